From an optimization exercise on the open Yosys and OpenROAD flow, aimed at small area and a short achievable clock period; shortcuts taken in it are not production practice.
At most, simulation tests tie the RTL to the original design; equivalence was not proved.
Order is by start time. A run may have started before the one above it ended, and the first run may already hold edits.
The series may have gaps, and a smaller design here may also do less where the tests do not look.
For run 3, only the layout was checked, not whether the RTL still works.
Power figures rest on the tool's default switching activity, not on a simulated workload.

===== flow/design.v =====
module vector_sequencer #(
    parameter int DATA_W  = 25,
    parameter int RES_W   = 25,
    parameter int DEPTH   = 64,
    parameter int AW      = 6,
    parameter int TIMEOUT = 255
) (
    input  logic              clk,
    input  logic              rst,
    input  logic              load_we,
    input  logic [AW-1:0]     load_addr,
    input  logic [DATA_W-1:0] load_data,
    input  logic [AW:0]       n_vec,
    input  logic              start,
    output logic              busy,
    output logic              done,
    output logic              err_timeout,
    output logic [DATA_W-1:0] dp_line,
    output logic              dp_set,
    input  logic              dp_calc,
    input  logic [RES_W-1:0]  dp_result,
    input  logic [AW-1:0]     res_addr,
    output logic [RES_W-1:0]  res_data,
    output logic [1:0]        dbg_state
);
    localparam int TW = $clog2(TIMEOUT + 1);
    typedef enum logic [1:0] {
        S_IDLE   = 2'd0,
        S_ISSUE  = 2'd1,
        S_WAIT   = 2'd2,
        S_FINISH = 2'd3
    } state_t;
    state_t              state_q, state_d;
    logic [AW-1:0]       idx_q, idx_d;
    logic [AW-1:0]       last_q, last_d;       
    logic [TW-1:0]       tcnt_q, tcnt_d;
    logic                err_q, err_d;
    logic [DATA_W-1:0]   line_q, line_d;
    logic [RES_W-1:0]    res_data_q;
    logic [DATA_W-1:0]   in_mem  [DEPTH];
    logic [RES_W-1:0]    res_mem [DEPTH];
    logic                in_we;
    logic                res_we;
    logic [RES_W-1:0]    res_wdata;
    logic                timed_out;
    assign timed_out = (tcnt_q == TW'(TIMEOUT - 1));
    always_comb begin
        state_d   = state_q;
        idx_d     = idx_q;
        last_d    = last_q;
        tcnt_d    = tcnt_q;
        err_d     = err_q;
        line_d    = line_q;
        in_we     = 1'b0;
        res_we    = 1'b0;
        res_wdata = '0;
        case (state_q)
            S_IDLE: begin
                in_we = load_we;
                if (start) begin
                    state_d = S_ISSUE;
                    idx_d   = '0;
                    err_d   = 1'b0;
                    if (n_vec == '0 || n_vec >= (AW+1)'(DEPTH))
                        last_d = '1;
                    else
                        last_d = n_vec[AW-1:0] - AW'(1);
                end
            end
            S_ISSUE: begin
                line_d  = in_mem[idx_q];
                tcnt_d  = '0;
                state_d = S_WAIT;
            end
            S_WAIT: begin
                if (dp_calc || timed_out) begin
                    res_we    = 1'b1;
                    res_wdata = dp_calc ? dp_result : '1;
                    if (!dp_calc)
                        err_d = 1'b1;
                    if (idx_q == last_q) begin
                        state_d = S_FINISH;
                    end else begin
                        idx_d   = idx_q + AW'(1);
                        state_d = S_ISSUE;
                    end
                end else begin
                    tcnt_d = tcnt_q + TW'(1);
                end
            end
            S_FINISH: begin
                state_d = S_IDLE;
            end
            default: begin
                state_d = S_IDLE;
            end
        endcase
    end
    always_ff @(posedge clk or negedge rst) begin
        if (!rst) begin
            state_q    <= S_IDLE;
            idx_q      <= '0;
            last_q     <= '0;
            tcnt_q     <= '0;
            err_q      <= 1'b0;
            line_q     <= '0;
            res_data_q <= '0;
        end else begin
            state_q    <= state_d;
            idx_q      <= idx_d;
            last_q     <= last_d;
            tcnt_q     <= tcnt_d;
            err_q      <= err_d;
            line_q     <= line_d;
            res_data_q <= res_mem[res_addr];
        end
    end
    always_ff @(posedge clk) begin
        if (in_we)
            in_mem[load_addr] <= load_data;
        if (res_we)
            res_mem[idx_q] <= res_wdata;
    end
    assign busy        = (state_q != S_IDLE);
    assign done        = (state_q == S_FINISH);
    assign dp_set      = (state_q == S_ISSUE);
    assign err_timeout = err_q;
    assign dp_line     = line_q;
    assign res_data    = res_data_q;
    assign dbg_state   = state_q;
endmodule

===== flow/run.sh =====
#!/bin/bash
# synth_recipe.tcl (not shown) runs the flow's synth.tcl, then flattens the netlist and writes it again
# the make line also repeats each setting of config.mk as NAME=value (left out here)
make -C /OpenROAD-flow-scripts/flow DESIGN_CONFIG=/design/flow/config.mk WORK_HOME=/design/flow/orfs CLKGATE_MAP_FILE= SYNTH_SCRIPT=/design/flow/synth_recipe.tcl finish

===== flow/constraint.sdc =====
create_clock -name core_clock -period 5.0 [get_ports {clk}]
set_input_delay 1.0000 -clock core_clock [delete_from_list [all_inputs] [get_ports {clk}]]
set_output_delay 1.0000 -clock core_clock [all_outputs]
set_load 0.01 [all_outputs]

===== flow/config.mk =====
export PLATFORM = sky130hd
export DESIGN_NAME = vector_sequencer
export DESIGN_NICKNAME = vector_sequencer
export VERILOG_FILES = /design/flow/design.v
export SDC_FILE = /design/flow/constraint.sdc
export NUM_CORES = 4
export LEC_CHECK = 0
export CAP_MARGIN = 20
export CORE_MARGIN = 2
export CORE_UTILIZATION = 40
export SLEW_MARGIN = 20

==> results of run 1 <==
==> metrics by stage <==
stage / instances / setup slack [ns]
2_1_floorplan: 6130 / 0.656
3_3_place_gp: 10408 / 0.432
3_5_place_dp: 10408 / 0.443
4_1_cts: 11050 / 0.433
5_1_grt: 11053 / 0.445
6_report: 11059 / 0.320
==> power breakdown <==
| group | total, mW | leakage (nW) | internal, mW | switching [mW] |
|---|---|---|---|---|
| Sequential | 31.5 | 30.9 | 31.0 | 0.444 |
| Clock | 25.7 | 5.57 | 14.9 | 10.9 |
| Combinational | 6.43 | 10.1 | 2.05 | 4.38 |
| Total | 63.6 | 46.6 | 48.0 | 15.7 |
==> cell type report <==
| type | instances | area [sq um] |
|---|---|---|
| Fill cell | 25814 | 168000 |
| Multi-Input combinational cell | 2425 | 26900 |
| Sequential cell | 3273 | 97900 |
| Antenna cell | 9 | 22.5 |
| Clock buffer | 445 | 9300 |
| Clock inverter | 196 | 2150 |
| Timing Repair Buffer | 504 | 4450 |
| Tap cell | 4160 | 5200 |
| Inverter | 47 | 181 |
==> cells by family (layout without fill, tap and decap cells) <==
logic type	Yosys count	count (layout)	synth area share (%)
AOI/OAI and AO/OA	912	912	5.20
xor gates and xnor gates	13	13	0.0904
adders and majority gates	11	11	0.109
buffers and inverters	432	1192	1.68
DFF	3273	3273	77.7
muxes	955	955	13.3
other	0	9	0
and+or+nand+nor	534	534	1.90
==> final timing paths <==
path / to / from / slack [ns] / cells past startpoint
min in group asynchronous: res_data_q[10] / rst / 0.47 / 2
hold reg to reg: err_q / err_q / 0.51 / 2
hold / removal: in_mem[49][7] / load_data[7] / 0.32 / 1
setup / recovery: line_q[15] / idx_q[5] / 0.32 / 6
max in group asynchronous: idx_q[0] / rst / 3.42 / 3
setup reg to reg: line_q[15] / idx_q[5] / 0.32 / 6
==> sequential cells by signal (all words and copies together), names as in the netlist <==
| signal | cells |
|---|---|
| res_mem | 1600 |
| tcnt_q | 8 |
| last_q | 6 |
| idx_q | 6 |
| state_q | 2 |
| err_q | 1 |
| line_q | 25 |
| res_data_q | 25 |
| in_mem | 1600 |
==> what timing repair did <==
action | CTS | global route
endpoints found under the setup margin | 0 | 0
hold buffers | 1 | 0
setup buffers | 0 | 0
endpoints found under the hold margin | 6 | 0
==> critical path, delay by kind of cell (launching register included) <==
family           cells  cell delay, ns
AND/OR/NAND/NOR      2            1.20
flip-flops           1            1.07
AO/OA/AOI/OAI        4            2.23
==> per-layer routing <==
| metal | vias to the layer above | share of wire [%] | global-route usage [%] | wire length, microns |
|---|---|---|---|---|
| met5 | - | 0.037 | 0 | 137 |
| met3 | 634 | 9.1 | 4.07 | 33400 |
| met4 | 22 | 4.1 | 8.47 | 15200 |
| met1 | 35428 | 39 | 31.0 | 144000 |
| met2 | 3499 | 47 | 36.1 | 174000 |
| li1 | 26616 | - | - | - |
==> layout by cell type (no fill, tap or decap), types with 42 or more instances in the layout <==
master | netlist | final
a21oi_1 | 157 | 132
clkbuf_1 | 144 | 74
edfxtp_1 | 3200 | 3200
dfrtp_1 | 73 | 70
buf_4 | 51 | 342
o21ai_0 | 89 | 88
clkinv_1 | 5 | 69
mux4_2 | 560 | 560
clkdlybuf4s50_1 | 0 | 96
nor2_2 | 1 | 89
nor2_4 | 0 | 43
o22ai_1 | 77 | 77
nor2b_1 | 54 | 48
nor2_1 | 236 | 105
mux2_2 | 166 | 166
clkbuf_16 | 0 | 348
nand3_1 | 42 | 42
clkinv_2 | 0 | 61
a211oi_1 | 44 | 44
nand2_1 | 129 | 127
mux2i_1 | 229 | 229
a221oi_1 | 138 | 138
a22oi_1 | 147 | 147
==> cell usage after synthesis (6+ instances only) <==
cell type / count
a22oi_1: 147
ha_1: 11
a221o_1: 37
o211ai_1: 24
nand2b_1: 6
a221oi_1: 138
a222oi_1: 9
o2bb2ai_1: 18
and3_1: 11
buf_2: 149
o22ai_1: 77
dfrtp_1: 73
a21o_1: 9
and2_1: 6
a21oi_1: 157
xnor2_1: 11
buf_1: 26
mux2_2: 166
o31ai_1: 24
inv_1: 40
a32oi_1: 10
mux4_2: 560
nand3b_1: 7
nor3_1: 14
a211oi_1: 44
buf_6: 15
o21ai_1: 7
mux2i_1: 229
clkbuf_1: 144
a22o_1: 27
nand3_1: 42
nand2_1: 129
o21ai_0: 89
o221ai_1: 22
buf_4: 51
edfxtp_1: 3200
nor2_1: 236
nor2b_1: 54
o32a_1: 14
a31oi_1: 25
==> impl_results.md, run 1 <==
- Result of the run: finished clean
- Die area: ~320000 sq um
- Post-layout util: 46.5%
- Row Count: roughly 210
- Clk slew on worst S/H paths: 0.06 ns
- Grt total ovfl: 0
- Clock latency (worst-skew pair): 0.96 ns
- Final ANT Viol Nets: 0
- Fmax: 214 MHz
- Post-CTS resize count: 0
- Asr flop ratio synth: around 2.2%
- Post-Route Setup TNS: 0 ns
- Final nets: ~6700
- GPL Wtd Cong: approximately 0.9
- # H-tree levels: 5
- Layout area overhead: 16.0%
- CTS tree: built
- Die Height: between 500 and 600 microns
- #FFs+latches synth: 3273
- Drt via density: roughly 6
- Pwr Total: about 64 mW
- Design Area, Final: around 150000 sq um
- CP Capture Type: flop
- Sink Count: about 3300
- Final HPWL DP: roughly 210 mm
- Pwr per Cell Area: 436 nW/um^2
- HP Class: input port to flop
- Drt wl/cell: roughly 33 microns
- Deepest clock path buffer count: 4
- Count of different cell masters after synthesis: between 70 and 80
- Synth top area share: 76.3%
- CP required: ~5.7 ns
- Worst setup path class: flop to flop
- I/O Buffers: 129
- Post-Syn Instances: 6130
- Root buf cell: clkbuf_16
- Synthesized area: 126000 sq um
- TritonCTS buffer count: approximately 340
- Final WL: 366 mm
- Die W: 565 microns
- Worst hold slack: ~0.32 ns
- Sequential fraction of the synthesis area: slightly below 80%
- Syn Nets: roughly 6200
- Initial core utilization: between 40% and 50%
- Area leader, netlist: edfxtp_1
- DRT Pass-1 Iters: 6
- Mean post-synth cell area: just over 20 sq um
- Share of cells above drive strength 1: a little over a quarter
- Crit Path Max Fanout: 20
- IO Pins: 130
- Synth Warn #: 1
- Via count: 66199
- Antenna violations before repair: 32
- Post-synth EDFFs: between 3000 and 4000
- Fin crit share: 93.6%
- Core area: roughly 310000 sq um
- Vias in the first global route: between 60000 and 70000
- Pin count of the biggest net entering global routing: 110
- Final Max Tran Viols: 0
- Post-placement cell area: approximately 130000 sq um
- Slew @ Worst Pin: 1.31 ns
- RSZ-0062 raised after global routing: no
- P_leak: roughly 47 nW
- Headroom to the max-slew limit: about 12%
- Arrival time worst endpoint: 5.40 ns
- Final hold vios: 0
- Total track usage: 22.6%
- CP max stage delay: 1.07 ns
- Worst setup SP type: flop
- Ranking of synthesized cells by area: edfxtp_1, mux4_2, mux2i_1, mux2_2, dfrtp_1
- Ys flop type: edfxtp_1
- Worst path cell trace: or3b_2, nor2_1, a22oi_1, o2111ai_1, a211oi_1, a41oi_1
- DRC viols: 0
- Worst Skew: about 0.12 ns
- Iteration-0 DRC Markers: slightly below 9000
- VDD IR-drop max: around 0.32 mV
- First-pass GRT wire length: between 500 and 600 mm
- CP max-delay cell: dfrtp_1
- Maximum capacitance violations: 0
- Crit path time final: around 4.7 ns
- Setup Viol. Count Final: 0
==> inputs of run 2 (changes only) <==
==> flow/design.v (replaced) <==
module vector_sequencer #(
    parameter int DATA_W  = 25,
    parameter int RES_W   = 25,
    parameter int DEPTH   = 64,
    parameter int AW      = 6,
    parameter int TIMEOUT = 255
) (
    input  logic              clk,
    input  logic              rst,
    input  logic              load_we,
    input  logic [AW-1:0]     load_addr,
    input  logic [DATA_W-1:0] load_data,
    input  logic [AW:0]       n_vec,
    input  logic              start,
    output logic              busy,
    output logic              done,
    output logic              err_timeout,
    output logic [DATA_W-1:0] dp_line,
    output logic              dp_set,
    input  logic              dp_calc,
    input  logic [RES_W-1:0]  dp_result,
    input  logic [AW-1:0]     res_addr,
    output logic [RES_W-1:0]  res_data,
    output logic [1:0]        dbg_state
);
    localparam int TW = $clog2(TIMEOUT + 1);
    localparam logic [1:0] S_IDLE   = 2'd0;
    localparam logic [1:0] S_ISSUE  = 2'd1;
    localparam logic [1:0] S_WAIT   = 2'd2;
    localparam logic [1:0] S_FINISH = 2'd3;
    logic [1:0]          state_q, state_d;
    logic                busy_q, done_q, set_q;
    logic                err_q, err_d;
    logic [DATA_W-1:0]   line_q;
    logic [RES_W-1:0]    res_data_q;
    logic [AW-1:0]       idx_q, idx_d;
    logic [AW-1:0]       last_q, last_d;       
    logic [TW-1:0]       tcnt_q, tcnt_d;
    logic [DATA_W-1:0]   in_mem  [DEPTH];
    logic [RES_W-1:0]    ring [DEPTH];
    logic [AW-1:0]       rot_q;
    logic                pend_v;
    logic [AW-1:0]       pend_a;
    logic [RES_W-1:0]    pend_d;
    logic                wen;
    logic [AW-1:0]       waddr, wpos;
    logic [RES_W-1:0]    wbus;
    logic                direct_ok;
    logic                is_idle, is_issue, is_wait;
    logic                in_we, fire, res_we;
    logic [RES_W-1:0]    res_wdata;
    assign is_idle  = (state_q == S_IDLE);
    assign is_issue = (state_q == S_ISSUE);
    assign is_wait  = (state_q == S_WAIT);
    assign fire      = dp_calc || (tcnt_q == TW'(TIMEOUT - 1));
    assign res_we    = is_wait && fire;
    assign res_wdata = dp_result | {RES_W{~dp_calc}};
    assign in_we     = is_idle && load_we;
    always_comb begin
        state_d = state_q;
        idx_d   = idx_q;
        last_d  = last_q;
        tcnt_d  = tcnt_q;
        err_d   = err_q;
        case (state_q)
            S_IDLE: begin
                if (start) begin
                    state_d = S_ISSUE;
                    idx_d   = '0;
                    err_d   = 1'b0;
                    if (n_vec == '0 || n_vec >= (AW+1)'(DEPTH))
                        last_d = '1;
                    else
                        last_d = n_vec[AW-1:0] - AW'(1);
                end
            end
            S_ISSUE: begin
                tcnt_d  = '0;
                state_d = S_WAIT;
            end
            S_WAIT: begin
                if (fire) begin
                    if (!dp_calc)
                        err_d = 1'b1;
                    if (idx_q == last_q) begin
                        state_d = S_FINISH;
                    end else begin
                        idx_d   = idx_q + AW'(1);
                        state_d = S_ISSUE;
                    end
                end else begin
                    tcnt_d = tcnt_q + TW'(1);
                end
            end
            default: begin
                state_d = S_IDLE;
            end
        endcase
    end
    always_ff @(posedge clk or negedge rst) begin
        if (!rst) begin
            state_q    <= S_IDLE;
            busy_q     <= 1'b0;
            done_q     <= 1'b0;
            set_q      <= 1'b0;
            err_q      <= 1'b0;
            line_q     <= '0;
            res_data_q <= '0;
        end else begin
            state_q    <= state_d;
            busy_q     <= (state_d != S_IDLE);
            done_q     <= (state_d == S_FINISH);
            set_q      <= (state_d == S_ISSUE);
            err_q      <= err_d;
            if (is_issue)
                line_q <= in_rd;
            if (pend_v && pend_a == res_addr)
                res_data_q <= pend_d;
            else
                res_data_q <= ring_rd;
        end
    end
    always_ff @(posedge clk) begin
        idx_q  <= idx_d;
        last_q <= last_d;
        tcnt_q <= tcnt_d;
    end
    logic [AW-1:0]       rpos;
    logic [DEPTH-1:0]    rsel, isel;
    logic [RES_W-1:0]    ring_rd;
    logic [DATA_W-1:0]   in_rd;
    assign rpos = res_addr + rot_q;
    always_comb begin
        ring_rd = '0;
        in_rd   = '0;
        for (int i = 0; i < DEPTH; i++) begin
            rsel[i] = (rpos == AW'(i));
            isel[i] = (idx_q == AW'(i));
            ring_rd = ring_rd | (ring[i] & {RES_W{rsel[i]}});
            in_rd   = in_rd | (in_mem[i] & {DATA_W{isel[i]}});
        end
    end
    always_ff @(posedge clk) begin
        if (in_we)
            in_mem[load_addr] <= load_data;
    end
    assign direct_ok = idx_q[0] ^ rot_q[0];
    assign wen       = pend_v || (res_we && direct_ok);
    assign waddr     = pend_v ? pend_a : idx_q;
    assign wbus      = pend_v ? pend_d : res_wdata;
    assign wpos      = waddr + rot_q + AW'(1);
    always_ff @(posedge clk) begin
        rot_q  <= rot_q + AW'(1);
        pend_v <= res_we && !direct_ok;
        pend_a <= idx_q;
        pend_d <= res_wdata;
        for (int i = 0; i < DEPTH; i++) begin
            if (i % 2 == 0 && wen && wpos == AW'(i))
                ring[i] <= wbus;
            else
                ring[i] <= ring[(i + DEPTH - 1) % DEPTH];
        end
    end
    assign busy        = busy_q;
    assign done        = done_q;
    assign dp_set      = set_q;
    assign err_timeout = err_q;
    assign dp_line     = line_q;
    assign res_data    = res_data_q;
    assign dbg_state   = state_q;
endmodule
==> impl_results.md, run 2 <==
- Result of the run: finished clean
- Final Max Tran Viols: 0 (unchanged)
- Pwr Total: 73.2 mW (+15%)
- P_leak: 48.5 nW (+4.0%)
- Vias in the first global route: 83636 (+28%)
- Slew @ Worst Pin: 1.31 ns (-0.00735 ns)
- TritonCTS buffer count: 339 (-1.5%)
- Count of different cell masters after synthesis: 78 (+9.9%)
- VDD IR-drop max: 0.506 mV (+56%)
- Worst Skew: 0.0561 ns (-0.0611 ns)
- Count leader, synth: dfxtp_1
- Design Area, Final: 140000 sq um (-4.1%)
- Internal reg-to-reg setup slack: 0.65 ns (+0.33 ns)
- Die Height: 540 microns (-4.4%)
- Asr flop ratio synth: 1.69% (-0.54 points)
- Fin crit share: 90.7% (-2.9 points)
- CP required: 5.83 ns (+0.11 ns)
- Root buf cell: clkbuf_16
- IO Pins: 130 (unchanged)
- Die area: 292000 sq um (-8.6%)
- Deepest clock path buffer count: 4 (unchanged)
- Pwr per Cell Area: 523 nW/um^2 (+20%)
- Ys flop type: dfxtp_1
- CP Capture Type: flop
- Mean post-synth cell area: 13.8 sq um (-33%)
- FF+latch area: 82800 sq um (-15%)
- #FFs+latches synth: 3314 (+1.3%)
- Most frequent cells in the layout: dfxtp_1, edfxtp_1, nand2_1
- Synth top area share: 42.3% (-34 points)
- Drt via density: 6.70 (+12%)
- HP Class: input port to asynchronous set/reset pin
- Final WL: 569 mm (+55%)
- Clock latency (worst-skew pair): 0.92 ns (-0.04 ns)
- Most instantiated cells after synthesis: dfxtp_1, edfxtp_1, nand2_1
- Biggest regs: in_mem x1600, ring x1600
- Sequential fraction of the synthesis area: 72.0% (-5.7 points)
- Synth Warn #: 2 (+1)
- Core area: 286000 sq um (-9.1%)
- Worst setup path class: input port to flop
- DRT Pass-1 Iters: 9 (+3)
- Postcts setup bufs: 0 (unchanged)
- Drt wl/cell: 43.3 microns (+31%)
- Arrival time worst endpoint: 5.37 ns (-0.03 ns)
- DP Worst Slack: -0.372 ns (-0.814 ns)
- Area occupied by multi-input gates: 31600 sq um (+18%)
- Layout area overhead: 21.7%
- Final HPWL DP: 357 mm (+68%)
- Total track usage: 37.9% (+15 points)
- CTS tree: built
- Worst setup SP type: input port
- Final hold vios: 0 (unchanged)
- Pin count of the biggest net entering global routing: 65 (-41%)
- # H-tree levels: 5 (unchanged)
- Antenna violations before repair: 29 (-9.4%)
- Hold Buf Count CTS: 0 (-1)
- RSZ-0062 raised after global routing: no
- Post-Route Setup TNS: 0 ns (unchanged)
- Final setup margin: 0.466 ns (+0.147 ns)
- Post-layout util: 49.0% (+2.5 points)
- Setup Viol. Count Final: 0 (unchanged)
- Area leader, netlist: edfxtp_1
- Iteration-0 DRC Markers: 15732 (+77%)
- I/O Buffers: 129 (unchanged)
- Crit path time final: 4.53 ns (-0.147 ns)
- Row Count: 196 (-4.9%)
- GPL Wtd Cong: 1.02 (+14%)
- Final ANT Viol Nets: 0 (unchanged)
- Most common cell after layout, fill and taps aside: dfxtp_1
- Final nets: 9189 (+38%)
- First-pass GRT wire length: 751 mm (+47%)
- Syn Nets: 8437 (+36%)
- Headroom to the max-slew limit: 12.9% (+0.49 points)
- Post-placement cell area: 129000 sq um (-4.3%)
- Crit Path Max Fanout: 10 (-50%)
- Post-Syn Instances: 8342 (+36%)
- Die W: 540 microns (-4.4%)
- Filler Cell Count: 24386 (-5.5%)
- Share of cells above drive strength 1: 21.7% (-4.7 points)
- Via count: 88127 (+33%)
- DRC viols: 0 (unchanged)
- Post-CTS resize count: 0 (unchanged)
- Sink Count: 3314 (+1.3%)
- Post-synth EDFFs: 1620 (-49%)
- Fmax: 221 MHz (+3.2%)
- Maximum capacitance violations: 0 (unchanged)
- Grt total ovfl: 0 (unchanged)
- Synthesized area: 115000 sq um (-8.7%)
- Initial core utilization: 40.3% (+0.18 points)
- Clk slew on worst S/H paths: 0.07 ns (about the same)
- Ranking of synthesized cells by area: edfxtp_1, dfxtp_1, a22oi_1, mux2_2, nand2_1
## run 2: cell count changes in the layout (fill, tap and decap cells not counted), sizes merged, moves of 277 or more
cell and change:
buf +449, a22oi +547, mux2 +277, edfxtp -1580, mux4 -560, nand2 +575
o21ai +390, dfxtp +1638
## run 2: cell families (layout without fill, tap and decap cells)
logic type               count (synthesis)  in the layout  synth area share (%)
flip-flops                            3314           3314                  72.0
AO/OA/AOI/OAI                         2308           2308                  14.3
XOR/XNOR                                43             43                 0.340
adder cells (fa/ha/maj)                 21             21                 0.241
multiplexers                           517            517                  4.98
buffers and inverters                  561           1581                  1.94
other                                    0             28                     0
AND/OR/NAND/NOR                       1578           1578                  6.24
## run 2: layout make-up
cell class                      count  share of cell area, %
Antenna cell                       28                 0.0500
Tap cell                         3762                   3.36
Multi-Input combinational cell   4467                   22.6
Timing Repair Buffer              959                   6.92
Sequential cell                  3314                   59.1
Inverter                           13                 0.0348
Clock inverter                    141                   1.13
Clock buffer                      468                   6.82
## run 2: power by group
group,switching [mW],internal [mW]
clock network,11.1,14.9
logic,6.28,3.71
registers,3.78,33.5
## run 2: routing by layer
metal	global-route usage, %	routed length [microns]
met1	46.7	199000
met2	57.6	248000
met3	9.90	72000
met4	27.8	50500
met5	0	167
## run 2: per-stage QoR
step                std cells  hold WS, ns
global route            13131        0.229
CTS                     13123        0.243
global placement        12510        0.325
floorplan                8342        0.323
detailed placement      12514        0.331
finish                  13152        0.164
## run 2: critical path: stages
cell             delay, ns
clkdlybuf4s50_1       0.61
ha_2                  0.25
inv_1                 0.07
fa_2                  0.44
nand2b_1              0.20
o2bb2ai_2             0.24
xor2_4                0.22
buf_12                0.20
nor2_1                0.65
a22oi_1               0.19
o21ai_0               0.64
buf_4                 0.22
a22oi_1               0.07
and4_1                0.20
a21oi_1               0.13
## run 2: worst paths after layout
check | from | to | cells past startpoint
min in group core_clock | ring[2][20] | ring[3][20] | 0
hold / removal | rst | res_data_q[13] | 2
setup reg to reg | rot_q[0] | res_data_q[5] | 14
max in group asynchronous | rst | line_q[4] | 2
setup / recovery | res_addr[0] | res_data_q[5] | 15
hold reg to reg | ring[2][20] | ring[3][20] | 0
==> inputs of run 3 (changes only) <==
--- a/flow/design.v
+++ b/flow/design.v
@@ -37,15 +37,16 @@
     logic [AW-1:0]       last_q, last_d;       
     logic [TW-1:0]       tcnt_q, tcnt_d;
     logic [DATA_W-1:0]   in_mem  [DEPTH];
+    localparam int NINS = DEPTH / 4;
     logic [RES_W-1:0]    ring [DEPTH];
     logic [AW-1:0]       rot_q;
-    logic                pend_v;
-    logic [AW-1:0]       pend_a;
-    logic [RES_W-1:0]    pend_d;
+    logic                pv_q [2];
+    logic [AW-1:0]       pa_q [2];
+    logic [RES_W-1:0]    pd_q [2];
+    logic [1:0]          pcm;
+    logic [AW-1:0]       pos0, pos1, wpos;
     logic                wen;
-    logic [AW-1:0]       waddr, wpos;
     logic [RES_W-1:0]    wbus;
-    logic                direct_ok;
     logic                is_idle, is_issue, is_wait;
     logic                in_we, fire, res_we;
     logic [RES_W-1:0]    res_wdata;
@@ -114,8 +115,8 @@
             err_q      <= err_d;
             if (is_issue)
                 line_q <= in_rd;
-            if (pend_v && pend_a == res_addr)
-                res_data_q <= pend_d;
+            if (pv_q[res_addr[0]] && pa_q[res_addr[0]] == res_addr)
+                res_data_q <= pd_q[res_addr[0]];
             else
                 res_data_q <= ring_rd;
         end
@@ -144,18 +145,26 @@
         if (in_we)
             in_mem[load_addr] <= load_data;
     end
-    assign direct_ok = idx_q[0] ^ rot_q[0];
-    assign wen       = pend_v || (res_we && direct_ok);
-    assign waddr     = pend_v ? pend_a : idx_q;
-    assign wbus      = pend_v ? pend_d : res_wdata;
-    assign wpos      = waddr + rot_q + AW'(1);
+    assign pos0 = pa_q[0] + rot_q + AW'(1);
+    assign pos1 = pa_q[1] + rot_q + AW'(1);
+    assign pcm[0] = pv_q[0] && pos0[1:0] == 2'd0;
+    assign pcm[1] = pv_q[1] && pos1[1:0] == 2'd0;
+    assign wen  = pcm[0] || pcm[1];
+    assign wpos = pcm[1] ? pos1 : pos0;
+    assign wbus = pcm[1] ? pd_q[1] : pd_q[0];
     always_ff @(posedge clk) begin
-        rot_q  <= rot_q + AW'(1);
-        pend_v <= res_we && !direct_ok;
-        pend_a <= idx_q;
-        pend_d <= res_wdata;
+        rot_q <= rot_q + AW'(1);
+        for (int p = 0; p < 2; p++) begin
+            if (res_we && idx_q[0] == p[0]) begin
+                pv_q[p] <= 1'b1;
+                pa_q[p] <= idx_q;
+                pd_q[p] <= res_wdata;
+            end else if (pcm[p]) begin
+                pv_q[p] <= 1'b0;
+            end
+        end
         for (int i = 0; i < DEPTH; i++) begin
-            if (i % 2 == 0 && wen && wpos == AW'(i))
+            if (i % 4 == 0 && wen && wpos[AW-1:2] == (AW-2)'(i / 4))
                 ring[i] <= wbus;
             else
                 ring[i] <= ring[(i + DEPTH - 1) % DEPTH];
--- a/flow/config.mk
+++ b/flow/config.mk
@@ -7,5 +7,6 @@
 export LEC_CHECK = 0
 export CAP_MARGIN = 20
 export CORE_MARGIN = 2
-export CORE_UTILIZATION = 40
+export CORE_UTILIZATION = 55
+export SETUP_SLACK_MARGIN = 2.2
 export SLEW_MARGIN = 20
==> impl_results.md, run 3 <==
- Result of the run: finished clean
- Headroom to the max-slew limit: 13.9% (+1.0 points)
- Internal reg-to-reg setup slack: 1.12 ns (+0.47 ns)
- CP Capture Type: flop
- Ys flop type: edfxtp_1
- Syn Nets: 7490 (-11%)
- Setup crit start: rot_q[0]
- Ranking of synthesized cells by area: edfxtp_1, dfxtp_1, mux2_2, a22oi_1, a221oi_1
- Worst setup path class: flop to flop
- Synth top area share: 44.8% (+2.5 points)
- Clock latency (worst-skew pair): 0.97 ns (+0.05 ns)
- Drt wl/cell: 48.5 microns (+12%)
- Final setup margin: 1.12 ns (+0.658 ns)
- Initial core utilization: 55.2% (+15 points)
- CP required: 5.87 ns (+0.04 ns)
- Deepest clock path buffer count: 4 (unchanged)
- Part of the power in registers: 48.3% (-2.6 points)
- Row Count: 166 (-15%)
- Core area: 204000 sq um (-29%)
- HP Class: input port to asynchronous set/reset pin
- Mean post-synth cell area: 15.2 sq um (+11%)
- Filler Cell Count: 13090 (-46%)
- Antenna violations before repair: 44 (+52%)
- Die area: 209000 sq um (-29%)
- Post-placement cell area: 124000 sq um (-3.7%)
- Combinational group share of total power: 15.6% (+2.0 points)
- Share of cells above drive strength 1: 32.9% (+11 points)
- Final hold vios: 0 (unchanged)
- # H-tree levels: 5 (unchanged)
- Switch share: 28.1% (-0.77 points)
- DRT Pass-1 Iters: 9 (unchanged)
- CP endpoint: res_data_q[7]
- Root buf cell: clkbuf_16
- Final nets: 8893 (-3.2%)
- GPL Wtd Cong: 1.04 (+2.5%)
- Setup Viol. Count Final: 0 (unchanged)
- DRC viols: 0 (unchanged)
- Most common cell after layout, fill and taps aside: edfxtp_1
- R2r startpoint: rot_q[0]
- Area leader, netlist: edfxtp_1
- Grt total ovfl: 0 (unchanged)
- Worst reg2reg endpoint: res_data_q[7]
- Final ANT Viol Nets: 0 (unchanged)
- Iteration-0 DRC Markers: 17113 (+8.8%)
- TritonCTS buffer count: 344 (+1.5%)
- Pwr Total: 70.8 mW (-3.3%)
- DP Worst Slack: -0.327 ns (+0.0451 ns)
- Count leader, synth: edfxtp_1
- #FFs+latches synth: 3346 (+0.97%)
- Total track usage: 53.5% (+16 points)
- Internal cell power: 50.9 mW (-2.3%)
- Arrival time worst endpoint: 4.74 ns (-0.63 ns)
- First-pass GRT wire length: 743 mm (-1.1%)
- Crit Path Max Fanout: 5 (-5)
- Worst setup SP type: flop
- CTS tree: built
- Final HPWL DP: 330 mm (-7.3%)
- Clk pwr share: 36.1% (+0.7 points)
- I/O Buffers: 129 (unchanged)
- Fmax: 258 MHz (+17%)
- RSZ-0062 raised after global routing: yes
- Post-Syn Instances: 7391 (-11%)
- Fin crit share: 77.5% (-13 points)
- Via count: 87363 (-0.87%)
- Layout area overhead: 30.7%
- P_leak: 52.4 nW (+8.2%)
- Area occupied by multi-input gates: 31600 sq um (about the same)
- Slew @ Worst Pin: 1.29 ns (-0.0171 ns)
- Die W: 457 microns (-15%)
- Pin count of the biggest net entering global routing: 65 (unchanged)
- Most frequent cells in the layout: edfxtp_1, dfxtp_1, buf_4
- Clk slew on worst S/H paths: 0.06 ns (about the same)
- Synth Warn #: 5 (+3)
- Post-synth EDFFs: 1682 (+3.8%)
- Crit path time final: 3.88 ns (-0.658 ns)
- Worst reg2reg path depth: 16 (+2)
- Synthesized area: 113000 sq um (-2.1%)
- Vias in the first global route: 82247 (-1.7%)
- Asr flop ratio synth: 1.67% (-0.016 points)
- Design Area, Final: 147000 sq um (+5.1%)
- Sink Count: 3346 (+0.97%)
- Worst Skew: 0.0404 ns (-0.0157 ns)
- Drt via density: 7.42 (+11%)
- Final WL: 571 mm (+0.30%)
- IO Pins: 130 (unchanged)
- Net Sw Power: 19.9 mW (-5.9%)
- Maximum capacitance violations: 0 (unchanged)
- Die Height: 457 microns (-15%)
- Final Max Tran Viols: 0 (unchanged)
- Pwr per Cell Area: 481 nW/um^2 (-8.0%)
- Sequential fraction of the synthesis area: 74.6% (+2.6 points)
- Post-Route Setup TNS: 0 ns (unchanged)
- VDD IR-drop max: 0.413 mV (-18%)
- FF+latch area: 84100 sq um (+1.6%)
- Most instantiated cells after synthesis: edfxtp_1, dfxtp_1, a22oi_1
- Count of different cell masters after synthesis: 85 (+9.0%)
- Biggest regs: in_mem x1600, ring x1600, pd_q x50
-- run 3: changes by cell type after synthesis, moves of 24 or more --
| cell | before | now |
|---|---|---|
| edfxtp_1 | 1620 | 1682 |
| a221oi_1 | 285 | 362 |
| a22o_1 | 211 | 263 |
| nand3_1 | 177 | 219 |
| buf_2 | 93 | 129 |
| clkbuf_1 | 389 | 265 |
| nor2_1 | 292 | 245 |
| a21oi_1 | 257 | 219 |
| o21ai_0 | 471 | 66 |
| buf_1 | 63 | 33 |
| a31oi_1 | 84 | 60 |
| a22oi_1 | 694 | 618 |
| nand2_1 | 704 | 250 |
| dfxtp_1 | 1638 | 1608 |
-- run 3: what timing repair did --
action / in CTS / in global routing
hold buffers: 0 / 0
pin swaps: 297 / 169
gates cloned: 45 / 3
endpoints found under the setup margin: 1984 / 591
gates resized for setup: 865 / 275
setup buffers: 526 / 109
-- run 3: through the flow --
| step | hold WS (ns) | instances | utilization [%] |
|---|---|---|---|
| after floorplan | 0.323 | 7391 | - |
| after global placement | 0.329 | 10450 | 60.8 |
| after detailed placement | 0.331 | 10452 | 60.8 |
| after CTS | 0.0515 | 11624 | 70.9 |
| after global routing | 0.0592 | 11747 | 72.1 |
| final | 0.0778 | 11767 | 72.1 |
-- run 3: power by group through the flow --
stage               combinational (mW)  clock (mW)  sequential (mW)
finish                            11.0        25.6             34.2
global route                      11.0        26.4             34.3
CTS                               9.88        25.3             34.0
detailed placement                7.77           0             34.5
global placement                  7.71           0             34.6
floorplan                         3.72           0             33.5
-- run 3: cell families (layout without fill, tap and decap cells) --
family,Yosys count,count (layout),share of synthesized area (%)
xor gates and xnor gates,36,36,0.310
adders and majority gates,25,25,0.284
AOI/OAI and AO/OA,1917,1917,13.2
and+or+nand+nor,1092,1113,4.70
muxes,507,507,5.03
other,0,30,0
DFF,3346,3346,74.6
buffers and inverters,468,2105,1.86
-- run 3: worst max-delay path: stages, from the launching register on --
cell     delay, ns
dfxtp_4       0.36
ha_4          0.16
inv_2         0.05
fa_2          0.53
buf_4         0.19
buf_6         0.13
or2_4         0.26
nor2_4        0.14
o21ai_1       0.12
buf_4         0.17
buf_4         0.16
nor2_4        0.52
buf_6         0.24
a21oi_1       0.09
a22o_1        0.25
and4_1        0.21
a22oi_1       0.17
-- run 3: per-layer routing --
layer	routed length [microns]	share of wire (%)	vias up	GRT usage [%]
met1	178000	31	42789	61.1
li1	-	-	32270	-
met4	72800	13	28	52.5
met5	402	0.070	-	0.643
met3	82700	14	3130	19.4
met2	237000	42	9146	76.8
-- run 3: worst min path at each step --
stage,endpoint,slack (ns),cells after the start,from
global placement,ring[53][19],0.33,0,ring[52][19]
global route,line_q[16],0.06,1,rst
floorplan,ring[15][16],0.32,0,ring[14][16]
finish,line_q[19],0.08,1,rst
detailed placement,ring[18][23],0.33,0,ring[17][23]
CTS,line_q[16],0.05,1,rst
-- run 3: final cells by class --
| type | count | share of cell area (%) |
|---|---|---|
| diodes | 30 | 0.0510 |
| clock buffers | 467 | 6.50 |
| clock inverters | 134 | 0.921 |
| inverters | 12 | 0.0323 |
| multi-input cells | 3598 | 21.5 |
| flip-flops and latches | 3346 | 57.1 |
| well taps | 2688 | 2.28 |
| repair buffers | 1492 | 11.6 |
==> inputs of run 4 (changes only) <==
==> flow/design.v (replaced) <==
module vector_sequencer #(
    parameter int DATA_W  = 25,
    parameter int RES_W   = 25,
    parameter int DEPTH   = 64,
    parameter int AW      = 6,
    parameter int TIMEOUT = 255
) (
    input  logic              clk,
    input  logic              rst,
    input  logic              load_we,
    input  logic [AW-1:0]     load_addr,
    input  logic [DATA_W-1:0] load_data,
    input  logic [AW:0]       n_vec,
    input  logic              start,
    output logic              busy,
    output logic              done,
    output logic              err_timeout,
    output logic [DATA_W-1:0] dp_line,
    output logic              dp_set,
    input  logic              dp_calc,
    input  logic [RES_W-1:0]  dp_result,
    input  logic [AW-1:0]     res_addr,
    output logic [RES_W-1:0]  res_data,
    output logic [1:0]        dbg_state
);
    localparam int TW = $clog2(TIMEOUT + 1);
    localparam logic [1:0] S_IDLE   = 2'd0;
    localparam logic [1:0] S_ISSUE  = 2'd1;
    localparam logic [1:0] S_WAIT   = 2'd2;
    localparam logic [1:0] S_FINISH = 2'd3;
    logic [1:0]          state_q, state_d;
    logic                busy_q, done_q, set_q;
    logic                idle_q;               
    logic [1:0]          dbg_q;                
    logic                err_q, err_d;
    logic [DATA_W-1:0]   line_q;
    logic [RES_W-1:0]    res_data_q;
    logic [AW-1:0]       idx_q, idx_d;
    logic [AW-1:0]       last_q, last_d;       
    logic [TW-1:0]       tcnt_q, tcnt_d;
    logic                to_q;                 
    logic                islast_q;             
    logic                is_idle, is_issue, is_wait;
    logic                in_we, fire, res_we;
    logic [RES_W-1:0]    res_wdata;
    logic [DATA_W-1:0]   in_rd;
    logic [RES_W-1:0]    res_rd;
    assign is_idle  = idle_q;
    assign is_issue = (state_q == S_ISSUE);
    assign is_wait  = (state_q == S_WAIT);
    assign fire      = dp_calc || to_q;
    assign res_we    = is_wait && fire;
    assign res_wdata = dp_result | {RES_W{~dp_calc}};
    assign in_we     = is_idle && load_we;
    always_comb begin
        state_d = state_q;
        idx_d   = idx_q;
        last_d  = last_q;
        tcnt_d  = tcnt_q;
        err_d   = err_q;
        case (state_q)
            S_IDLE: begin
                if (start) begin
                    state_d = S_ISSUE;
                    idx_d   = '0;
                    err_d   = 1'b0;
                    if (n_vec == '0 || n_vec >= (AW+1)'(DEPTH))
                        last_d = '1;
                    else
                        last_d = n_vec[AW-1:0] - AW'(1);
                end
            end
            S_ISSUE: begin
                tcnt_d  = '0;
                state_d = S_WAIT;
            end
            S_WAIT: begin
                if (fire) begin
                    if (!dp_calc)
                        err_d = 1'b1;
                    if (islast_q) begin
                        state_d = S_FINISH;
                    end else begin
                        idx_d   = idx_q + AW'(1);
                        state_d = S_ISSUE;
                    end
                end else begin
                    tcnt_d = tcnt_q + TW'(1);
                end
            end
            default: begin
                state_d = S_IDLE;
            end
        endcase
    end
    always_ff @(posedge clk or negedge rst) begin
        if (!rst) begin
            state_q    <= S_IDLE;
            idle_q     <= 1'b1;
            dbg_q      <= S_IDLE;
            busy_q     <= 1'b0;
            done_q     <= 1'b0;
            set_q      <= 1'b0;
            err_q      <= 1'b0;
            line_q     <= '0;
            res_data_q <= '0;
        end else begin
            state_q    <= state_d;
            idle_q     <= (state_d == S_IDLE);
            dbg_q      <= state_d;
            busy_q     <= (state_d != S_IDLE);
            done_q     <= (state_d == S_FINISH);
            set_q      <= (state_d == S_ISSUE);
            err_q      <= err_d;
            if (is_issue)
                line_q <= in_rd;
            res_data_q <= res_rd;
        end
    end
    always_ff @(posedge clk) begin
        idx_q  <= idx_d;
        last_q <= last_d;
        tcnt_q <= tcnt_d;
        if (is_issue)
            to_q <= 1'b0;
        else if (is_wait && !fire)
            to_q <= (tcnt_q == TW'(TIMEOUT - 2));
        if (is_idle && start)
            islast_q <= (n_vec == (AW+1)'(1));
        else if (is_wait && fire)
            islast_q <= (idx_q + AW'(1) == last_q);
    end
    localparam int NB = 8;                     
    localparam int NH = DEPTH / NB;            
    localparam int LW = $clog2(NB);
    logic [DATA_W-1:0]   in_mem [DEPTH];
    logic [NH-1:0]       ihi_q;
    logic [NB-1:0]       ilo_q;
    always_ff @(posedge clk) begin
        if (in_we)
            in_mem[load_addr] <= load_data;
        if (is_idle && start) begin
            ihi_q <= NH'(1);
            ilo_q <= NB'(1);
        end else if (is_wait && fire && !islast_q) begin
            ilo_q <= {ilo_q[NB-2:0], ilo_q[NB-1]};
            if (ilo_q[NB-1])
                ihi_q <= {ihi_q[NH-2:0], ihi_q[NH-1]};
        end
    end
    logic [DATA_W-1:0]   in_bank [NB];
    always_comb begin
        for (int l = 0; l < NB; l++) begin
            in_bank[l] = '0;
            for (int h = 0; h < NH; h++)
                in_bank[l] = in_bank[l] | (in_mem[h*NB + l] & {DATA_W{ihi_q[h]}});
        end
        in_rd = '0;
        for (int l = 0; l < NB; l++)
            in_rd = in_rd | (in_bank[l] & {DATA_W{ilo_q[l]}});
    end
    logic [RES_W-1:0]    rring [NH][NB];
    logic [LW-1:0]       rot_q;
    logic                pv_q [2];
    logic [AW-1:0]       pa_q [2];
    logic [RES_W-1:0]    pd_q [2];
    logic [1:0]          cm_q, cm_d;           
    logic [1:0][NH-1:0]  ins_q, ins_d;         
    logic [1:0][NH-1:0]  dins;                 
    logic [LW-1:0]       dpos;                 
    logic [LW-1:0]       npos;                 
    logic [LW-1:0]       opos [2];             
    logic                dok, direct;
    logic                wnew [2];
    logic [RES_W-1:0]    wbus;
    always_comb begin
        dpos   = idx_q[LW-1:0] + rot_q + LW'(1);
        npos   = idx_q[LW-1:0] + rot_q + LW'(2);
        dok    = is_wait && (dpos[LW-2:0] == '0) && !(cm_q[0] || cm_q[1]);
        direct = dok && fire;
        for (int k = 0; k < 2; k++)
            for (int h = 0; h < NH; h++)
                dins[k][h] = direct && idx_q[AW-1:LW] == (AW-LW)'(h) &&
                             dpos[LW-1] == k[0];
        for (int p = 0; p < 2; p++) begin
            opos[p] = pa_q[p][LW-1:0] + rot_q + LW'(2);
            wnew[p] = res_we && !dok && idx_q[0] == p[0];
            if (wnew[p])
                cm_d[p] = (npos[LW-2:0] == '0);
            else
                cm_d[p] = pv_q[p] && !cm_q[p] && (opos[p][LW-2:0] == '0);
        end
        for (int k = 0; k < 2; k++)
            for (int h = 0; h < NH; h++) begin
                ins_d[k][h] = 1'b0;
                for (int p = 0; p < 2; p++) begin
                    if (wnew[p])
                        ins_d[k][h] = ins_d[k][h] || (cm_d[p] &&
                            idx_q[AW-1:LW] == (AW-LW)'(h) && npos[LW-1] == k[0]);
                    else
                        ins_d[k][h] = ins_d[k][h] || (cm_d[p] &&
                            pa_q[p][AW-1:LW] == (AW-LW)'(h) && opos[p][LW-1] == k[0]);
                end
            end
        if (cm_q[1])
            wbus = pd_q[1];
        else if (cm_q[0])
            wbus = pd_q[0];
        else
            wbus = res_wdata;
    end
    always_ff @(posedge clk) begin
        rot_q <= rot_q + LW'(1);
        cm_q  <= cm_d;
        ins_q <= ins_d;
        for (int p = 0; p < 2; p++) begin
            if (wnew[p]) begin
                pv_q[p] <= 1'b1;
                pa_q[p] <= idx_q;
                pd_q[p] <= res_wdata;
            end else if (cm_q[p]) begin
                pv_q[p] <= 1'b0;
            end
        end
        for (int h = 0; h < NH; h++)
            for (int l = 0; l < NB; l++) begin
                if (l == 0 && (ins_q[0][h] || dins[0][h]))
                    rring[h][l] <= wbus;
                else if (l == NB / 2 && (ins_q[1][h] || dins[1][h]))
                    rring[h][l] <= wbus;
                else
                    rring[h][l] <= rring[h][(l + NB - 1) % NB];
            end
    end
    logic [NH-1:0]       rhi;
    logic [NB-1:0]       rpos;
    logic [LW-1:0]       rent [NB];
    logic [RES_W-1:0]    rring_rd;
    logic [RES_W-1:0]    rbank [NB];
    always_comb begin
        for (int k = 0; k < NH; k++)
            rhi[k] = (res_addr[AW-1:LW] == (AW-LW)'(k));
        for (int l = 0; l < NB; l++) begin
            rent[l] = LW'(l) - rot_q;
            rpos[l] = (res_addr[LW-1:0] == rent[l]);
        end
        for (int l = 0; l < NB; l++) begin
            rbank[l] = '0;
            for (int h = 0; h < NH; h++)
                rbank[l] = rbank[l] | (rring[h][l] & {RES_W{rhi[h]}});
        end
        rring_rd = '0;
        for (int l = 0; l < NB; l++)
            rring_rd = rring_rd | (rbank[l] & {RES_W{rpos[l]}});
        if (pv_q[res_addr[0]] && pa_q[res_addr[0]] == res_addr)
            res_rd = pd_q[res_addr[0]];
        else
            res_rd = rring_rd;
    end
    assign busy        = busy_q;
    assign done        = done_q;
    assign dp_set      = set_q;
    assign err_timeout = err_q;
    assign dp_line     = line_q;
    assign res_data    = res_data_q;
    assign dbg_state   = dbg_q;
endmodule
==> flow/config.mk (replaced) <==
export PLATFORM = sky130hd
export DESIGN_NAME = vector_sequencer
export DESIGN_NICKNAME = vector_sequencer
export VERILOG_FILES = /design/flow/design.v
export SDC_FILE = /design/flow/constraint.sdc
export NUM_CORES = 4
export LEC_CHECK = 0
export CAP_MARGIN = 10
export CORE_MARGIN = 2
export CORE_UTILIZATION = 45
export CTS_BUF_LIST = sky130_fd_sc_hd__clkbuf_16
export CTS_CLUSTER_DIAMETER = 150
export CTS_CLUSTER_SIZE = 14
export SETUP_SLACK_MARGIN = 2.6
export SLEW_MARGIN = 10
==> impl_results.md, run 4 <==
- Share of cells above drive strength 1: 24.8% (-8.1 points)
- DRC viols: 0 (unchanged)
- Grt total ovfl: 0 (unchanged)
- Crit Path Max Fanout: 7 (+2)
- Worst reg2reg path depth: 9 (-7)
- Worst setup SP type: flop
- Sink Count: 3380 (+1.0%)
- Headroom to the max-slew limit: 18.7% (+4.8 points)
- Drt wl/cell: 35.8 microns (-26%)
- Final setup margin: 2.08 ns (+0.960 ns)
- Final Max Tran Viols: 0 (unchanged)
- Result of the run: finished clean
- Synth Warn #: 10 (+5)
- Filler Cell Count: 20412 (+56%)
- VDD IR-drop max: 0.416 mV (+0.71%)
- P_leak: 47.5 nW (-9.4%)
- Row Count: 186 (+12%)
- Arrival time worst endpoint: 3.53 ns (-1.21 ns)
- Ys flop type: edfxtp_1
- Final nets: 7821 (-12%)
- Mean post-synth cell area: 15.9 sq um (+4.1%)
- GPL Wtd Cong: 0.888 (-15%)
- Root buf cell: clkbuf_16
- Pin count of the biggest net entering global routing: 94 (+45%)
- Synthesized area: 116000 sq um (+2.6%)
- R2r startpoint: rot_q[0]
- Count of different cell masters after synthesis: 79 (-7.1%)
- Worst hold slack: 0.162 ns (+0.0843 ns)
- TritonCTS buffer count: 291 (-15%)
- CP Capture Type: flop
- First-pass GRT wire length: 543 mm (-27%)
- Initial core utilization: 45.1% (-10 points)
- Ranking of synthesized cells by area: edfxtp_1, dfxtp_1, a22oi_1, mux2_2, mux4_2
- Clk slew on worst S/H paths: 0.07 ns (about the same)
- Design Area, Final: 136000 sq um (-7.5%)
- #FFs+latches synth: 3380 (+1.0%)
- IO Pins: 130 (unchanged)
- Maximum capacitance violations: 0 (unchanged)
- I/O Buffers: 129 (unchanged)
- Die area: 261000 sq um (+25%)
- Deepest clock path buffer count: 4 (unchanged)
- CP required: 5.61 ns (-0.26 ns)
- Syn Nets: 7371 (-1.6%)
- Crit path time final: 2.92 ns (-0.960 ns)
- Setup crit start: rot_q[0]
- DRT Pass-1 Iters: 6 (-3)
- Vias in the first global route: 69382 (-16%)
- Non-Filler Instances: 11230 (-4.6%)
- Post-Route Setup TNS: 0 ns (unchanged)
- Count leader, synth: edfxtp_1
- Iteration-0 DRC Markers: 9521 (-44%)
- Biggest regs: in_mem x1600, rring x1600, pd_q x50
- CTS tree: built
- Die Height: 511 microns (+12%)
- Fin crit share: 58.3% (-19 points)
- Antenna violations before repair: 22 (-50%)
- Hold Buf Count CTS: 0 (unchanged)
- Asr flop ratio synth: 1.69% (+0.013 points)
- Final ANT Viol Nets: 0 (unchanged)
- Worst setup path class: flop to flop
- Fmax: 343 MHz (+33%)
- Most common cell after layout, fill and taps aside: edfxtp_1
- Final HPWL DP: 209 mm (-37%)
- Area leader, netlist: edfxtp_1
- Setup Viol. Count Final: 0 (unchanged)
- Final hold vios: 0 (unchanged)
- Worst Skew: 0.0687 ns (+0.0283 ns)
- Most frequent cells in the layout: edfxtp_1, dfxtp_1, a22oi_1
- Synth top area share: 43.7% (-1.1 points)
- Total track usage: 29.2% (-24 points)
- Most instantiated cells after synthesis: edfxtp_1, dfxtp_1, a22oi_1
- DP Worst Slack: 0.940 ns (+1.27 ns)
- Post-placement cell area: 122000 sq um (-1.5%)
- Layout area overhead: 17.8%
- # H-tree levels: 5 (unchanged)
- Drt via density: 6.39 (-14%)
- RSZ-0062 raised after global routing: yes
- Die W: 511 microns (+12%)
- Pwr per Cell Area: 499 nW/um^2 (+3.8%)
- Slew @ Worst Pin: 1.21 ns (-0.0754 ns)
- Post-synth EDFFs: 1683 (+0.059%)
- Dpl cells: 10522 (+0.67%)
- Clock latency (worst-skew pair): 0.97 ns (about the same)
- Via count: 71735 (-18%)
- Core area: 256000 sq um (+25%)
- HP Class: input port to asynchronous set/reset pin
- Post-Syn Instances: 7282 (-1.5%)
- Sequential fraction of the synthesis area: 73.3% (-1.3 points)
- Final WL: 401 mm (-30%)
run 4: metrics by stage:
step	utilization [%]	total power [mW]
after floorplan	-	42.8
after global placement	47.7	47.0
after detailed placement	47.7	47.0
after CTS	52.5	67.5
after global routing	53.1	69.9
final	53.2	67.9
run 4: cell families after synthesis:
family	after synthesis	share of synthesized area (%)
AOI/OAI and AO/OA	1669	10.9
xor gates and xnor gates	45	0.366
adders and majority gates	15	0.169
buffers and inverters	538	2.08
DFF	3380	73.3
muxes	899	9.86
and+or+nand+nor	736	3.25
run 4: power breakdown:
part	switching, mW	total (mW)	internal, mW
clock	9.69	20.3	10.6
combinational	4.66	8.94	4.28
sequential	3.68	38.7	35.0
run 4: path summary, 6_finish.rpt:
path	end	slack, ns
worst max register to register	pa_q[1][1]	2.08
worst max-delay path	pa_q[1][1]	2.08
worst min-delay path	res_data_q[1]	0.16
max in group asynchronous	res_data_q[5]	3.80
min in group core_clock	rring[61][24]	0.32
worst min register to register	rring[61][24]	0.32
run 4: routing by layer:
| metal | track usage, % | up-vias | share of wire (%) |
|---|---|---|---|
| li1 | - | 29556 | - |
| met1 | 38.1 | 37018 | 38 |
| met2 | 46.1 | 4216 | 46 |
| met3 | 5.74 | 927 | 9.1 |
| met4 | 15.5 | 18 | 6.3 |
| met5 | 0 | - | 0.031 |
run 4: layout make-up:
cell class	count	area [sq um]	share of cell area (%)
Sequential cell	3380	84900	62.3
Inverter	22	97.6	0.0717
Clock buffer	297	7430	5.46
Tap cell	3384	4230	3.11
Multi-Input combinational cell	3390	30700	22.5
Clock inverter	99	442	0.324
Timing Repair Buffer	647	8400	6.17
Antenna cell	11	27.5	0.0202
run 4: repair_timing:
item                                    4_1_cts  5_1_grt
setup buffers                               166       52
gates cloned                                 59       24
pin swaps                                    96       68
resized for setup                           562      141
endpoints found under the setup margin     1980     1127
run 4: critical path, cell delays in order (launching register included):
cell and delay, ns:
dfxtp_4 0.43, ha_2 0.20, fa_2 0.47, and4bb_4 0.25
buf_4 0.15, buf_6 0.11, or4_4 0.51, clkinvlp_4 0.15
buf_12 0.16, buf_16 0.17
==> inputs of run 5 (changes only) <==
--- a/flow/design.v
+++ b/flow/design.v
@@ -167,26 +167,26 @@
     logic [1:0]          cm_q, cm_d;           
     logic [1:0][NH-1:0]  ins_q, ins_d;         
     logic [1:0][NH-1:0]  dins;                 
-    logic [LW-1:0]       dpos;                 
-    logic [LW-1:0]       npos;                 
     logic [LW-1:0]       opos [2];             
     logic                dok, direct;
+    logic                dcls_q, ncls_q;       
+    logic [1:0][NH-1:0]  dsel_q, nsel_q;       
+    logic [LW-1:0]       dpos_n, npos_n;
     logic                wnew [2];
     logic [RES_W-1:0]    wbus;
     always_comb begin
-        dpos   = idx_q[LW-1:0] + rot_q + LW'(1);
-        npos   = idx_q[LW-1:0] + rot_q + LW'(2);
-        dok    = is_wait && (dpos[LW-2:0] == '0) && !(cm_q[0] || cm_q[1]);
+        dpos_n = idx_q[LW-1:0] + rot_q + LW'(2);
+        npos_n = idx_q[LW-1:0] + rot_q + LW'(3);
+        dok    = is_wait && dcls_q && !(cm_q[0] || cm_q[1]);
         direct = dok && fire;
         for (int k = 0; k < 2; k++)
             for (int h = 0; h < NH; h++)
-                dins[k][h] = direct && idx_q[AW-1:LW] == (AW-LW)'(h) &&
-                             dpos[LW-1] == k[0];
+                dins[k][h] = direct && dsel_q[k][h];
         for (int p = 0; p < 2; p++) begin
             opos[p] = pa_q[p][LW-1:0] + rot_q + LW'(2);
             wnew[p] = res_we && !dok && idx_q[0] == p[0];
             if (wnew[p])
-                cm_d[p] = (npos[LW-2:0] == '0);
+                cm_d[p] = ncls_q;
             else
                 cm_d[p] = pv_q[p] && !cm_q[p] && (opos[p][LW-2:0] == '0);
         end
@@ -195,8 +195,7 @@
                 ins_d[k][h] = 1'b0;
                 for (int p = 0; p < 2; p++) begin
                     if (wnew[p])
-                        ins_d[k][h] = ins_d[k][h] || (cm_d[p] &&
-                            idx_q[AW-1:LW] == (AW-LW)'(h) && npos[LW-1] == k[0]);
+                        ins_d[k][h] = ins_d[k][h] || (cm_d[p] && nsel_q[k][h]);
                     else
                         ins_d[k][h] = ins_d[k][h] || (cm_d[p] &&
                             pa_q[p][AW-1:LW] == (AW-LW)'(h) && opos[p][LW-1] == k[0]);
@@ -211,6 +210,13 @@
     end
     always_ff @(posedge clk) begin
         rot_q <= rot_q + LW'(1);
+        dcls_q <= (dpos_n[LW-2:0] == '0);
+        ncls_q <= (npos_n[LW-2:0] == '0);
+        for (int k = 0; k < 2; k++)
+            for (int h = 0; h < NH; h++) begin
+                dsel_q[k][h] <= idx_q[AW-1:LW] == (AW-LW)'(h) && dpos_n[LW-1] == k[0];
+                nsel_q[k][h] <= idx_q[AW-1:LW] == (AW-LW)'(h) && npos_n[LW-1] == k[0];
+            end
         cm_q  <= cm_d;
         ins_q <= ins_d;
         for (int p = 0; p < 2; p++) begin
--- a/flow/config.mk
+++ b/flow/config.mk
@@ -8,8 +8,5 @@
 export CAP_MARGIN = 10
 export CORE_MARGIN = 2
 export CORE_UTILIZATION = 45
-export CTS_BUF_LIST = sky130_fd_sc_hd__clkbuf_16
-export CTS_CLUSTER_DIAMETER = 150
-export CTS_CLUSTER_SIZE = 14
 export SETUP_SLACK_MARGIN = 2.6
 export SLEW_MARGIN = 10
==> impl_results.md, run 5 <==
- Result of the run: finished clean
- CP endpoint: res_data[22]
- Pwr Total: 72.7 mW (+6.9%)
- Share of synthesized area spent on multiplexers: 5.47% (-4.4 points)
- Final Max Tran Viols: 0 (unchanged)
- Syn Nets: 7930 (+7.6%)
- Fmax: 396 MHz (+15%)
- Die Height: 511 microns (about the same)
- Post-layout util: 53.8% (+0.69 points)
- DR top layer: met5
- Synth Warn #: 10 (unchanged)
- First-pass GRT wire length: 561 mm (+3.3%)
- Headroom to the max-slew limit: 16.6% (-2.1 points)
- I/O Buffers: 129 (unchanged)
- Part of the power in registers: 53.3% (-3.7 points)
- Routed wl met3: 40.1 mm (+9.8%)
- M1 WL: 152 mm (-1.4%)
- Pin count of the biggest net entering global routing: 93 (-1.1%)
- Worst setup path class: flop to output port
- DRC viols: 0 (unchanged)
- Arrival time worst endpoint: 1.53 ns (-2.00 ns)
- Via count: 75771 (+5.6%)
- Setup Viol. Count Final: 0 (unchanged)
- Final WL: 409 mm (+1.9%)
- IO Pins: 130 (unchanged)
- Ys flop type: edfxtp_1
- Delay-heaviest family, CP: flip-flops
- Sink Count: 3414 (+1.0%)
- Grt total ovfl: 0 (unchanged)
- Combinational group share of total power: 11.9% (-1.3 points)
- Row Count: 186 (unchanged)
- Vias in the first global route: 73495 (+5.9%)
- Cell count along the critical path: 1 (-8)
- Maximum capacitance violations: 0 (unchanged)
- Post-placement cell area: 122000 sq um (-0.52%)
- Count leader, synth: edfxtp_1
- CP max-delay cell: dfrtp_2
- Clk pwr share: 34.9% (+5.0 points)
- Die W: 511 microns (about the same)
- Deepest clock path buffer count: 4 (unchanged)
- Crit Path Max Fanout: 1 (-6)
- Total track usage: 29.9% (+0.79 points)
- Worst path cell trace: buf_6
- Crit path time final: 2.53 ns (-0.388 ns)
- Ranking of synthesized cells by area: edfxtp_1, dfxtp_1, a22oi_1, mux4_2, a21oi_1
- Synthesized area: 116000 sq um (about the same)
- Worst setup SP type: flop
- Drt via density: 6.33 (-0.87%)
- Xor-xnor portion of the synthesized cell area: 0.398% (+0.032 points)
- Post-synth EDFFs: 1683 (unchanged)
- P_leak: 47.7 nW (+0.49%)
- Net Sw Power: 19.4 mW (+7.3%)
- Most instantiated cells after synthesis: edfxtp_1, dfxtp_1, a22oi_1
- Final HPWL DP: 219 mm (+4.8%)
- Post-Syn Instances: 7840 (+7.7%)
- Post-Route Setup TNS: 0 ns (unchanged)
- Final nets: 8391 (+7.3%)
- Worst reg2reg path depth: 7 (-2)
- Setup crit start: res_data_q[22]
- Switch share: 26.6% (+0.10 points)
- CTS tree: built
- Layout area overhead: 19.3%
- GPL Wtd Cong: 0.902 (+1.5%)
- Worst hold slack: 0.228 ns (+0.0658 ns)
- Area leader, netlist: edfxtp_1
- Most common cell after layout, fill and taps aside: edfxtp_1
- Post-synthesis simple-gate area fraction: 4.68% (+1.4 points)
- Pwr per Cell Area: 527 nW/um^2 (+5.5%)
- TritonCTS buffer count: 345 (+19%)
- Asr flop ratio synth: 1.67% (-0.017 points)
- CP max stage delay: 0.49 ns (-0.02 ns)
- Count of different cell masters after synthesis: 80 (+1.3%)
- Final hold vios: 0 (unchanged)
- VDD IR-drop max: 0.334 mV (-20%)
- Sequential fraction of the synthesis area: 73.9% (+0.58 points)
- # H-tree levels: 5 (unchanged)
- CP Capture Type: output port
- Die area: 261000 sq um (about the same)
- Adder-cell share of the synthesized area: 0.180% (+0.011 points)
- Worst reg2reg endpoint: line_q[23]
- Core area: 256000 sq um (unchanged)
- Design Area, Final: 138000 sq um (+1.3%)
- Clock latency (worst-skew pair): 0.91 ns (-0.06 ns)
- HP Class: input port to asynchronous set/reset pin
- Mean post-synth cell area: 14.7 sq um (-7.1%)
- Root buf cell: clkbuf_16
- Iteration-0 DRC Markers: 10599 (+11%)
- WL met2: 186 mm (+0.32%)
- Antenna violations before repair: 22 (unchanged)
- #FFs+latches synth: 3414 (+1.0%)
- DRT Pass-1 Iters: 10 (+4)
- Internal cell power: 53.3 mW (+6.8%)
- Worst path bufs/invs: 1 (-4)
- Initial core utilization: 45.1% (about the same)
- Internal reg-to-reg setup slack: 2.50 ns (+0.42 ns)
- Biggest regs: in_mem x1600, rring x1600, pd_q x50
- Clk slew on worst S/H paths: 0.06 ns (about the same)
- Share of cells above drive strength 1: 20.6% (-4.2 points)
- Drt wl/cell: 34.2 microns (-4.4%)
- Synth top area share: 43.7% (about the same)
- R2r startpoint: ihi_q[2]
- Slew @ Worst Pin: 1.25 ns (+0.0358 ns)
- Filler Cell Count: 20426 (+0.069%)
- Fin crit share: 50.6% (-7.8 points)
- Largest family of logic cells by synthesized area: compound AO/OA/AOI/OAI gates
- RSZ-0062 raised after global routing: yes
- Final ANT Viol Nets: 0 (unchanged)
- CP required: 4.00 ns (-1.61 ns)
- Most frequent cells in the layout: edfxtp_1, dfxtp_1, a22oi_1
- Worst Skew: 0.0701 ns (+0.00133 ns)
- Compound-cell area share of the yosys netlist: 13.0% (+2.1 points)
run 5: kinds of logic after synthesis:
logic type / after synthesis
flops: 3414
compound gates: 2129
mux: 457
xor+xnor: 50
fa+ha+maj: 16
simple gates: 1188
buf+inv: 586
run 5: cell type report:
cell class	instances	area, sq um	area share [%]
multi-input combinational	3884	29800	21.6
inverter	17	78.8	0.0571
antenna	6	15.0	0.0109
clock buffer	470	9680	7.02
timing repair buffer	639	7240	5.25
clock inverter	152	1350	0.975
tap	3384	4230	3.07
sequential	3414	85500	62.0
run 5: how the worst min path moves through the flow:
| stage | to | from | cells past startpoint | slack, ns |
|---|---|---|---|---|
| floorplan | rring[25][10] | rring[24][10] | 0 | 0.32 |
| global placement | rring[33][10] | rring[32][10] | 0 | 0.33 |
| detailed placement | rring[51][15] | rring[50][15] | 0 | 0.33 |
| CTS | res_data_q[14] | rst | 1 | 0.18 |
| global route | line_q[7] | rst | 1 | 0.24 |
| finish | res_data_q[7] | rst | 1 | 0.23 |
run 5: stage by stage:
step,worst slack [ns],cells
floorplan,2.02,7840
global route,2.46,11963
detailed placement,0.826,11053
CTS,2.31,11870
global placement,0.744,11053
finish,2.47,11966
run 5: per-layer routing:
| metal | vias up | global-route usage (%) |
|---|---|---|
| li1 | 31401 | - |
| met3 | 1176 | 6.11 |
| met1 | 38361 | 38.1 |
| met5 | - | 0 |
| met2 | 4807 | 46.7 |
| met4 | 26 | 19.4 |
run 5: repair_timing:
action,CTS,global route
hold buffers,0,0
setup endpoints to repair,1821,918
pin swaps,94,90
gates cloned,53,16
resized for setup,535,159
setup buffers,142,74
endpoints found under the hold margin,0,0
run 5: power groups by stage:
stage                     sequential [mW]  clock, mW  combinational [mW]
after detailed placement             38.9          0                7.89
after CTS                            38.5       25.4                8.27
after global placement               38.8          0                7.84
final                                38.7       25.3                8.63
after floorplan                      37.5          0                4.99
after global routing                 39.0       26.6                9.13
==> inputs of run 6 (changes only) <==
--- a/flow/config.mk
+++ b/flow/config.mk
@@ -8,5 +8,8 @@
 export CAP_MARGIN = 10
 export CORE_MARGIN = 2
 export CORE_UTILIZATION = 45
+export CTS_BUF_LIST = sky130_fd_sc_hd__clkbuf_16
+export CTS_CLUSTER_DIAMETER = 150
+export CTS_CLUSTER_SIZE = 14
 export SETUP_SLACK_MARGIN = 2.6
 export SLEW_MARGIN = 10
==> impl_results.md, run 6 <==
- Count leader, synth: edfxtp_1
- P_leak: 46.6 nW (-2.4%)
- I/O Buffers: 129 (unchanged)
- Setup crit start: load_we
- Final ANT Viol Nets: 0 (unchanged)
- Internal cell power: 49.4 mW (-7.3%)
- Clock latency (worst-skew pair): 0.99 ns (+0.08 ns)
- Final HPWL DP: 219 mm (unchanged)
- Ys flop type: edfxtp_1
- Synthesized area: 116000 sq um (unchanged)
- Pwr per Cell Area: 501 nW/um^2 (-4.8%)
- Crit path time final: 2.61 ns (+0.0792 ns)
- Post-placement cell area: 122000 sq um (unchanged)
- Layout area overhead: 16.7%
- Maximum capacitance violations: 0 (unchanged)
- Fin crit share: 52.1% (+1.6 points)
- Largest family of logic cells by synthesized area: compound AO/OA/AOI/OAI gates
- Initial core utilization: 45.1% (unchanged)
- Sequential fraction of the synthesis area: 73.9% (unchanged)
- Most common cell after layout, fill and taps aside: edfxtp_1
- Synth Warn #: 10 (unchanged)
- Pin count of the biggest net entering global routing: 93 (unchanged)
- R2r startpoint: idle_q
- Combinational group share of total power: 12.7% (+0.8 points)
- Sink Count: 3414 (unchanged)
- CP endpoint: in_mem[12][6]
- Adder-cell share of the synthesized area: 0.180% (unchanged)
- Final setup margin: 2.39 ns (-0.0792 ns)
- Setup Viol. Count Final: 0 (unchanged)
- Clk slew on worst S/H paths: 0.07 ns (about the same)
- Design Area, Final: 135000 sq um (-2.2%)
- Post-synthesis simple-gate area fraction: 4.68% (unchanged)
- DP Worst Slack: 0.826 ns (unchanged)
- # H-tree levels: 5 (unchanged)
- Worst reg2reg path depth: 4 (-3)
- Core area: 256000 sq um (unchanged)
- DRC viols: 0 (unchanged)
- Post-Route Setup TNS: 0 ns (unchanged)
- Part of the power in registers: 57.2% (+3.9 points)
- Most instantiated cells after synthesis: edfxtp_1, dfxtp_1, a22oi_1
- TritonCTS buffer count: 294 (-15%)
- Most frequent cells in the layout: edfxtp_1, dfxtp_1, a22oi_1
- First-pass GRT wire length: 559 mm (-0.30%)
- Xor-xnor portion of the synthesized cell area: 0.398% (unchanged)
- Total track usage: 29.9% (-0.035 points)
- HP Class: input port to asynchronous set/reset pin
- #FFs+latches synth: 3414 (unchanged)
- Drt via density: 6.42 (+1.4%)
- Row Count: 186 (unchanged)
- Asr flop ratio synth: 1.67% (unchanged)
- CP Capture Type: flop
- Fmax: 384 MHz (-3.0%)
- Post-synth EDFFs: 1683 (unchanged)
- Drt wl/cell: 34.6 microns (+1.3%)
- Worst setup path class: input port to flop
- Share of cells above drive strength 1: 18.8% (-1.8 points)
- Compound-cell area share of the yosys netlist: 13.0% (unchanged)
- Area leader, netlist: edfxtp_1
- Die area: 261000 sq um (unchanged)
- Slew @ Worst Pin: 1.21 ns (-0.0388 ns)
- Worst Skew: 0.101 ns (+0.0306 ns)
- DRT Pass-1 Iters: 9 (-1)
- Deepest clock path buffer count: 4 (unchanged)
- Count of different cell masters after synthesis: 80 (unchanged)
- Final Max Tran Viols: 0 (unchanged)
- Worst reg2reg endpoint: in_mem[12][6]
- Switch share: 27.0% (+0.38 points)
- IO Pins: 130 (unchanged)
- Headroom to the max-slew limit: 19.2% (+2.6 points)
- Net Sw Power: 18.3 mW (-5.5%)
- Die W: 511 microns (unchanged)
- Clk pwr share: 30.2% (-4.7 points)
- Antenna violations before repair: 24 (+9.1%)
- Iteration-0 DRC Markers: 10563 (-0.34%)
- Die Height: 511 microns (unchanged)
- Final WL: 407 mm (-0.51%)
- GPL Wtd Cong: 0.902 (unchanged)
- Ranking of synthesized cells by area: edfxtp_1, dfxtp_1, a22oi_1, mux4_2, a21oi_1
- Result of the run: finished clean
- Vias in the first global route: 72769 (-0.99%)
- Hold Buf Count CTS: 0 (unchanged)
- RSZ-0062 raised after global routing: yes
- Mean post-synth cell area: 14.7 sq um (unchanged)
- Grt total ovfl: 0 (unchanged)
- Share of synthesized area spent on multiplexers: 5.47% (unchanged)
- Post-Syn Instances: 7840 (unchanged)
- Filler Cell Count: 20756 (+1.6%)
- Arrival time worst endpoint: 3.20 ns (+1.67 ns)
- VDD IR-drop max: 0.435 mV (+30%)
- Internal reg-to-reg setup slack: 2.40 ns (-0.10 ns)
- Final hold vios: 0 (unchanged)
- Biggest regs: in_mem x1600, rring x1600, pd_q x50
- Worst setup SP type: input port
- Root buf cell: clkbuf_16
- Crit Path Max Fanout: 25 (+24)
- Post-layout util: 52.7% (-1.2 points)
- Final nets: 8359 (-0.38%)
- Syn Nets: 7930 (unchanged)
- CP required: 5.59 ns (+1.59 ns)
- Via count: 75486 (-0.38%)
- CTS tree: built
- Synth top area share: 43.7% (unchanged)
-- run 6: changes by cell type in the layout (fill, tap and decap cells not counted), sizes merged, moves of 4 or more --
cell / before / now
buf: 572 / 589
bufinv: 19 / 0
clkbuf: 487 / 311
clkinv: 117 / 3
clkinvlp: 5 / 1
inv: 28 / 103
-- run 6: power by group through the flow --
stage / registers [mW] / logic, mW / clock network (mW)
4_1_cts: 38.5 / 8.28 / 20.5
2_1_floorplan: 37.5 / 4.99 / 0
3_5_place_dp: 38.9 / 7.89 / 0
6_report: 38.7 / 8.58 / 20.4
5_1_grt: 39.0 / 9.09 / 21.5
3_3_place_gp: 38.8 / 7.84 / 0
-- run 6: through the flow --
stage                     std cells  power (mW)  hold slack, ns
after floorplan                7840        42.4           0.323
after global placement        11053        46.6           0.327
after detailed placement      11053        46.8           0.331
after CTS                     11660        67.3           0.102
after global routing          11751        69.6           0.159
final                         11756        67.7           0.153
-- run 6: worst min path at each step --
stage,slack (ns),end,startpoint
floorplan,0.32,rring[25][10],rring[24][10]
global placement,0.33,rring[33][10],rring[32][10]
detailed placement,0.33,rring[51][15],rring[50][15]
CTS,0.10,res_data_q[14],rst
global route,0.16,res_data_q[14],rst
finish,0.15,res_data_q[14],rst
-- run 6: cell families after synthesis --
family,Yosys count
simple gates,1188
compound gates,2129
buf+inv,586
fa+ha+maj,16
xor+xnor,50
mux,457
flops,3414
-- run 6: worst max-delay path: stages --
cell	delay, ns
clkdlybuf4s50_1	0.46
and2_4	0.33
nand3_1	0.61
nor2_2	0.31
buf_4	0.42
-- run 6: final cells by class --
class | instances | area [sq um] | share of cell area, %
Tap cell | 3384 | 4230 | 3.14
Antenna cell | 9 | 22.5 | 0.0167
Clock inverter | 90 | 418 | 0.310
Sequential cell | 3414 | 85500 | 63.4
Multi-Input combinational cell | 3887 | 29800 | 22.1
Clock buffer | 300 | 7510 | 5.56
Inverter | 17 | 78.8 | 0.0584
Timing Repair Buffer | 655 | 7370 | 5.46
-- run 6: repair_timing --
action,CTS,global route
endpoints found under the hold margin,0,0
setup buffers,162,72
endpoints found under the setup margin,1663,708
pin swaps,100,68
gates resized for setup,536,138
cloned,55,15
-- run 6: layer usage --
metal / track usage [%] / vias up / share of wire [%]
li1: - / 31186 / -
met1: 38.4 / 38261 / 37
met2: 46.7 / 4845 / 46
met3: 5.89 / 1178 / 9.9
met4: 18.9 / 16 / 7.4
met5: 0 / - / 0.024
==> inputs of run 7 (changes only) <==
--- a/flow/config.mk
+++ b/flow/config.mk
@@ -7,7 +7,7 @@
 export LEC_CHECK = 0
 export CAP_MARGIN = 10
 export CORE_MARGIN = 2
-export CORE_UTILIZATION = 45
+export CORE_UTILIZATION = 55
 export CTS_BUF_LIST = sky130_fd_sc_hd__clkbuf_16
 export CTS_CLUSTER_DIAMETER = 150
 export CTS_CLUSTER_SIZE = 14
==> impl_results.md, run 7 <==
- Internal reg-to-reg setup slack: 2.35 ns (-0.05 ns)
- Clk slew on worst S/H paths: 0.07 ns (about the same)
- Final WL: 419 mm (+3.0%)
- Synth top area share: 43.7% (unchanged)
- Worst setup path class: input port to flop
- Final ANT Viol Nets: 0 (unchanged)
- Iteration-0 DRC Markers: 10838 (+2.6%)
- Pwr per Cell Area: 509 nW/um^2 (+1.4%)
- RSZ-0062 raised after global routing: yes
- Post-Route Setup TNS: 0 ns (unchanged)
- Final setup margin: 2.32 ns (-0.0684 ns)
- Drt wl/cell: 37.7 microns (+8.9%)
- Clock latency (worst-skew pair): 0.95 ns (-0.04 ns)
- Switch share: 27.2% (+0.21 points)
- Crit Path Max Fanout: 25 (unchanged)
- # H-tree levels: 5 (unchanged)
- Dpl cells: 10458 (-5.4%)
- Clk pwr share: 30.0% (-0.2 points)
- Net Sw Power: 18.5 mW (+1.1%)
- Count of different cell masters after synthesis: 80 (unchanged)
- VDD IR-drop max: 0.398 mV (-8.6%)
- Post-layout util: 63.7% (+11 points)
- Final HPWL DP: 218 mm (-0.77%)
- DRC viols: 0 (unchanged)
- Total track usage: 38.0% (+8.1 points)
- Biggest regs: in_mem x1600, rring x1600, pd_q x50
- Post-Syn Instances: 7840 (unchanged)
- DRT Pass-1 Iters: 10 (+1)
- DP Worst Slack: 0.841 ns (+0.0152 ns)
- Met1 Use GR: 48.4% (+10 points)
- Post-placement cell area: 121000 sq um (-0.72%)
- Worst Skew: 0.0411 ns (-0.0595 ns)
- Core area: 209000 sq um (-18%)
- Setup crit start: load_we
- Internal cell power: 49.4 mW (about the same)
- Slew @ Worst Pin: 1.18 ns (-0.0361 ns)
- Final nets: 8314 (-0.54%)
- Final Max Tran Viols: 0 (unchanged)
- Headroom to the max-slew limit: 21.6% (+2.4 points)
- GPL Wtd Cong: 0.901 (about the same)
- Met2 usage: 59.0% (+12 points)
- Sequential fraction of the synthesis area: 73.9% (unchanged)
- #FFs+latches synth: 3414 (unchanged)
- Ranking of synthesized cells by area: edfxtp_1, dfxtp_1, a22oi_1, mux4_2, a21oi_1
- Combinational group share of total power: 12.8% (about the same)
- Part of the power in registers: 57.2% (about the same)
- Sink Count: 3414 (unchanged)
- I/O Buffers: 129 (unchanged)
- Most frequent cells in the layout: edfxtp_1, dfxtp_1, a22oi_1
- Row Count: 168 (-9.7%)
- Mean post-synth cell area: 14.7 sq um (unchanged)
- Most common cell after layout, fill and taps aside: edfxtp_1
- First-pass GRT wire length: 573 mm (+2.4%)
- Post-synth EDFFs: 1683 (unchanged)
- Design Area, Final: 133000 sq um (-1.1%)
- Final hold vios: 0 (unchanged)
- CP required: 5.54 ns (-0.05 ns)
- Fmax: 374 MHz (-2.6%)
- CP endpoint: in_mem[29][2]
- R2r startpoint: idle_q
- Ys flop type: edfxtp_1
- Die area: 214000 sq um (-18%)
- Share of cells above drive strength 1: 17.9% (-0.87 points)
- Result of the run: finished clean
- Worst reg2reg path depth: 4 (unchanged)
- Syn Nets: 7930 (unchanged)
- Die W: 463 microns (-9.5%)
- CP Capture Type: flop
- Global routing's busiest layer: met2
- Arrival time worst endpoint: 3.21 ns (about the same)
- Synthesized area: 116000 sq um (unchanged)
- Via count: 75872 (+0.51%)
- Drt via density: 6.82 (+6.3%)
- Non-Filler Instances: 11117 (-5.4%)
- Maximum capacitance violations: 0 (unchanged)
- Asr flop ratio synth: 1.67% (unchanged)
- Vias in the first global route: 72455 (-0.43%)
- Grt total ovfl: 0 (unchanged)
- Crit path time final: 2.68 ns (+0.0684 ns)
- CTS tree: built
- IO Pins: 130 (unchanged)
- Fin crit share: 53.5% (+1.4 points)
- Filler Cell Count: 15302 (-26%)
- Deepest clock path buffer count: 4 (unchanged)
- TritonCTS buffer count: 293 (-0.34%)
- Layout area overhead: 15.4%
- Setup Viol. Count Final: 0 (unchanged)
- Pin count of the biggest net entering global routing: 72 (-23%)
- Antenna violations before repair: 15 (-38%)
- Synth Warn #: 10 (unchanged)
- HP Class: input port to asynchronous set/reset pin
- Root buf cell: clkbuf_16
- Routing usage on met3: 8.69% (+2.8 points)
- Count leader, synth: edfxtp_1
- Most instantiated cells after synthesis: edfxtp_1, dfxtp_1, a22oi_1
- P_leak: 46.2 nW (-0.92%)
- Initial core utilization: 55.2% (+10 points)
- Die Height: 463 microns (-9.5%)
- Area leader, netlist: edfxtp_1
- Worst setup SP type: input port
- Worst reg2reg endpoint: in_mem[29][2]
-- run 7: final cells by class --
cell class / count / area (sq um) / area share, %
Clock inverter: 76 / 308 / 0.231
Multi-Input combinational cell: 3902 / 29900 / 22.4
Tap cell: 2805 / 3510 / 2.63
Timing Repair Buffer: 596 / 6580 / 4.93
Clock buffer: 300 / 7510 / 5.63
Sequential cell: 3414 / 85500 / 64.1
Antenna cell: 7 / 17.5 / 0.0131
Inverter: 17 / 78.8 / 0.0591
-- run 7: stage by stage --
step           total power, mW  hold slack, ns
2_1_floorplan             42.4           0.323
3_3_place_gp              46.5           0.328
3_5_place_dp              46.7           0.331
4_1_cts                   67.2          0.0711
5_1_grt                   69.7          0.0704
6_report                  67.9           0.101
-- run 7: cells by family after synthesis --
| kind of cell | count (synthesis) | share of synthesized area [%] |
|---|---|---|
| AO/OA/AOI/OAI | 2129 | 13.0 |
| XOR/XNOR | 50 | 0.398 |
| adder cells (fa/ha/maj) | 16 | 0.180 |
| buffers and inverters | 586 | 2.34 |
| flip-flops | 3414 | 73.9 |
| multiplexers | 457 | 5.47 |
| AND/OR/NAND/NOR | 1188 | 4.68 |
-- run 7: power by group through the flow --
stage          clock network [mW]  registers, mW  logic [mW]
2_1_floorplan                   0           37.5        4.99
3_3_place_gp                    0           38.8        7.75
3_5_place_dp                    0           38.9        7.80
4_1_cts                      20.4           38.5        8.25
5_1_grt                      21.4           39.1        9.15
6_report                     20.4           38.8        8.69
-- run 7: worst min path at each step --
stage             startpoint              to  slack (ns)  depth (start not counted)
6_report                 rst  res_data_q[14]        0.10                          1
5_1_grt                  rst   res_data_q[8]        0.07                          1
4_1_cts                  rst   res_data_q[8]        0.07                          1
3_5_place_dp   rring[42][23]   rring[43][23]        0.33                          0
3_3_place_gp    rring[38][9]    rring[39][9]        0.33                          0
2_1_floorplan  rring[24][10]   rring[25][10]        0.32                          0
-- run 7: repair_timing --
action | in CTS | in global routing
gates cloned | 68 | 10
endpoints found under the setup margin | 1717 | 646
endpoints found under the hold margin | 0 | 0
setup buffers | 156 | 42
pin swaps | 86 | 43
gates resized for setup | 490 | 99
hold buffers | 0 | 0
-- run 7: critical path: stages --
cell and delay (ns):
clkdlybuf4s50_1 0.48, and2_4 0.37, nand4b_1 0.14, buf_4 0.29, nor2_4 0.86
-- run 7: per-layer routing --
layer	vias to the layer above	wire [microns]
met1	38544	153000
li1	31073	-
met2	5006	189000
met3	1233	43100
met4	16	33200
met5	-	102
==> inputs of run 8 (changes only) <==
--- a/flow/config.mk
+++ b/flow/config.mk
@@ -8,8 +8,5 @@
 export CAP_MARGIN = 10
 export CORE_MARGIN = 2
 export CORE_UTILIZATION = 55
-export CTS_BUF_LIST = sky130_fd_sc_hd__clkbuf_16
-export CTS_CLUSTER_DIAMETER = 150
-export CTS_CLUSTER_SIZE = 14
 export SETUP_SLACK_MARGIN = 2.6
 export SLEW_MARGIN = 10
==> impl_results.md, run 8 <==
- Final ANT Viol Nets: 0 (unchanged)
- Count of different cell masters after synthesis: 80 (unchanged)
- Final HPWL DP: 218 mm (unchanged)
- Final setup margin: 2.38 ns (+0.0605 ns)
- Clock latency (worst-skew pair): 0.97 ns (+0.02 ns)
- Share of synthesized area spent on multiplexers: 5.47% (unchanged)
- Pwr per Cell Area: 537 nW/um^2 (+5.6%)
- RSZ-0062 raised after global routing: yes
- Worst setup SP type: flop
- Final nets: 8427 (+1.4%)
- Asr flop ratio synth: 1.67% (unchanged)
- Arrival time worst endpoint: 1.62 ns (-1.59 ns)
- Count leader, synth: edfxtp_1
- DRT Pass-1 Iters: 7 (-3)
- TritonCTS buffer count: 352 (+20%)
- Synthesized area: 116000 sq um (unchanged)
- Core area: 209000 sq um (unchanged)
- Final hold vios: 0 (unchanged)
- Slew @ Worst Pin: 1.25 ns (+0.0708 ns)
- Post-Route Setup TNS: 0 ns (unchanged)
- Fmax: 382 MHz (+2.3%)
- DRC viols: 0 (unchanged)
- DP Worst Slack: 0.841 ns (unchanged)
- Share of cells above drive strength 1: 20.7% (+2.8 points)
- First-pass GRT wire length: 579 mm (+1.1%)
- Post-synthesis simple-gate area fraction: 4.68% (unchanged)
- Synth Warn #: 10 (unchanged)
- Ranking of synthesized cells by area: edfxtp_1, dfxtp_1, a22oi_1, mux4_2, a21oi_1
- Clk slew on worst S/H paths: 0.06 ns (about the same)
- Crit Path Max Fanout: 1 (-96%)
- Hold Buf Count CTS: 0 (unchanged)
- VDD IR-drop max: 0.387 mV (-2.6%)
- Mean post-synth cell area: 14.7 sq um (unchanged)
- Worst path bufs/invs: 1 (-1)
- Synth top area share: 43.7% (unchanged)
- Most common cell after layout, fill and taps aside: edfxtp_1
- Iteration-0 DRC Markers: 11445 (+5.6%)
- # H-tree levels: 5 (unchanged)
- Post-synth EDFFs: 1683 (unchanged)
- Layout area overhead: 19.4%
- CP required: 4.00 ns (-1.54 ns)
- Crit path time final: 2.62 ns (-0.0605 ns)
- Pin count of the biggest net entering global routing: 72 (unchanged)
- Design Area, Final: 138000 sq um (+3.4%)
- Biggest regs: in_mem x1600, rring x1600, pd_q x50
- Headroom to the max-slew limit: 16.9% (-4.7 points)
- IO Pins: 130 (unchanged)
- Post-placement cell area: 121000 sq um (unchanged)
- Delay-heaviest family, CP: flip-flops
- Root buf cell: clkbuf_16
- Area leader, netlist: edfxtp_1
- CP Capture Type: output port
- Vias in the first global route: 73506 (+1.5%)
- Final Max Tran Viols: 0 (unchanged)
- Xor-xnor portion of the synthesized cell area: 0.398% (unchanged)
- Sequential fraction of the synthesis area: 73.9% (unchanged)
- Antenna violations before repair: 24 (+9)
- Most instantiated cells after synthesis: edfxtp_1, dfxtp_1, a22oi_1
- Deepest clock path buffer count: 4 (unchanged)
- Dpl cells: 10458 (unchanged)
- Internal reg-to-reg setup slack: 2.44 ns (+0.09 ns)
- Setup Viol. Count Final: 0 (unchanged)
- HP Class: input port to asynchronous set/reset pin
- Non-Filler Instances: 11423 (+2.8%)
- Die area: 214000 sq um (unchanged)
- Worst Skew: 0.0411 ns (-0.0000389 ns)
- CP max-delay cell: dfrtp_2
- Ys flop type: edfxtp_1
- P_leak: 48.1 nW (+4.2%)
- Post-layout util: 65.9% (+2.2 points)
- GPL Wtd Cong: 0.901 (unchanged)
- Final WL: 426 mm (+1.7%)
- Drt wl/cell: 37.3 microns (-1.0%)
- R2r startpoint: ihi_q[6]
- CTS tree: built
- Worst setup path class: flop to output port
- Row Count: 168 (unchanged)
- Drt via density: 6.76 (-0.98%)
- Result of the run: finished clean
- #FFs+latches synth: 3414 (unchanged)
- Sink Count: 3414 (unchanged)
- Most frequent cells in the layout: edfxtp_1, dfxtp_1, a22oi_1
- Fin crit share: 52.3% (-1.2 points)
- Largest family of logic cells by synthesized area: compound AO/OA/AOI/OAI gates
- Die W: 463 microns (unchanged)
- Worst path cell trace: buf_6
- Setup crit start: res_data_q[23]
- Adder-cell share of the synthesized area: 0.180% (unchanged)
- Compound-cell area share of the yosys netlist: 13.0% (unchanged)
- Post-Syn Instances: 7840 (unchanged)
- Maximum capacitance violations: 0 (unchanged)
- Via count: 77193 (+1.7%)
- Syn Nets: 7930 (unchanged)
- Die Height: 463 microns (unchanged)
- Initial core utilization: 55.2% (unchanged)
- I/O Buffers: 129 (unchanged)
- CP max stage delay: 0.50 ns (-0.36 ns)
- Grt total ovfl: 0 (unchanged)
- Total track usage: 38.5% (+0.45 points)
==> run 8: cell counts after synthesis <==
No cell type changed its count.
==> run 8: worst paths after layout <==
path	endpoint	cells past startpoint
max	res_data[23]	1
min	res_data_q[8]	1
max reg2reg	line_q[21]	7
min reg2reg	rring[1][4]	0
max in group asynchronous	line_q[14]	2
min in group core_clock	rring[1][4]	0
==> run 8: kinds of logic (layout without fill, tap and decap cells) <==
kind of cell	after synthesis	count (layout)
adders and majority gates	16	16
xor gates and xnor gates	50	50
AOI/OAI and AO/OA	2129	2172
buffers and inverters	586	1280
other	0	14
muxes	457	457
and+or+nand+nor	1188	1215
DFF	3414	3414
==> run 8: layer usage <==
layer  GRT usage, %  up-vias  wire length (microns)
li1               -    31541                      -
met2           58.5     5316                 191000
met3           8.98     1345                  45400
met5              0        -                    181
met1           49.2    38967                 153000
met4           26.3       24                  36400
==> run 8: power by group <==
| part | leakage [nW] | total [mW] | switching (mW) | internal, mW |
|---|---|---|---|---|
| clock network | 5.70 | 26.5 | 10.8 | 15.7 |
| registers | 29.6 | 38.8 | 3.74 | 35.1 |
| logic | 12.8 | 8.71 | 5.08 | 3.63 |
| total | 48.1 | 74.1 | 19.6 | 54.5 |
==> run 8: cell type report <==
type | count | area (sq um)
Timing Repair Buffer | 642 | 7110
Fill cell | 14810 | 71400
Clock inverter | 145 | 1630
Inverter | 17 | 80.1
Antenna cell | 14 | 35.0
Clock buffer | 476 | 9940
Sequential cell | 3414 | 85500
Multi-Input combinational cell | 3910 | 30100
Tap cell | 2805 | 3510
==> run 8: timing repair <==
| action | 4_1_cts | 5_1_grt |
|---|---|---|
| pin swaps | 96 | 75 |
| gates resized for setup | 509 | 135 |
| gates cloned | 80 | 11 |
| endpoints found under the setup margin | 1692 | 672 |
| setup buffers | 158 | 81 |
==> run 8: metrics by stage <==
step	power (mW)	hold WS [ns]
floorplan	42.4	0.323
CTS	73.4	0.0515
global placement	46.5	0.328
finish	74.1	0.0866
global route	76.0	0.0658
detailed placement	46.7	0.331
==> inputs of run 9 (changes only) <==
--- a/flow/config.mk
+++ b/flow/config.mk
@@ -7,6 +7,6 @@
 export LEC_CHECK = 0
 export CAP_MARGIN = 10
 export CORE_MARGIN = 2
-export CORE_UTILIZATION = 55
-export SETUP_SLACK_MARGIN = 2.6
+export CORE_UTILIZATION = 45
+export SETUP_SLACK_MARGIN = 2.9
 export SLEW_MARGIN = 10
==> impl_results.md, run 9 <==
- Result of the run: finished clean
- Combinational group share of total power: 12.5% (+0.7 points)
- Row Count: 186 (+11%)
- Worst path cell trace: buf_6
- Internal cell power: 53.6 mW (-1.6%)
- Core area: 256000 sq um (+22%)
- Pwr per Cell Area: 510 nW/um^2 (-4.9%)
- Synth top area share: 43.7% (unchanged)
- TritonCTS buffer count: 345 (-2.0%)
- Biggest regs: in_mem x1600, rring x1600, pd_q x50
- Area leader, netlist: edfxtp_1
- Synth Warn #: 10 (unchanged)
- Crit path time final: 2.55 ns (-0.0686 ns)
- Count leader, synth: edfxtp_1
- Arrival time worst endpoint: 1.55 ns (-0.07 ns)
- Count of different cell masters after synthesis: 80 (unchanged)
- Synthesized area: 116000 sq um (unchanged)
- Most common cell after layout, fill and taps aside: edfxtp_1
- P_leak: 49.9 nW (+3.9%)
- Post-Syn Instances: 7840 (unchanged)
- Mean post-synth cell area: 14.7 sq um (unchanged)
- #FFs+latches synth: 3414 (unchanged)
- Grt total ovfl: 0 (unchanged)
- Drt wl/cell: 35.7 microns (-4.3%)
- Filler Cell Count: 19695 (+33%)
- Final hold vios: 0 (unchanged)
- Sink Count: 3414 (unchanged)
- Total track usage: 31.8% (-6.6 points)
- Clk pwr share: 34.6% (-1.2 points)
- Deepest clock path buffer count: 4 (unchanged)
- Headroom to the max-slew limit: 14.4% (-2.6 points)
- RSZ-0062 raised after global routing: yes
- Net Sw Power: 19.8 mW (+0.85%)
- Worst setup path class: flop to output port
- Non-Filler Instances: 12191 (+6.7%)
- Clk slew on worst S/H paths: 0.06 ns (about the same)
- CTS tree: built
- Post-Route Setup TNS: 0 ns (unchanged)
- Initial core utilization: 45.1% (-10 points)
- Ranking of synthesized cells by area: edfxtp_1, dfxtp_1, a22oi_1, mux4_2, a21oi_1
- Switch share: 26.9% (+0.48 points)
- Share of cells above drive strength 1: 24.4% (+3.7 points)
- Worst Skew: 0.0732 ns (+0.0321 ns)
- HP Class: input port to asynchronous set/reset pin
- First-pass GRT wire length: 591 mm (+2.0%)
- Most instantiated cells after synthesis: edfxtp_1, dfxtp_1, a22oi_1
- Iteration-0 DRC Markers: 12247 (+7.0%)
- CP max-delay cell: dfrtp_2
- Fmax: 393 MHz (+2.7%)
- CP Capture Type: output port
- Final HPWL DP: 219 mm (+0.78%)
- CP required: 4.00 ns (about the same)
- Drt via density: 6.46 (-4.4%)
- Post-layout util: 56.1% (-9.8 points)
- Pin count of the biggest net entering global routing: 93 (+29%)
- DRC viols: 0 (unchanged)
- Worst hold slack: 0.207 ns (+0.120 ns)
- CP max stage delay: 0.49 ns (about the same)
- Most frequent cells in the layout: edfxtp_1, dfxtp_1, a22oi_1
- Worst setup SP type: flop
- VDD IR-drop max: 0.324 mV (-16%)
- DRT Pass-1 Iters: 8 (+1)
- Dpl cells: 11053 (+5.7%)
- Delay-heaviest family, CP: flip-flops
- IO Pins: 130 (unchanged)
- Part of the power in registers: 52.8% (+0.4 points)
- Worst path bufs/invs: 1 (unchanged)
- Crit Path Max Fanout: 1 (unchanged)
- Final ANT Viol Nets: 0 (unchanged)
- Slew @ Worst Pin: 1.28 ns (+0.0383 ns)
- Ys flop type: edfxtp_1
- Syn Nets: 7930 (unchanged)
- Vias in the first global route: 76061 (+3.5%)
- Asr flop ratio synth: 1.67% (unchanged)
- # H-tree levels: 5 (unchanged)
- GPL Wtd Cong: 0.902 (about the same)
- Die area: 261000 sq um (+22%)
- Fin crit share: 50.9% (-1.4 points)
- Clock latency (worst-skew pair): 0.92 ns (-0.05 ns)
- Final nets: 8611 (+2.2%)
- Layout area overhead: 24.3%
- I/O Buffers: 129 (unchanged)
- Via count: 78750 (+2.0%)
- Final WL: 436 mm (+2.2%)
- Die W: 511 microns (+10%)
- Antenna violations before repair: 26 (+8.3%)
- Sequential fraction of the synthesis area: 73.9% (unchanged)
- Maximum capacitance violations: 0 (unchanged)
- Root buf cell: clkbuf_16
- Setup Viol. Count Final: 0 (unchanged)
- Post-synth EDFFs: 1683 (unchanged)
- Final Max Tran Viols: 0 (unchanged)
- Die Height: 511 microns (+10%)
run 9: cell counts after synthesis:
No cell type changed its count.
run 9: per-stage QoR:
stage | power (mW) | instance area, sq um | setup WS (ns)
CTS | 72.7 | 141000 | 2.43
global placement | 46.6 | 122000 | 0.744
detailed placement | 46.8 | 122000 | 0.826
finish | 73.4 | 144000 | 2.45
global route | 75.3 | 144000 | 2.46
floorplan | 42.4 | 116000 | 2.02
run 9: kinds of logic (layout without fill, tap and decap cells):
group,after synthesis,in the layout,share of synthesized area (%)
flip-flops,3414,3414,73.9
AO/OA/AOI/OAI,2129,2153,13.0
other,0,11,0
buffers and inverters,586,1493,2.34
AND/OR/NAND/NOR,1188,1213,4.68
adder cells (fa/ha/maj),16,16,0.180
XOR/XNOR,50,50,0.398
multiplexers,457,457,5.47
run 9: final timing paths:
path	startpoint	end	slack [ns]	cells past startpoint
setup / recovery	res_data_q[22]	res_data[22]	2.45	1
hold / removal	rst	res_data_q[6]	0.21	1
setup reg to reg	ihi_q[7]	line_q[17]	2.48	8
hold reg to reg	rring[24][10]	rring[25][10]	0.29	0
max in group asynchronous	rst	res_data_q[13]	3.67	2
min in group core_clock	rring[24][10]	rring[25][10]	0.29	0
run 9: area by class of cell:
| cell class | count | area, sq um | area share (%) |
|---|---|---|---|
| flip-flops and latches | 3414 | 85500 | 59.5 |
| repair buffers | 854 | 11800 | 8.18 |
| clock inverters | 152 | 1350 | 0.936 |
| well taps | 3384 | 4230 | 2.95 |
| clock buffers | 470 | 9680 | 6.74 |
| multi-input cells | 3889 | 31100 | 21.6 |
| inverters | 17 | 81.3 | 0.0566 |
| diodes | 11 | 27.5 | 0.0192 |
run 9: what timing repair did:
item	CTS	global route
gates resized for setup	980	231
setup buffers	295	77
pin swaps	312	170
setup endpoints to repair	2239	1480
gates cloned	106	27
hold buffers	0	0
run 9: routing by layer:
layer,up-vias,part of all wire (%),wire length (microns),track usage [%]
met1,39531,36,155000,40.0
li1,31938,-,-,-
met4,20,8.9,38600,22.9
met5,-,0.029,126,0
met2,5767,44,193000,48.7
met3,1494,11,48500,7.04
run 9: power groups by stage:
stage	registers (mW)	logic, mW	clock network, mW
floorplan	37.5	4.99	0
detailed placement	38.9	7.89	0
global placement	38.8	7.84	0
CTS	38.5	8.73	25.4
global route	39.1	9.67	26.6
finish	38.8	9.20	25.4

[afterwards: timing with drivers on the ports]
No port has a modelled driver above. Below, the same layouts with a new extraction and two added sets of constraints. Step 1 (the two cells are an assumption about what drives the block):
set clk [get_ports {clk}]
set_driving_cell -lib_cell sky130_fd_sc_hd__clkbuf_16 $clk
set_driving_cell -lib_cell sky130_fd_sc_hd__buf_2 [delete_from_list [all_inputs] $clk]
Step 2 also shifts input and output timing later by t, the mid clock arrival at the registers, as if the neighbouring blocks saw the same clock. Three values: ideal ports, drivers, drivers and shift; two values: the first two.
run	t (ns)	setup slack, ns	worst hold slack (ns)
run 1	1.003	0.320 / 0.320 / 0.320	0.319 / 0.255 / 0.507
run 2	0.995	0.466 / 0.535 / -0.460	0.164 / 0.101 / 0.313
run 3	1.063	1.124 / 1.124 / 0.196	0.078 / 0.000 / 0.317
run 4	1.021	2.084 / 2.084 / 1.401	0.162 / 0.091 / 0.322
run 5	0.970	2.472 / 2.295 / 1.325	0.228 / 0.157 / 0.304
run 6	1.032	2.393 / 2.321 / 1.349	0.153 / 0.083 / 0.260
run 7	1.018	2.324 / 2.318 / 1.371	0.101 / 0.042 / 0.328
run 8	1.038	2.385 / 2.287 / 1.411	0.087 / 0.021 / 0.331
run 9	0.980	2.453 / 2.341 / 1.361	0.207 / 0.136 / 0.295
With both steps, setup timing fails in run 2, where it was met with ideal ports. For run 5, which loses most, drivers alone change the setup slack by -0.177 ns; drivers and shift together by -1.147 ns.
